From an optimization exercise on the open Yosys and OpenROAD flow, aimed at small area; shortcuts taken in it are not production practice.
In this exercise RTL edits were held to simulation tests only and were not proved equivalent to the original.
Runs are listed by start time; runs that overlapped did not see each other's results, and the first one shown may already differ from the original design.
Not every run is shown, and edits may drop behaviour that the tests do not exercise.
No activity file was given, so power comes from the tool's default toggle rates. The flow treats the clock pin as an ideal source, which a real chip does not have.

## flow/design.v

```verilog
package dcache_pkg;
	localparam int ADDR_WIDTH = 16;
	localparam int DATA_WIDTH = 32;
	localparam int INDEX_WIDTH = 4;
	localparam int OFFSET_WIDTH = 2;
	localparam int LINE_WORDS = 1 << OFFSET_WIDTH;
	localparam int NUM_LINES = 1 << INDEX_WIDTH;
	localparam int TAG_WIDTH = ADDR_WIDTH - INDEX_WIDTH - OFFSET_WIDTH - 2;
	typedef logic [ADDR_WIDTH - 1 : 0] addr_t;
	typedef logic [DATA_WIDTH - 1 : 0] word_t;
	typedef logic [TAG_WIDTH - 1 : 0] tag_t;
	typedef logic [INDEX_WIDTH - 1 : 0] index_t;
	typedef logic [OFFSET_WIDTH - 1 : 0] offset_t;
	typedef logic [LINE_WORDS - 1 : 0] beat_t;
	typedef enum logic [1:0] {
		STATE_READY,
		STATE_FLUSH,
		STATE_WAIT,
		STATE_REFILL
	} dcache_state_t;
endpackage
`timescale 1ns/1ps
module dcache_top (
	input  logic               clk,
	input  logic               rst_n,
	input  logic               i_req_valid,
	input  logic               i_req_write,
	input  dcache_pkg::addr_t  i_req_addr,
	input  dcache_pkg::addr_t  i_req_addr_next,
	input  dcache_pkg::word_t  i_req_wdata,
	output logic               o_resp_valid,
	output dcache_pkg::word_t  o_resp_rdata,
	output logic               o_mem_rd_go,
	output dcache_pkg::addr_t  o_mem_rd_base,
	input  logic               i_mem_rd_done,
	input  logic               i_mem_rd_valid,
	input  dcache_pkg::word_t  i_mem_rd_data,
	output logic               o_mem_wr_go,
	output dcache_pkg::addr_t  o_mem_wr_base,
	input  logic               i_mem_wr_done,
	output logic               o_mem_wr_valid,
	output dcache_pkg::word_t  o_mem_wr_data
);
	localparam int NL = dcache_pkg::NUM_LINES;
	localparam int NW = NL * dcache_pkg::LINE_WORDS;
	localparam logic [1:0] S_READY  = 2'd0;
	localparam logic [1:0] S_FLUSH  = 2'd1;
	localparam logic [1:0] S_WAIT   = 2'd2;
	localparam logic [1:0] S_REFILL = 2'd3;
	logic [1:0] state, next_state;
	logic [1:0] beat;
	logic [NL - 1 : 0] valid_bits, dirty_bits;
	dcache_pkg::tag_t  tags [NL];
	dcache_pkg::word_t words [NW];
	dcache_pkg::tag_t   req_tag;
	dcache_pkg::index_t req_index;
	logic [1:0] req_offset, word_sel;
	logic ready, flush, wait_st, refill;
	logic [NL - 1 : 0] line_hot;
	logic [3:0] word_hot;
	logic [NW - 1 : 0] sel_hot;
	dcache_pkg::tag_t  tag_rdata;
	dcache_pkg::word_t rdata, wdata;
	logic line_valid, line_dirty, match, victim_dirty, hit, miss;
	logic beat_last, word_we, fill, mark_dirty;
	assign {req_tag, req_index, req_offset} = i_req_addr[15:2];
	assign ready   = state == S_READY;
	assign flush   = state == S_FLUSH;
	assign wait_st = state == S_WAIT;
	assign refill  = state == S_REFILL;
	assign word_sel = ready ? req_offset : beat;
	always_comb
	begin
		for (int l = 0; l < NL; l++)
			line_hot[l] = req_index == l;
		for (int w = 0; w < 4; w++)
			word_hot[w] = word_sel == w;
		for (int k = 0; k < NW; k++)
			sel_hot[k] = line_hot[k / 4] & word_hot[k % 4];
	end
	always_comb
	begin
		tag_rdata = '0;
		for (int l = 0; l < NL; l++)
			tag_rdata |= tags[l] & {dcache_pkg::TAG_WIDTH{line_hot[l]}};
		rdata = '0;
		for (int k = 0; k < NW; k++)
			rdata |= words[k] & {dcache_pkg::DATA_WIDTH{sel_hot[k]}};
	end
	assign line_valid = |(valid_bits & line_hot);
	assign line_dirty = |(dirty_bits & line_hot);
	assign match = line_valid & (tag_rdata == req_tag);
	assign victim_dirty = line_valid & line_dirty;
	assign hit = i_req_valid & match & ready;
	assign miss = i_req_valid & ~match & ready;
	assign beat_last = beat == 2'd3;
	always_comb
	begin
		next_state = state;
		unique case (state)
			S_READY:
			begin
				if (miss && victim_dirty && i_mem_wr_done)
					next_state = S_FLUSH;
				else if (miss && !victim_dirty && i_mem_rd_done)
					next_state = S_REFILL;
			end
			S_FLUSH:
				if (beat_last)
					next_state = S_WAIT;
			S_WAIT:
				if (i_mem_wr_done && i_mem_rd_done)
					next_state = S_REFILL;
			S_REFILL:
				if (i_mem_rd_valid && beat_last)
					next_state = S_READY;
		endcase
	end
	always_ff @(posedge clk or negedge rst_n)
	begin
		if (!rst_n)
		begin
			state <= S_READY;
			beat <= '0;
		end
		else
		begin
			state <= next_state;
			if (flush || (refill && i_mem_rd_valid))
				beat <= beat + 2'd1;
		end
	end
	assign mark_dirty = hit & i_req_write;
	assign fill = refill & i_mem_rd_valid & beat_last;
	assign word_we = mark_dirty | (refill & i_mem_rd_valid);
	assign wdata = ready ? i_req_wdata : i_mem_rd_data;
	always_ff @(posedge clk)
	begin
		for (int k = 0; k < NW; k++)
			if (word_we && sel_hot[k])
				words[k] <= wdata;
		for (int l = 0; l < NL; l++)
			if (fill && line_hot[l])
				tags[l] <= req_tag;
	end
	always_ff @(posedge clk or negedge rst_n)
	begin
		if (!rst_n)
			valid_bits <= '0;
		else
			valid_bits <= valid_bits | (line_hot & {NL{fill}});
	end
	always_ff @(posedge clk)
	begin
		for (int l = 0; l < NL; l++)
			if ((fill || mark_dirty) && line_hot[l])
				dirty_bits[l] <= ~fill;
	end
	assign o_resp_valid = hit;
	assign o_resp_rdata = rdata;
	assign o_mem_wr_data = rdata;
	assign o_mem_wr_go = miss & victim_dirty & i_mem_wr_done;
	assign o_mem_wr_base = {tag_rdata, req_index, 4'b0000};
	assign o_mem_wr_valid = flush;
	assign o_mem_rd_go = (miss & ~victim_dirty & i_mem_rd_done)
		| (wait_st & i_mem_wr_done & i_mem_rd_done);
	assign o_mem_rd_base = {req_tag, req_index, 4'b0000};
endmodule
```

## flow/run.sh

```bash
#!/bin/bash
# synth_recipe.tcl (not shown) runs the flow's synth.tcl, then flattens the netlist and writes it again
# the make line also repeats each setting of config.mk as NAME=value (left out here)
make -C /OpenROAD-flow-scripts/flow DESIGN_CONFIG=/design/flow/config.mk WORK_HOME=/design/flow/orfs CLKGATE_MAP_FILE= SYNTH_SCRIPT=/design/flow/synth_recipe.tcl finish
```

## flow/config.mk

```make
export PLATFORM = sky130hd
export DESIGN_NAME = dcache_top
export DESIGN_NICKNAME = dcache_top
export VERILOG_FILES = /design/flow/design.v
export SDC_FILE = /design/flow/constraint.sdc
export NUM_CORES = 4
export LEC_CHECK = 0
export CAP_MARGIN = 20
export CORE_MARGIN = 2
export CORE_UTILIZATION = 40
export SLEW_MARGIN = 20
```

## flow/constraint.sdc

```tcl
create_clock -name core_clock -period 7.5 [get_ports {clk}]
set_input_delay 1.5000 -clock core_clock [delete_from_list [all_inputs] [get_ports {clk}]]
set_output_delay 1.5000 -clock core_clock [all_outputs]
set_load 0.01 [all_outputs]
```

==> impl_metrics.sql, run 1 <==
INSERT INTO impl_metrics (metric_group, metric, value, unit) VALUES
('setup_path', 'r2r-end', 'words[38][7]$_DFFE_PP_', ''),
('placement', 'gpl.final_weighted_congestion', '0.8994', ''),
('yosys', 'synth_async_sr_flop_share', '0.9042', '%'),
('yosys', 'ys.flop_type', 'edfxtp_1', ''),
('cts', 'cts-buffers-inserted', '216', ''),
('yosys', 'area_leader_netlist', 'edfxtp_1', ''),
('yosys', 'synth.yosys.seq_area_share', '81.40', '%'),
('yosys', 'yosys_warnings', '3', ''),
('floorplan', 'fp.coreArea', '202300', 'µm²'),
('global_route', 'grt_remaining_overflow', '0', ''),
('timing', 'hold_viol', '0', ''),
('setup_path', 'timing.critical_path.to', 'o_mem_wr_data[13]', ''),
('setup_path', 'critical_path_peak_fanout', '14', ''),
('floorplan', 'dieWidth', '455.3', 'µm'),
('setup_path', 'cp.buffers_inverters', '5', ''),
('worst_hold_path', 'holdCritPathClass', 'flop to flop', ''),
('power', 'worst_ir_drop_vdd', '0.3871', 'mV'),
('finish', 'area_growth_syn_to_layout', '19.41', '%'),
('yosys', 'post_synth_main_area_contributors', 'edfxtp_1, a22oi_1, a221oi_1', ''),
('timing', 'holdWs', '0.4654', 'ns'),
('flow_run', 'timing.max_cap.violations', '0', ''),
('setup_path', 'worstPathCellList', 'clkdlybuf4s50_1 -> buf_4 -> nor2_2 -> nand2_1 -> buf_4 -> nor2_4 -> buf_4 -> a221oi_1 -> o2111ai_1 -> nor3_1 -> nand2_1 -> clkdlybuf4s50_1', ''),
('finish', 'final_area', '97300', 'µm²'),
('detailed_routing', 'dr.pass1.iters', '9', ''),
('finish', 'layout.nets', '5027', ''),
('power', 'total_leakage_power', '0.03087', 'µW'),
('cts', 'clk_root_buffer_cell', 'clkbuf_16', ''),
('timing', 'period_share', '97.91', '%'),
('setup_path', 'cpMostUsedCell', 'buf_4', ''),
('cts', 'path_clk_slew', '0.06', 'ns'),
('cts', 'cts_num_sinks', '2212', ''),
('yosys', 'netlist_instances', '4396', ''),
('yosys', 'ys_types', '77', ''),
('floorplan', 'placement_rows', '165', ''),
('floorplan', 'die_area', '207300', 'µm²'),
('timing', 'max_slew_margin', '18.37', '%'),
('yosys', 'synth.avg_cell_area', '18.54', 'µm²'),
('placement', 'place.port_buffers', '176', ''),
('finish', 'final_core_utilization', '48.09', '%'),
('detailed_routing', 'detail_route.wirelength', '347200', 'µm'),
('run_status', 'run_status', 'no timing/DRC/antenna violations', ''),
('setup_path', 'r2r-start', 'tags[12][7]$_DFFE_PP_', ''),
('timing', 'setup_viols_final', '0', ''),
('floorplan', 'die_y', '455.3', 'µm'),
('power', 'pwr_density_cell', '311.4', 'nW/µm²'),
('cts', 'htree_levels', '4', ''),
('finish', 'layout_commonest_cell', 'edfxtp_1', ''),
('setup_path', 'critPathMaxStageDelay', '0.73', 'ns'),
('timing', 'grt_setup_unrepaired', 'no', ''),
('detailed_routing', 'viasPerCell', '6.993', ''),
('cts', 'cts_hold_repair.buffers', '0', ''),
('global_route', 'globalRouteTotalUtil', '32.89', '%'),
('yosys', 'synth_edf_count', '2192', ''),
('finish', 'final_cell_mix', 'edfxtp_1, a22oi_1, buf_4, a221oi_1, clkbuf_16', ''),
('worst_hold_path', 'startpoint_of_the_lowest_slack_hold_path', 'valid_bits[5]$_DFF_PN0_', ''),
('setup_path', 'worstSetupStartpoint', 'i_req_addr[7]', ''),
('yosys', 'syn_area', '81480', 'µm²'),
('setup_path', 'cp.depth', '12', ''),
('setup_path', 'timing.critical_path.arrival', '5.84', 'ns'),
('floorplan', 'initial_core_util', '40.27', '%'),
('placement', 'post-dp-hpwl', '195100', 'µm'),
('setup_path', 'slowest_stage', 'nor3_1', ''),
('setup_path', 'worst-endpoint-required', '6.00', 'ns'),
('global_route', 'antenna_found_initial', '27', ''),
('setup_path', 'critical-path-top-delay-family', 'buffers and inverters', ''),
('yosys', 'yosys.area.top_type_share', '80.78', '%'),
('finish', 'fraction_of_layout_instances_using_a_drive_strength_above_1', '18.37', '%'),
('setup_path', 'setup.worst_path.end_class', 'primary output', ''),
('global_route', 'grt_start_max_net_pins', '65', ''),
('cts', 'cts_buffer_depth', '3', ''),
('detailed_routing', 'vias', '54380', '');
## worst min-delay path by stage
stage | slack, ns | cells after the start | endpoint
after floorplan | 0.43 | 1 | valid_bits[8]$_DFF_PN0_
after global placement | 0.45 | 1 | valid_bits[6]$_DFF_PN0_
after detailed placement | 0.45 | 1 | valid_bits[8]$_DFF_PN0_
after CTS | 0.47 | 1 | valid_bits[8]$_DFF_PN0_
after global routing | 0.47 | 1 | valid_bits[8]$_DFF_PN0_
final | 0.47 | 1 | valid_bits[5]$_DFF_PN0_
## cells by family (layout without fill, tap and decap cells)
| group | after synthesis | in the layout | synth area share, % |
|---|---|---|---|
| xor+xnor | 6 | 6 | 0.06449 |
| buf+inv | 315 | 1001 | 1.855 |
| mux | 63 | 63 | 0.8645 |
| flops | 2212 | 2212 | 81.40 |
| fa+ha+maj | 6 | 6 | 0.09213 |
| other cells | 1 | 23 | 0.004602 |
| simple gates | 636 | 636 | 4.366 |
| compound gates | 1157 | 1157 | 11.36 |
## synth_stat cells (all sizes together) (5+ instances only)
master and n:
a21oi 17, a221oi 264, a222oi 27, a22o 213, a22oi 523, a32oi 8, buf 155, clkbuf 151
dfrtp 20, edfxtp 2192, ha 6, inv 9, mux2 46, mux2i 16, nand2 109, nand2b 6
nand3 77, nand3b 6, nand4 121, nor2 136, nor2b 13, nor3 93, nor4 21, o2111ai 10
o21ai 56, o22ai 7, or2 19, or4 10, xnor2 5
## worst register-to-register path, cell delays in order (launching register included)
cell and delay, ns:
edfxtp_1 0.37, mux2_2 0.27, a221oi_1 0.26, a211o_1 0.18
nand4bb_1 0.23, xnor2_1 0.41, nand4b_1 0.31, nor3_2 0.22
buf_4 0.17, a21oi_4 0.14, buf_12 0.28, nor3_4 0.84
buf_12 0.29
## area by class of cell
cell class	count	area, µm²
Inverter	9	33.78
Timing Repair Buffer	603	6299
Sequential cell	2212	66320
Tap cell	2672	3343
Fill cell	16600	105000
Multi-Input combinational cell	1876	14680
Clock buffer	274	5687
Clock inverter	115	897.1
Antenna cell	15	37.54
## layer usage
layer | GRT usage (%) | routed length, µm | vias up
li1 | - | - | 19650
met1 | 42.26 | 114600 | 27400
met2 | 48.06 | 149500 | 5975
met3 | 11.16 | 57520 | 1338
met4 | 20.29 | 25300 | 20
met5 | 0 | 257 | -
## report_power, final
group / switching [µW] / internal (µW) / total [µW]
Combinational: 3770 / 1510 / 5280
Sequential: 47.4 / 14600 / 14700
Clock: 4720 / 5650 / 10400
Total: 8540 / 21800 / 30300
## state kept, by name, summed over array words and instances (netlist names)
register,flops
state,2
tags,128
words,2048
dirty_bits,16
beat,2
valid_bits,16
## through the flow
stage	instances	total power, µW	setup WS (ns)
floorplan	4403	17090	1.073
global placement	7371	19950	0.1451
detailed placement	7372	20020	0.2394
CTS	7761	30100	0.2250
global route	7763	30820	0.1585
finish	7776	30300	0.1569
==> run 2: changes to the inputs <==
--- a/flow/design.v
+++ b/flow/design.v
@@ -21,2 +21,37 @@
 endpackage
+module dcache_onehot_mux #(
+	parameter int N = 64
+) (
+	input  logic [N - 1 : 0] i_sel,
+	input  logic [N - 1 : 0] i_data,
+	output logic             o_data
+);
+	localparam int G = N / 3;
+	localparam int R = N % 3;
+	logic [G + (R > 0) - 1 : 0] term_n;
+	for (genvar g = 0; g < G; g++)
+	begin : g_term
+		dcache_aoi222 u_aoi (
+			.i_a0 (i_sel[3 * g]),     .i_b0 (i_data[3 * g]),
+			.i_a1 (i_sel[3 * g + 1]), .i_b1 (i_data[3 * g + 1]),
+			.i_a2 (i_sel[3 * g + 2]), .i_b2 (i_data[3 * g + 2]),
+			.o_y  (term_n[g])
+		);
+	end
+	if (R == 1)
+	begin : g_rest1
+		assign term_n[G] = ~(i_sel[N - 1] & i_data[N - 1]);
+	end
+	else if (R == 2)
+	begin : g_rest2
+		assign term_n[G] = ~((i_sel[N - 2] & i_data[N - 2]) | (i_sel[N - 1] & i_data[N - 1]));
+	end
+	assign o_data = ~&term_n;
+endmodule
+module dcache_aoi222 (
+	input  logic i_a0, i_b0, i_a1, i_b1, i_a2, i_b2,
+	output logic o_y
+);
+	assign o_y = ~((i_a0 & i_b0) | (i_a1 & i_b1) | (i_a2 & i_b2));
+endmodule
 `timescale 1ns/1ps
@@ -50,3 +85,3 @@
 	logic [1:0] state, next_state;
-	logic [1:0] beat;
+	logic [1:0] beat, beat_next;
 	logic [NL - 1 : 0] valid_bits, dirty_bits;
@@ -70,9 +105,15 @@
 	assign refill  = state == S_REFILL;
-	assign word_sel = ready ? req_offset : beat;
+	always_ff @(posedge clk)
+	begin
+		for (int l = 0; l < NL; l++)
+			line_hot[l] <= i_req_addr_next[7:4] == l;
+	end
+	assign word_sel = (next_state == S_READY) ? i_req_addr_next[3:2] : beat_next;
+	always_ff @(posedge clk)
+	begin
+		for (int w = 0; w < 4; w++)
+			word_hot[w] <= word_sel == w;
+	end
 	always_comb
 	begin
-		for (int l = 0; l < NL; l++)
-			line_hot[l] = req_index == l;
-		for (int w = 0; w < 4; w++)
-			word_hot[w] = word_sel == w;
 		for (int k = 0; k < NW; k++)
@@ -80,13 +121,18 @@
 	end
-	always_comb
-	begin
-		tag_rdata = '0;
-		for (int l = 0; l < NL; l++)
-			tag_rdata |= tags[l] & {dcache_pkg::TAG_WIDTH{line_hot[l]}};
-		rdata = '0;
-		for (int k = 0; k < NW; k++)
-			rdata |= words[k] & {dcache_pkg::DATA_WIDTH{sel_hot[k]}};
-	end
-	assign line_valid = |(valid_bits & line_hot);
-	assign line_dirty = |(dirty_bits & line_hot);
+	for (genvar b = 0; b < dcache_pkg::DATA_WIDTH; b++)
+	begin : g_rbit
+		logic [NW - 1 : 0] col;
+		for (genvar k = 0; k < NW; k++)
+			assign col[k] = words[k][b];
+		dcache_onehot_mux #(.N (NW)) u_mux (.i_sel (sel_hot), .i_data (col), .o_data (rdata[b]));
+	end
+	for (genvar b = 0; b < dcache_pkg::TAG_WIDTH; b++)
+	begin : g_tbit
+		logic [NL - 1 : 0] col;
+		for (genvar l = 0; l < NL; l++)
+			assign col[l] = tags[l][b];
+		dcache_onehot_mux #(.N (NL)) u_mux (.i_sel (line_hot), .i_data (col), .o_data (tag_rdata[b]));
+	end
+	dcache_onehot_mux #(.N (NL)) u_valid_mux (.i_sel (line_hot), .i_data (valid_bits), .o_data (line_valid));
+	dcache_onehot_mux #(.N (NL)) u_dirty_mux (.i_sel (line_hot), .i_data (dirty_bits), .o_data (line_dirty));
 	assign match = line_valid & (tag_rdata == req_tag);
@@ -96,2 +142,3 @@
 	assign beat_last = beat == 2'd3;
+	assign beat_next = beat + 2'(flush || (refill && i_mem_rd_valid));
 	always_comb
@@ -128,4 +175,3 @@
 			state <= next_state;
-			if (flush || (refill && i_mem_rd_valid))
-				beat <= beat + 2'd1;
+			beat <= beat_next;
 		end
==> flow/flow/run.sh (new file) <==
#!/bin/bash
# The standard layout, with single-drive port buffers and a clock tree built
# from larger sink clusters and without dummy balancing loads.
set -euo pipefail
export BUFFER_PORTS_ARGS="-buffer_cell sky130_fd_sc_hd__buf_1"
export CTS_ARGS="-sink_clustering_enable -repair_clock_nets -dont_use_dummy_load -sink_clustering_size 30 -sink_clustering_max_diameter 80"
bash standard.sh > standard.log 2>&1
==> flow/standard.sh (new file) <==
#!/bin/bash
# synth_recipe.tcl (not shown) runs the flow's synth.tcl, then flattens the netlist and writes it again
# the make line also repeats each setting of config.mk as NAME=value (left out here)
make -C /OpenROAD-flow-scripts/flow DESIGN_CONFIG=/design/flow/config.mk WORK_HOME=/design/flow/orfs CLKGATE_MAP_FILE= SYNTH_SCRIPT=/design/flow/synth_recipe.tcl "${@:-finish}"
--- a/flow/config.mk
+++ b/flow/config.mk
@@ -7,5 +7,8 @@
 export LEC_CHECK = 0
-export CAP_MARGIN = 20
+export CAP_MARGIN = 5
 export CORE_MARGIN = 2
-export CORE_UTILIZATION = 40
-export SLEW_MARGIN = 20
+export CORE_UTILIZATION = 60
+export GPL_TIMING_DRIVEN = 0
+export SLEW_MARGIN = 5
+export SYNTH_HIERARCHICAL = 1
+export SYNTH_MINIMUM_KEEP_SIZE = 0
removed: flow/run.sh
==> run 2 against run 1 <==
Sequential share of layout area is 9.8 points higher; largest power group unchanged; worst setup slack improved by 0.63 ns; global-route usage decreased by 0.35 points; critical path type is now flop to primary output; combinational power down 49%; routed wire length decreased by 37%; final cell count decreased by 26%; critical path depth shrank 3.
==> impl_metrics.sql, run 2 <==
INSERT INTO impl_metrics (metric_group, metric, value, unit) VALUES
('finish', 'layout.nets', '4100', ''),
('setup_path', 'critical-path-top-delay-family', 'simple AND/OR/NAND/NOR gates', ''),
('detailed_routing', 'antenna_left', '0', ''),
('yosys', 'netlist_instances', '3639', ''),
('yosys', 'post_synth_main_area_contributors', 'edfxtp_1, a222oi_1, nand4_1', ''),
('finish', 'biggestRegsByFlops', 'words: 2048 flops, tags: 128 flops', ''),
('run_status', 'run_status', 'no timing/DRC/antenna violations', ''),
('timing', 'setup_viols_final', '0', ''),
('worst_hold_path', 'hold_depth', '1', ''),
('timing', 'period_share', '89.47', '%'),
('placement', 'gpl.final_weighted_congestion', '0.8315', ''),
('setup_path', 'setup.worst_path.end_class', 'primary output', ''),
('floorplan', 'dieWidth', '365.4', 'µm'),
('finish', 'register_with_the_most_flip_flops', 'words', ''),
('timing', 'hold_viol', '0', ''),
('cts', 'cts-buffers-inserted', '89', ''),
('floorplan', 'initial_core_util', '60.44', '%'),
('power', 'total_leakage_power', '0.02599', 'µW'),
('setup_path', 'timing.critical_path.arrival', '5.21', 'ns'),
('yosys', 'netlist_top_cells_count', 'edfxtp_1, a222oi_1, nand4_1', ''),
('floorplan', 'die_area', '133500', 'µm²'),
('yosys', 'ys_types', '41', ''),
('global_route', 'grt_first_pass_wirelength', '299600', 'µm'),
('global_route', 'grt_remaining_overflow', '0', ''),
('cts', 'cts_post_setup_buffers_inserted', '0', ''),
('yosys', 'area_leader_netlist', 'edfxtp_1', ''),
('yosys', 'synth-seq-cells', '2232', ''),
('cts', 'htree_levels', '3', ''),
('floorplan', 'pin_count', '203', ''),
('setup_path', 'critPathMaxStageDelay', '1.14', 'ns'),
('cts', 'clock_tree_from_tritoncts', 'done', ''),
('finish', 'final_cell_mix', 'edfxtp_1, a222oi_1, buf_1, nand4_1, and2_2', ''),
('global_route', 'antenna_found_initial', '12', ''),
('setup_path', 'cp.buffers_inverters', '4', ''),
('placement', 'post-dp-hpwl', '128500', 'µm'),
('cts', 'cts_num_sinks', '2232', ''),
('finish', 'largest_register_ff_count', '2048', ''),
('power', 'worst_ir_drop_vdd', '0.4226', 'mV'),
('worst_hold_path', 'holdCritPathClass', 'flop to flop', ''),
('floorplan', 'die_y', '365.4', 'µm'),
('cts', 'post_cts_resize_count', '0', ''),
('floorplan', 'fp.coreArea', '129600', 'µm²'),
('cts', 'cts_hold_repair.buffers', '0', ''),
('finish', 'area_growth_syn_to_layout', '9.225', '%'),
('setup_path', 'crit_path_kind', 'flop to primary output', ''),
('yosys', 'syn_area', '78370', 'µm²'),
('yosys', 'yosys_warnings', '9', ''),
('setup_path', 'r2r.worst_path.cells', '8', ''),
('yosys', 'synth.yosys.seq_area_share', '85.14', '%'),
('finish', 'layout_commonest_cell', 'edfxtp_1', ''),
('timing', 'max_slew.worst_pin.slew', '1.395', 'ns'),
('yosys', 'count_leader_synth', 'edfxtp_1', ''),
('timing', 'timing_max_transition_violations_final', '0', ''),
('detailed_routing', 'drt-initial-drc-count', '8957', ''),
('floorplan', 'placement_rows', '132', ''),
('cts', 'clkLatencyLatePin', '0.76', 'ns'),
('detailed_routing', 'detail_route.drc_violations', '0', ''),
('yosys', 'synth_async_sr_flop_share', '0.8961', '%'),
('setup_path', 'critical_path_peak_fanout', '18', ''),
('global_route', 'via_count_of_the_first_global_routing_pass', '40690', ''),
('cts', 'path_clk_slew', '0.11', 'ns'),
('global_route', 'globalRouteTotalUtil', '32.53', '%'),
('timing', 'max_slew_margin', '6.990', '%'),
('flow_run', 'timing.max_cap.violations', '0', ''),
('timing', 'grt_setup_unrepaired', 'no', ''),
('setup_path', 'start_kind', 'flop', ''),
('placement', 'place.port_buffers', '176', ''),
('timing', 'layout_setup_ws', '0.7897', 'ns'),
('detailed_routing', 'dr.pass1.iters', '9', ''),
('finish', 'fraction_of_layout_instances_using_a_drive_strength_above_1', '10.87', '%'),
('cts', 'clk_root_buffer_cell', 'clkbuf_16', ''),
('yosys', 'synth.avg_cell_area', '21.53', 'µm²'),
('yosys', 'synth_edf_count', '2192', ''),
('detailed_routing', 'routed_wire_length_per_instance', '38.05', 'µm'),
('timing', 'holdWs', '0.4807', 'ns'),
('detailed_routing', 'viasPerCell', '7.357', ''),
('timing', 'final_worst_clock_skew', '0.08288', 'ns'),
('yosys', 'ys.flop_type', 'edfxtp_1', ''),
('timing', 'max_freq', '0.1490', 'GHz'),
('setup_path', 'cp.depth', '9', ''),
('detailed_routing', 'detail_route.wirelength', '218400', 'µm'),
('global_route', 'grt_start_max_net_pins', '65', ''),
('finish', 'num-fill-cells', '8467', ''),
('setup_path', 'worstPathCellList', 'clkbuf_1 -> and2_2 -> buf_16 -> a222oi_1 -> nand4_1 -> nor4_1 -> nand2_1 -> buf_4 -> buf_1', ''),
('detailed_routing', 'vias', '42240', ''),
('timing', 'fin_tns_setup', '0', 'ns'),
('yosys', 'yosys.area.top_type_share', '84.00', '%'),
('placement', 'worst_slack_placed', '1.588', 'ns'),
('setup_path', 'worst-endpoint-required', '6.00', 'ns'),
('setup_path', 'slowest_stage', 'nor4_1', ''),
('power', 'pwr_density_cell', '264.9', 'nW/µm²'),
('cts', 'cts_buffer_depth', '3', ''),
('timing', 'timing.final.crit_period', '6.710', 'ns');
## run 2: cell types whose count changed after synthesis, sizes merged, moves of 32 or more
cell,delta
o21ai,-56
a22oi,-523
a211oi,+32
and2,+142
nor3,-86
a221oi,-264
nand3,-39
a222oi,+695
a22o,-213
nor2,-121
buf,-93
clkbuf,-142
## run 2: final cells by class
| class | instances | area, µm² | area share (%) |
|---|---|---|---|
| multi-input combinational | 1338 | 11410 | 13.33 |
| clock buffer | 89 | 2227 | 2.602 |
| antenna | 5 | 12.51 | 0.01462 |
| tap | 1742 | 2180 | 2.546 |
| timing repair buffer | 259 | 2506 | 2.928 |
| inverter | 5 | 18.77 | 0.02193 |
| buffer | 71 | 515.5 | 0.6023 |
| sequential | 2232 | 66720 | 77.95 |
## run 2: cells by family (layout without fill, tap and decap cells)
kind of cell	Yosys count	count (layout)	share of synthesized area (%)
XOR/XNOR	9	9	0.1006
multiplexers	32	32	0.4598
adder cells (fa/ha/maj)	1	1	0.01596
AND/OR/NAND/NOR	516	516	3.849
buffers and inverters	76	424	0.6817
AO/OA/AOI/OAI	772	772	9.743
flip-flops	2232	2232	85.14
other	1	13	0.004785
## run 2: worst reg2reg max path, cell delays in order (launching register included)
cell and delay (ns):
dfxtp_1 1.13, a222oi_1 0.29, and3_1 0.24, nand4_1 0.17, xor2_1 0.11, or4_4 0.58
nand4bb_4 0.37, a21boi_4 0.46, and2_2 1.00
## run 2: per-layer routing
layer  vias to the layer above  share of wire, %  global-route usage [%]  wire, µm
met2                      2864                47                   51.81    103100
li1                      17260                 -                       -         -
met4                         8               3.6                   10.46      7949
met5                         -             0.029                       0        63
met3                       308                13                   6.576     28160
met1                     21800                36                   45.89     79190
## run 2: per-stage QoR
stage | area [µm²] | total power, µW | utilization (%) | std cells
final | 85590 | 22670 | 66.02 | 5741
after global routing | 85580 | 23240 | 66.01 | 5736
after global placement | 81230 | 17150 | 62.65 | 5564
after CTS | 85490 | 22670 | 65.94 | 5736
after floorplan | 78390 | 15840 | - | 3646
after detailed placement | 83260 | 17320 | 64.22 | 5647
## run 2: Yosys stat by module (local to each module, per instance), a selection
module	cell area (µm²)	flops+latches	cells	copies in the design
dcache_aoi222	10.01	0	1	722
dcache_top	69330	2232	2599	1
## run 2: final timing paths
path / start / to / slack, ns
worst max-delay path: word_hot[3]$_DFF_P_ / o_resp_rdata[20] / 0.79
worst min-delay path: valid_bits[7]$_DFF_PN0_ / valid_bits[7]$_DFF_PN0_ / 0.48
worst max register to register: line_hot[0]$_DFF_P_ / words[55][31]$_DFFE_PP_ / 2.76
worst min register to register: valid_bits[7]$_DFF_PN0_ / valid_bits[7]$_DFF_PN0_ / 0.48
max in group asynchronous: rst_n / valid_bits[7]$_DFF_PN0_ / 6.30
min in group asynchronous: rst_n / valid_bits[1]$_DFF_PN0_ / 0.73
## run 2: where the power goes
| group | internal (µW) | switching, µW | total (µW) |
|---|---|---|---|
| logic | 661 | 2050 | 2710 |
| clock network | 2140 | 3440 | 5570 |
| registers | 14300 | 100 | 14400 |
==> run 3: changes to the inputs <==
==> flow/flow/run.sh (replaced) <==
#!/bin/bash
# The standard layout, with single-drive port buffers and a clock tree built
# from larger sink clusters and without dummy balancing loads.
set -euo pipefail
export BUFFER_PORTS_ARGS="-buffer_cell sky130_fd_sc_hd__buf_1"
export CTS_ARGS="-sink_clustering_enable -repair_clock_nets -dont_use_dummy_load -sink_clustering_size 30 -sink_clustering_max_diameter 100"
bash standard.sh > standard.log 2>&1
--- a/flow/config.mk
+++ b/flow/config.mk
@@ -9,4 +9,3 @@
 export CORE_MARGIN = 2
-export CORE_UTILIZATION = 60
-export GPL_TIMING_DRIVEN = 0
+export CORE_UTILIZATION = 70
 export SLEW_MARGIN = 5
==> run 3 against run 2 <==
First-iteration DRC count is 2.4% higher; sequential share of layout area is 2.0 points higher; sequential cell count stayed put; clock skew is 0.041 ns lower; largest cell class unchanged; critical path type unchanged; non-clock buffer count is 39 lower; via count hardly changed; final cell count is 5.2% lower; global-route usage is 2.7 points higher; largest power group unchanged; die area is 14% lower; combinational power is 9.2% lower; register-to-register slack worse by 0.40 ns.
==> impl_metrics.sql, run 3 <==
INSERT INTO impl_metrics (metric_group, metric, value, unit) VALUES
('run_status', 'run_status', 'no timing/DRC/antenna violations', ''),
('yosys', 'ys.flop_type', 'edfxtp_1', ''),
('global_route', 'grt_first_pass_wirelength', '285400', 'µm'),
('cts', 'cts_hold_repair.buffers', '0', ''),
('setup_path', 'start_kind', 'flop', ''),
('yosys', 'syn_area', '78370', 'µm²'),
('flow_run', 'timing.max_cap.violations', '0', ''),
('finish', 'largest_register_ff_count', '2048', ''),
('timing', 'timing_max_transition_violations_final', '0', ''),
('setup_path', 'critPathMaxStageDelay', '1.05', 'ns'),
('yosys', 'synth.avg_cell_area', '21.53', 'µm²'),
('worst_hold_path', 'holdCritPathClass', 'flop to flop', ''),
('setup_path', 'setup.worst_path.end_class', 'primary output', ''),
('yosys', 'synth.yosys.seq_area_share', '85.14', '%'),
('setup_path', 'critical_path_peak_fanout', '32', ''),
('setup_path', 'timing.critical_path.arrival', '4.72', 'ns'),
('cts', 'path_clk_slew', '0.11', 'ns'),
('finish', 'layout_commonest_cell', 'edfxtp_1', ''),
('power', 'worst_ir_drop_vdd', '0.2703', 'mV'),
('yosys', 'post_synth_main_area_contributors', 'edfxtp_1, a222oi_1, nand4_1', ''),
('power', 'pwr_density_cell', '266.6', 'nW/µm²'),
('timing', 'max_freq', '0.1607', 'GHz'),
('power', 'post-layout-total-power', '22260', 'µW'),
('timing', 'max_slew_margin', '17.99', '%'),
('global_route', 'globalRouteTotalUtil', '35.28', '%'),
('cts', 'clkLatencyLatePin', '0.70', 'ns'),
('floorplan', 'die_y', '338.6', 'µm'),
('global_route', 'via_count_of_the_first_global_routing_pass', '40720', ''),
('floorplan', 'die_area', '114600', 'µm²'),
('cts', 'clock_tree_from_tritoncts', 'done', ''),
('finish', 'fraction_of_layout_instances_using_a_drive_strength_above_1', '8.633', '%'),
('finish', 'register_with_the_most_flip_flops', 'words', ''),
('placement', 'placed_cell_area', '81370', 'µm²'),
('placement', 'post-dp-hpwl', '112000', 'µm'),
('detailed_routing', 'vias', '42250', ''),
('detailed_routing', 'drt-initial-drc-count', '9175', ''),
('floorplan', 'initial_core_util', '70.71', '%'),
('detailed_routing', 'viasPerCell', '7.764', ''),
('detailed_routing', 'dr.pass1.iters', '10', ''),
('placement', 'gpl.final_weighted_congestion', '0.8855', ''),
('floorplan', 'fp.coreArea', '110800', 'µm²'),
('yosys', 'count_leader_synth', 'edfxtp_1', ''),
('timing', 'setup_viols_final', '0', ''),
('floorplan', 'dieWidth', '338.6', 'µm'),
('finish', 'num-fill-cells', '6160', ''),
('yosys', 'netlist_instances', '3639', ''),
('timing', 'layout_setup_ws', '1.279', 'ns'),
('setup_path', 'worst-endpoint-required', '6.00', 'ns'),
('floorplan', 'placement_rows', '122', ''),
('finish', 'final_area', '83480', 'µm²'),
('placement', 'worst_slack_placed', '2.258', 'ns'),
('detailed_routing', 'detail_route.wirelength', '203900', 'µm'),
('yosys', 'area_leader_netlist', 'edfxtp_1', ''),
('yosys', 'yosys_warnings', '9', ''),
('timing', 'period_share', '82.95', '%'),
('setup_path', 'slowest_stage', 'nor4_1', ''),
('setup_path', 'worstPathCellList', 'and2_1 -> buf_4 -> a222oi_1 -> nand4_1 -> nor4_1 -> nand2_1 -> buf_1', ''),
('power', 'total_leakage_power', '0.02532', 'µW'),
('yosys', 'synth_edf_count', '2192', ''),
('detailed_routing', 'routed_wire_length_per_instance', '37.47', 'µm'),
('detailed_routing', 'top_layer', 'met5', ''),
('detailed_routing', 'detail_route.drc_violations', '0', ''),
('detailed_routing', 'detailroute.wirelength.met3', '30380', 'µm'),
('finish', 'layout.nets', '4056', ''),
('detailed_routing', 'route.layer.met1.wl', '69730', 'µm'),
('finish', 'biggestRegsByFlops', 'words: 2048 flops, tags: 128 flops', ''),
('cts', 'htree_levels', '3', ''),
('cts', 'cts_buffer_depth', '3', ''),
('cts', 'cts_num_sinks', '2232', ''),
('timing', 'fin_tns_setup', '0', 'ns'),
('global_route', 'grt_remaining_overflow', '0', ''),
('detailed_routing', 'met2_wl_post_dr', '95550', 'µm'),
('setup_path', 'cp.buffers_inverters', '2', ''),
('yosys', 'ys_types', '41', ''),
('cts', 'post_cts_resize_count', '0', ''),
('yosys', 'netlist_top_cells_count', 'edfxtp_1, a222oi_1, nand4_1', ''),
('timing', 'final_worst_clock_skew', '0.04236', 'ns'),
('timing', 'timing.final.crit_period', '6.221', 'ns'),
('setup_path', 'critical-path-top-delay-family', 'simple AND/OR/NAND/NOR gates', ''),
('global_route', 'grt_start_max_net_pins', '65', ''),
('detailed_routing', 'antenna_left', '0', ''),
('cts', 'clk_root_buffer_cell', 'clkbuf_16', ''),
('yosys', 'yosys.area.top_type_share', '84.00', '%'),
('finish', 'final-instance-count-excl-fill', '5442', ''),
('global_route', 'antenna_found_initial', '11', ''),
('placement', 'place.port_buffers', '168', ''),
('timing', 'hold_viol', '0', ''),
('cts', 'cts_post_setup_buffers_inserted', '0', ''),
('setup_path', 'crit_path_kind', 'flop to primary output', ''),
('timing', 'grt_setup_unrepaired', 'no', ''),
('placement', 'post-place-cells', '5354', ''),
('timing', 'max_slew.worst_pin.slew', '1.228', 'ns'),
('cts', 'cts-buffers-inserted', '84', ''),
('finish', 'area_growth_syn_to_layout', '6.529', '%'),
('finish', 'final_cell_mix', 'edfxtp_1, a222oi_1, buf_1, nand4_1, buf_4', ''),
('floorplan', 'pin_count', '203', ''),
('yosys', 'synth_async_sr_flop_share', '0.8961', '%'),
('yosys', 'synth-seq-cells', '2232', '');
## run 3: cell counts after synthesis
Identical to the previous run, type by type.
## run 3: layout make-up
cell class | count | area (µm²) | share of cell area (%)
diodes | 4 | 10.01 | 0.01199
inverters | 5 | 18.77 | 0.02248
multi-input cells | 1338 | 11210 | 13.43
repair buffers | 291 | 1555 | 1.863
clock buffers | 84 | 2102 | 2.518
flip-flops and latches | 2232 | 66720 | 79.93
well taps | 1488 | 1862 | 2.230
## run 3: worst reg2reg max path: cells and delay by family (launching register included)
family	cells	cell delay, ns
DFF	1	1.15
xor gates and xnor gates	1	0.11
AOI/OAI and AO/OA	2	1.05
and+or+nand+nor	5	2.38
## run 3: stage by stage
step	util [%]	hold slack [ns]
floorplan	-	0.4384
CTS	75.32	0.4785
global placement	73.42	0.4510
finish	75.33	0.4820
global route	75.32	0.4957
detailed placement	73.42	0.4528
## run 3: power by group
group / total [µW] / internal, µW / switching (µW)
Combinational: 2460 / 507 / 1950
Clock: 5390 / 2030 / 3360
Sequential: 14400 / 14300 / 126
## run 3: logic make-up (layout without fill, tap and decap cells)
group,Yosys count,in the layout,share of synthesized area (%)
flip-flops,2232,2232,85.14
adder cells (fa/ha/maj),1,1,0.01596
AO/OA/AOI/OAI,772,772,9.743
AND/OR/NAND/NOR,516,516,3.849
buffers and inverters,76,380,0.6817
multiplexers,32,32,0.4598
XOR/XNOR,9,9,0.1006
other,1,12,0.004785
## run 3: path summary, 6_finish.rpt
check                                    startpoint                  endpoint  slack, ns  cells after the start
max                             word_hot[3]$_DFF_P_          o_resp_rdata[21]       1.28                      7
min in group asynchronous                     rst_n  valid_bits[11]$_DFF_PN0_       0.77                      1
min                        valid_bits[13]$_DFF_PN0_  valid_bits[13]$_DFF_PN0_       0.48                      1
min reg2reg                valid_bits[13]$_DFF_PN0_  valid_bits[13]$_DFF_PN0_       0.48                      1
max reg2reg                     line_hot[9]$_DFF_P_   words[33][23]$_DFFE_PP_       2.36                      8
max in group asynchronous                     rst_n   valid_bits[2]$_DFF_PN0_       6.36                      1
## run 3: per-layer routing
metal  vias up  track usage (%)
li1      17160                -
met1     21320            49.39
met2      3383            55.21
met3       380            9.023
met4        10            12.44
met5         -                0
## run 3: per-module statistics from Yosys, one instance, submodules excluded, a selection
module	copies in the design	flops+latches
dcache_aoi222	722	0
dcache_top	1	2232
==> run 4: changes to the inputs <==
--- a/flow/design.v
+++ b/flow/design.v
@@ -93,2 +93,4 @@
 	logic ready, flush, wait_st, refill;
+	dcache_pkg::index_t line_r;
+	logic [1:0] word_r;
 	logic [NL - 1 : 0] line_hot;
@@ -106,14 +108,12 @@
 	always_ff @(posedge clk)
+		line_r <= i_req_addr_next[7:4];
+	assign word_sel = (next_state == S_READY) ? i_req_addr_next[3:2] : beat_next;
+	always_ff @(posedge clk)
+		word_r <= word_sel;
+	always_comb
 	begin
 		for (int l = 0; l < NL; l++)
-			line_hot[l] <= i_req_addr_next[7:4] == l;
-	end
-	assign word_sel = (next_state == S_READY) ? i_req_addr_next[3:2] : beat_next;
-	always_ff @(posedge clk)
-	begin
+			line_hot[l] = line_r == l;
 		for (int w = 0; w < 4; w++)
-			word_hot[w] <= word_sel == w;
-	end
-	always_comb
-	begin
+			word_hot[w] = word_r == w;
 		for (int k = 0; k < NW; k++)
==> run 4 against run 3 <==
Critical path type unchanged; power grew 1.5%; core utilization increased by 0.17 points; count of clock-buffer cells in the layout shrank 1; area after synthesis shrank 0.62%; hold slack got worse by 0.0029 ns.
==> impl_metrics.sql, run 4 <==
INSERT INTO impl_metrics (metric_group, metric, value, unit) VALUES
('yosys', 'synth_async_sr_flop_share', '0.9017', '%'),
('floorplan', 'dieWidth', '337.5', 'µm'),
('finish', 'register_with_the_most_flip_flops', 'words', ''),
('run_status', 'run_status', 'no timing/DRC/antenna violations', ''),
('timing', 'hold_viol', '0', ''),
('setup_path', 'slowest_stage', 'nor4_1', ''),
('timing', 'timing.final.crit_period', '6.407', 'ns'),
('power', 'pwr_density_cell', '270.7', 'nW/µm²'),
('timing', 'max_freq', '0.1561', 'GHz'),
('global_route', 'globalRouteTotalUtil', '35.22', '%'),
('timing', 'layout_setup_ws', '1.093', 'ns'),
('setup_path', 'worst-endpoint-required', '6.00', 'ns'),
('setup_path', 'timing.critical_path.arrival', '4.91', 'ns'),
('placement', 'gpl.final_weighted_congestion', '0.8955', ''),
('detailed_routing', 'drt-initial-drc-count', '9206', ''),
('floorplan', 'placement_rows', '122', ''),
('floorplan', 'die_area', '113900', 'µm²'),
('finish', 'biggestRegsByFlops', 'words: 2048 flops, tags: 128 flops', ''),
('detailed_routing', 'detail_route.wirelength', '200900', 'µm'),
('global_route', 'grtUsageMet1', '48.35', '%'),
('finish', 'final_core_utilization', '75.50', '%'),
('finish', 'layout.area.seq', '66440', 'µm²'),
('finish', 'fraction_of_layout_instances_using_a_drive_strength_above_1', '10.49', '%'),
('yosys', 'ys_types', '43', ''),
('cts', 'cts_hold_repair.buffers', '0', ''),
('detailed_routing', 'dr.pass1.iters', '11', ''),
('finish', 'multi_input_area', '11390', 'µm²'),
('yosys', 'area_leader_netlist', 'edfxtp_1', ''),
('timing', 'fin_tns_setup', '0', 'ns'),
('setup_path', 'critical_path_peak_fanout', '23', ''),
('global_route', 'global_route.usage.met3', '8.793', '%'),
('yosys', 'synth.yosys.seq_area_share', '85.32', '%'),
('global_route', 'grt_first_pass_wirelength', '279000', 'µm'),
('detailed_routing', 'antenna_left', '0', ''),
('yosys', 'yosys_warnings', '9', ''),
('floorplan', 'pin_count', '203', ''),
('setup_path', 'r2r-end', 'words[12][8]$_DFFE_PP_', ''),
('global_route', 'grt_start_max_net_pins', '65', ''),
('yosys', 'netlist_instances', '3649', ''),
('detailed_routing', 'routed_wire_length_per_instance', '36.96', 'µm'),
('timing', 'max_slew_margin', '9.405', '%'),
('worst_hold_path', 'holdCritPathClass', 'flop to flop', ''),
('yosys', 'synth_edf_count', '2192', ''),
('global_route', 'antenna_found_initial', '14', ''),
('cts', 'cts_post_setup_buffers_inserted', '0', ''),
('cts', 'cts-buffers-inserted', '83', ''),
('detailed_routing', 'viasPerCell', '7.682', ''),
('cts', 'post_cts_resize_count', '0', ''),
('cts', 'cts_num_sinks', '2218', ''),
('timing', 'final_worst_clock_skew', '0.06579', 'ns'),
('global_route', 'use_met2', '55.35', '%'),
('timing', 'period_share', '85.42', '%'),
('setup_path', 'reg2reg_slack', '1.52', 'ns'),
('detailed_routing', 'detail_route.drc_violations', '0', ''),
('timing', 'setup_viols_final', '0', ''),
('yosys', 'synth.avg_cell_area', '21.34', 'µm²'),
('setup_path', 'critPathMaxStageDelay', '0.79', 'ns'),
('yosys', 'ys.flop_type', 'edfxtp_1', ''),
('yosys', 'netlist_top_cells_count', 'edfxtp_1, a222oi_1, nand4_1', ''),
('setup_path', 'r2r.worst_path.cells', '13', ''),
('finish', 'layout_commonest_cell', 'edfxtp_1', ''),
('power', 'total_switching_power', '5732', 'µW'),
('setup_path', 'setup.worst_path.end_class', 'primary output', ''),
('setup_path', 'worstSetupStartpoint', 'line_r[3]$_DFF_P_', ''),
('yosys', 'count_leader_synth', 'edfxtp_1', ''),
('power', 'total_leakage_power', '0.02497', 'µW'),
('cts', 'clk_root_buffer_cell', 'clkbuf_16', ''),
('power', 'combinationalPowerShare', '13.0', '%'),
('timing', 'holdWs', '0.4791', 'ns'),
('placement', 'post-dp-hpwl', '115500', 'µm'),
('global_route', 'globalRoute.busiestLayer', 'met2', ''),
('global_route', 'via_count_of_the_first_global_routing_pass', '40070', ''),
('placement', 'worst_slack_placed', '1.659', 'ns'),
('timing', 'grt_setup_unrepaired', 'no', ''),
('yosys', 'synth-seq-cells', '2218', ''),
('power', 'power_frac_clock', '23.6', '%'),
('setup_path', 'worstPathCellList', 'nor2b_1 -> nand3_1 -> nor2_2 -> buf_4 -> a222oi_1 -> nand4_1 -> nor4_1 -> nand2_1 -> buf_1', ''),
('cts', 'cts_buffer_depth', '3', ''),
('floorplan', 'fp.coreArea', '110500', 'µm²'),
('power', 'share_seq_of_total_power', '63.4', '%'),
('floorplan', 'die_y', '337.5', 'µm'),
('finish', 'final_cell_mix', 'edfxtp_1, a222oi_1, buf_1, nand4_1, buf_4', ''),
('setup_path', 'crit_path_kind', 'flop to primary output', ''),
('global_route', 'grt_remaining_overflow', '0', ''),
('yosys', 'yosys.area.top_type_share', '84.52', '%'),
('finish', 'area_growth_syn_to_layout', '7.142', '%'),
('placement', 'place.port_buffers', '168', ''),
('floorplan', 'initial_core_util', '70.47', '%'),
('yosys', 'post_synth_main_area_contributors', 'edfxtp_1, a222oi_1, nand4_1', ''),
('setup_path', 'timing.critical_path.to', 'o_mem_wr_data[24]', ''),
('detailed_routing', 'vias', '41760', ''),
('power', 'switching_share', '25.38', '%'),
('cts', 'clkLatencyLatePin', '0.73', 'ns'),
('setup_path', 'r2r-start', 'line_r[3]$_DFF_P_', ''),
('yosys', 'syn_area', '77880', 'µm²'),
('power', 'worst_ir_drop_vdd', '0.3168', 'mV'),
('setup_path', 'start_kind', 'flop', ''),
('power', 'internal_power', '16850', 'µW'),
('flow_run', 'timing.max_cap.violations', '0', ''),
('cts', 'htree_levels', '3', ''),
('finish', 'largest_register_ff_count', '2048', ''),
('timing', 'max_slew.worst_pin.slew', '1.356', 'ns'),
('cts', 'clock_tree_from_tritoncts', 'done', ''),
('finish', 'num-fill-cells', '6099', ''),
('cts', 'path_clk_slew', '0.11', 'ns'),
('timing', 'timing_max_transition_violations_final', '0', ''),
('finish', 'layout.nets', '4051', '');
run 4: layout make-up:
cell class / instances / share of cell area, %
Sequential cell: 2218 / 79.63
Multi-Input combinational cell: 1331 / 13.65
Clock buffer: 83 / 2.489
Tap cell: 1488 / 2.231
Timing Repair Buffer: 297 / 1.918
Inverter: 16 / 0.07198
Antenna cell: 3 / 0.008997
run 4: modules after synthesis (local to each module, per instance), a selection:
| module | cells inside | copies in the design | flip-flops and latches |
|---|---|---|---|
| dcache_top | 2609 | 1 | 2218 |
| dcache_aoi222 | 1 | 722 | 0 |
run 4: worst max-delay path, delay by kind of cell, from the launching register on:
family                 cells  cell delay, ns
AO/OA/AOI/OAI              1            0.33
buffers and inverters      2            0.58
flip-flops                 1            0.39
AND/OR/NAND/NOR            6            2.89
run 4: logic make-up (layout without fill, tap and decap cells):
family / count (synthesis) / after routing / share of synthesized area, %
mux: 34 / 34 / 0.4916
other cells: 1 / 11 / 0.004815
compound gates: 766 / 766 / 9.768
xor+xnor: 9 / 9 / 0.1012
buf+inv: 107 / 396 / 0.8467
fa+ha+maj: 1 / 1 / 0.01606
flops: 2218 / 2218 / 85.32
simple gates: 513 / 513 / 3.453
run 4: metal layers:
layer	vias up	wire, µm
met5	-	65
met4	10	8546
met3	396	27970
met2	3121	95390
met1	21100	68960
li1	17130	-
run 4: worst min path at each step:
stage                              from                        to  slack [ns]  cells after the start
2_1_floorplan   valid_bits[0]$_DFF_PN0_   valid_bits[0]$_DFF_PN0_        0.44                      1
3_3_place_gp    valid_bits[3]$_DFF_PN0_   valid_bits[3]$_DFF_PN0_        0.45                      1
3_5_place_dp    valid_bits[3]$_DFF_PN0_   valid_bits[3]$_DFF_PN0_        0.45                      1
4_1_cts        valid_bits[13]$_DFF_PN0_  valid_bits[13]$_DFF_PN0_        0.48                      1
5_1_grt         valid_bits[6]$_DFF_PN0_   valid_bits[6]$_DFF_PN0_        0.49                      1
6_report       valid_bits[10]$_DFF_PN0_  valid_bits[10]$_DFF_PN0_        0.48                      1
run 4: power by group through the flow:
stage / clock [µW] / sequential (µW) / combinational (µW)
floorplan: 0 / 14600 / 1490
global placement: 0 / 14600 / 2790
detailed placement: 0 / 14600 / 2890
CTS: 5330 / 14300 / 2890
global route: 5740 / 14300 / 3030
finish: 5340 / 14300 / 2930
run 4: through the flow:
step           std cells  instance area [µm²]  total power, µW
6_report            5436                83440            22580
5_1_grt             5433                83430            23110
4_1_cts             5433                83430            22540
3_5_place_dp        5350                81350            17490
3_3_place_gp        5350                81350            17380
2_1_floorplan       3656                77900            16060
==> run 5: changes to the inputs <==
--- a/flow/design.v
+++ b/flow/design.v
@@ -56,2 +56,9 @@
 endmodule
+module dcache_and2 (
+	input  logic i_a,
+	input  logic i_b,
+	output logic o_y
+);
+	assign o_y = i_a & i_b;
+endmodule
 `timescale 1ns/1ps
@@ -97,3 +104,3 @@
 	logic [3:0] word_hot;
-	logic [NW - 1 : 0] sel_hot;
+	logic [NW - 1 : 0] sel_hot, word_de;
 	dcache_pkg::tag_t  tag_rdata;
@@ -118,4 +125,7 @@
 			word_hot[w] = word_r == w;
-		for (int k = 0; k < NW; k++)
-			sel_hot[k] = line_hot[k / 4] & word_hot[k % 4];
+	end
+	for (genvar k = 0; k < NW; k++)
+	begin : g_word
+		dcache_and2 u_sel (.i_a (line_hot[k / 4]), .i_b (word_hot[k % 4]), .o_y (sel_hot[k]));
+		dcache_and2 u_we (.i_a (word_we), .i_b (sel_hot[k]), .o_y (word_de[k]));
 	end
@@ -185,3 +195,3 @@
 		for (int k = 0; k < NW; k++)
-			if (word_we && sel_hot[k])
+			if (word_de[k])
 				words[k] <= wdata;
==> run 5 against run 4 <==
Still clean; combinational power is 4% higher; sequential power about the same; non-clock buffer count increased by 30; final cell count increased by 0.48%; first-iteration DRC count rose by 1.7%; die area barely moved; critical path depth increased by 1; clock power hardly changed; core utilization shrank 0.15 points; final area down 0.19%; critical path type unchanged; critical endpoint is now o_resp_rdata[28].
==> impl_metrics.sql, run 5 <==
INSERT INTO impl_metrics (metric_group, metric, value, unit) VALUES
('setup_path', 'worst-endpoint-required', '6.00', 'ns'),
('yosys', 'area_leader_netlist', 'edfxtp_1', ''),
('floorplan', 'pin_count', '203', ''),
('floorplan', 'die_area', '113900', 'µm²'),
('setup_path', 'slowest_stage', 'nor4_1', ''),
('global_route', 'grt_start_max_net_pins', '65', ''),
('finish', 'fraction_of_layout_instances_using_a_drive_strength_above_1', '8.535', '%'),
('yosys', 'count_leader_synth', 'edfxtp_1', ''),
('floorplan', 'die_y', '337.5', 'µm'),
('finish', 'register_with_the_most_flip_flops', 'words', ''),
('finish', 'layout_commonest_cell', 'edfxtp_1', ''),
('timing', 'max_slew_margin', '3.718', '%'),
('placement', 'gpl.final_weighted_congestion', '0.8516', ''),
('detailed_routing', 'antenna_left', '0', ''),
('yosys', 'synth-seq-cells', '2218', ''),
('setup_path', 'timing.critical_path.arrival', '5.35', 'ns'),
('yosys', 'syn_area', '77850', 'µm²'),
('finish', 'largest_register_ff_count', '2048', ''),
('setup_path', 'critical_path_peak_fanout', '16', ''),
('timing', 'final_worst_clock_skew', '0.03818', 'ns'),
('detailed_routing', 'routed_wire_length_per_instance', '37.13', 'µm'),
('yosys', 'yosys_warnings', '9', ''),
('timing', 'holdWs', '0.4795', 'ns'),
('finish', 'area_growth_syn_to_layout', '6.970', '%'),
('timing', 'grt_setup_unrepaired', 'no', ''),
('power', 'total_leakage_power', '0.02541', 'µW'),
('detailed_routing', 'detail_route.drc_violations', '0', ''),
('floorplan', 'fp.coreArea', '110500', 'µm²'),
('cts', 'htree_levels', '3', ''),
('floorplan', 'initial_core_util', '70.44', '%'),
('run_status', 'run_status', 'no timing/DRC/antenna violations', ''),
('floorplan', 'dieWidth', '337.5', 'µm'),
('finish', 'layout.nets', '4078', ''),
('setup_path', 'crit_path_kind', 'flop to primary output', ''),
('yosys', 'synth_edf_count', '2192', ''),
('detailed_routing', 'dr.pass1.iters', '9', ''),
('yosys', 'synth_async_sr_flop_share', '0.9017', '%'),
('cts', 'post_cts_resize_count', '0', ''),
('detailed_routing', 'detail_route.wirelength', '202800', 'µm'),
('floorplan', 'placement_rows', '122', ''),
('global_route', 'grt_remaining_overflow', '0', ''),
('placement', 'place.port_buffers', '168', ''),
('yosys', 'synth.yosys.seq_area_share', '85.35', '%'),
('placement', 'post-dp-hpwl', '117200', 'µm'),
('detailed_routing', 'viasPerCell', '7.673', ''),
('cts', 'cts-buffers-inserted', '83', ''),
('cts', 'clk_root_buffer_cell', 'clkbuf_16', ''),
('cts', 'clock_tree_from_tritoncts', 'done', ''),
('global_route', 'grt_first_pass_wirelength', '282900', 'µm'),
('finish', 'biggestRegsByFlops', 'words: 2048 flops, tags: 128 flops', ''),
('yosys', 'yosys.area.top_type_share', '84.55', '%'),
('yosys', 'post_synth_main_area_contributors', 'edfxtp_1, a222oi_1, nand4_1', ''),
('worst_hold_path', 'holdCritPathClass', 'flop to flop', ''),
('detailed_routing', 'vias', '41910', ''),
('setup_path', 'critPathMaxStageDelay', '1.23', 'ns'),
('cts', 'path_clk_slew', '0.11', 'ns'),
('timing', 'hold_viol', '0', ''),
('setup_path', 'critical-path-top-delay-family', 'simple AND/OR/NAND/NOR gates', ''),
('flow_run', 'timing.max_cap.violations', '0', ''),
('cts', 'cts_num_sinks', '2218', ''),
('timing', 'period_share', '91.37', '%'),
('timing', 'fin_tns_setup', '0', 'ns'),
('setup_path', 'reg2reg_slack', '1.34', 'ns'),
('setup_path', 'worstPathCellList', 'nor2b_1 -> nand3_1 -> inv_1 -> and2_1 -> buf_4 -> a222oi_1 -> nand4_1 -> nor4_1 -> nand2_1 -> buf_1', ''),
('setup_path', 'start_kind', 'flop', ''),
('cts', 'cts_post_setup_buffers_inserted', '0', ''),
('global_route', 'via_count_of_the_first_global_routing_pass', '40120', ''),
('power', 'worst_ir_drop_vdd', '0.3519', 'mV'),
('global_route', 'antenna_found_initial', '11', ''),
('timing', 'max_slew.worst_pin.slew', '1.438', 'ns'),
('timing', 'timing_max_transition_violations_final', '0', ''),
('cts', 'cts_buffer_depth', '3', ''),
('timing', 'setup_viols_final', '0', ''),
('cts', 'cts_hold_repair.buffers', '0', ''),
('yosys', 'netlist_instances', '3617', ''),
('global_route', 'globalRouteTotalUtil', '35.69', '%'),
('finish', 'final_cell_mix', 'edfxtp_1, a222oi_1, buf_1, buf_4, nand4_1', ''),
('yosys', 'ys_types', '41', ''),
('setup_path', 'cp.buffers_inverters', '3', ''),
('timing', 'max_freq', '0.1459', 'GHz'),
('cts', 'clkLatencyLatePin', '0.72', 'ns'),
('yosys', 'synth.avg_cell_area', '21.52', 'µm²'),
('yosys', 'ys.flop_type', 'edfxtp_1', ''),
('setup_path', 'setup.worst_path.end_class', 'primary output', ''),
('yosys', 'netlist_top_cells_count', 'edfxtp_1, a222oi_1, nand4_1', ''),
('power', 'pwr_density_cell', '273.8', 'nW/µm²'),
('detailed_routing', 'drt-initial-drc-count', '9363', ''),
('timing', 'timing.final.crit_period', '6.853', 'ns');
run 5: cell count changes in the layout (fill, tap and decap cells not counted), moves of 4 or more:
cell and change:
buf_4 +30, nor2_4 -72, or2_1 +16, and2_1 +78
nor2_2 -62, and2_2 +50, o21bai_4 -4, or2_2 -17
nor2_1 +9
run 5: stage by stage:
stage	instances	utilization (%)	power, µW	setup slack [ns]	area [µm²]
2_1_floorplan	3624	-	16120	3.367	77880
3_5_place_dp	5377	73.46	17680	1.432	81190
3_3_place_gp	5377	73.46	17560	1.749	81190
6_report	5462	75.35	22800	0.6471	83280
4_1_cts	5460	75.34	22750	1.013	83270
5_1_grt	5460	75.35	23330	0.7669	83270
run 5: cell type report:
cell class,count,area (µm²)
Sequential cell,2218,66440
Antenna cell,2,5.005
Inverter,18,67.56
Clock buffer,83,2077
Timing Repair Buffer,327,1824
Multi-Input combinational cell,1326,11000
Tap cell,1488,1862
Fill cell,6114,27240
run 5: report_power, final:
group	switching, µW	leakage [µW]	internal, µW
Sequential	74.1	0.0200	14300
Clock	3330	0.00102	2000
Combinational	2400	0.00435	656
Total	5810	0.0254	17000
run 5: path summary, 6_finish.rpt:
kind,startpoint,to,depth (start not counted)
setup reg to reg,line_r[0]$_DFF_P_,words[0][24]$_DFFE_PP_,14
min in group asynchronous,rst_n,valid_bits[8]$_DFF_PN0_,1
hold / removal,valid_bits[13]$_DFF_PN0_,valid_bits[13]$_DFF_PN0_,1
setup / recovery,line_r[1]$_DFF_P_,o_resp_rdata[28],10
max in group asynchronous,rst_n,valid_bits[11]$_DFF_PN0_,1
hold reg to reg,valid_bits[13]$_DFF_PN0_,valid_bits[13]$_DFF_PN0_,1
run 5: per-module statistics from Yosys, one instance, submodules excluded, a selection:
module	area, µm²	times used	flops+latches	cells inside
dcache_aoi222	10.01	722	0	1
dcache_top	68020	1	2218	2449
dcache_and2	6.256	128	0	1
run 5: logic make-up (layout without fill, tap and decap cells):
| kind of cell | count (synthesis) | count (layout) | synth area share [%] |
|---|---|---|---|
| adder cells (fa/ha/maj) | 1 | 1 | 0.01607 |
| flip-flops | 2218 | 2218 | 85.35 |
| other | 1 | 10 | 0.004817 |
| multiplexers | 34 | 34 | 0.4918 |
| AO/OA/AOI/OAI | 762 | 762 | 9.671 |
| AND/OR/NAND/NOR | 512 | 512 | 3.693 |
| XOR/XNOR | 9 | 9 | 0.1013 |
| buffers and inverters | 80 | 428 | 0.6734 |
run 5: layer usage:
layer | up-vias | global-route usage (%) | part of all wire (%)
met2 | 3199 | 56.30 | 47
met5 | - | 0 | 0.035
met4 | 12 | 15.57 | 4.7
li1 | 17160 | - | -
met1 | 21170 | 50.01 | 34
met3 | 367 | 6.631 | 13
==> run 6: changes to the inputs <==
--- a/flow/design.v
+++ b/flow/design.v
@@ -104,3 +104,3 @@
 	logic [3:0] word_hot;
-	logic [NW - 1 : 0] sel_hot, word_de;
+	logic [NW - 1 : 0] sel_hot, word_de_lo, word_de_hi;
 	dcache_pkg::tag_t  tag_rdata;
@@ -129,3 +129,4 @@
 		dcache_and2 u_sel (.i_a (line_hot[k / 4]), .i_b (word_hot[k % 4]), .o_y (sel_hot[k]));
-		dcache_and2 u_we (.i_a (word_we), .i_b (sel_hot[k]), .o_y (word_de[k]));
+		dcache_and2 u_we_lo (.i_a (word_we), .i_b (sel_hot[k]), .o_y (word_de_lo[k]));
+		dcache_and2 u_we_hi (.i_a (word_we), .i_b (sel_hot[k]), .o_y (word_de_hi[k]));
 	end
@@ -195,4 +196,8 @@
 		for (int k = 0; k < NW; k++)
-			if (word_de[k])
-				words[k] <= wdata;
+		begin
+			if (word_de_lo[k])
+				words[k][15:0] <= wdata[15:0];
+			if (word_de_hi[k])
+				words[k][31:16] <= wdata[31:16];
+		end
 		for (int l = 0; l < NL; l++)
==> run 6 against run 5 <==
Still clean; register-to-register slack better by 0.55 ns; count of clock-buffer cells in the layout unchanged; non-clock buffer count down 67; critical path depth unchanged; combinational power down 7.2%; final area down 0.18%; critical endpoint is now o_mem_wr_data[16].
==> impl_metrics.sql, run 6 <==
INSERT INTO impl_metrics (metric_group, metric, value, unit) VALUES
('run_status', 'run_status', 'no timing/DRC/antenna violations', ''),
('global_route', 'grt_first_pass_wirelength', '268400', 'µm'),
('global_route', 'globalRouteTotalUtil', '32.51', '%'),
('timing', 'timing_max_transition_violations_final', '0', ''),
('flow_run', 'timing.max_cap.violations', '0', ''),
('timing', 'timing.final.crit_period', '6.729', 'ns'),
('setup_path', 'critical_path_peak_fanout', '19', ''),
('setup_path', 'r2r.worst_path.cells', '13', ''),
('finish', 'biggestRegsByFlops', 'words: 2048 flops, tags: 128 flops', ''),
('yosys', 'ys.flop_type', 'edfxtp_1', ''),
('yosys', 'synth-seq-cells', '2218', ''),
('floorplan', 'initial_core_util', '70.61', '%'),
('finish', 'multi_input_area', '11340', 'µm²'),
('worst_hold_path', 'holdCritPathClass', 'flop to flop', ''),
('yosys', 'yosys.area.top_type_share', '84.12', '%'),
('worst_hold_path', 'hold-path-endpoint', 'valid_bits[2]$_DFF_PN0_', ''),
('cts', 'clk_root_buffer_cell', 'clkbuf_16', ''),
('global_route', 'grt_start_max_net_pins', '65', ''),
('yosys', 'netlist_top_cells_count', 'edfxtp_1, a222oi_1, and2_1', ''),
('yosys', 'post_synth_main_area_contributors', 'edfxtp_1, a222oi_1, and2_1', ''),
('yosys', 'yosys_warnings', '9', ''),
('yosys', 'ys_types', '41', ''),
('cts', 'cts_num_sinks', '2218', ''),
('setup_path', 'worst-endpoint-required', '6.00', 'ns'),
('yosys', 'synth_edf_count', '2192', ''),
('yosys', 'synth.yosys.seq_area_share', '84.91', '%'),
('global_route', 'antenna_found_initial', '6', ''),
('setup_path', 'reg2reg_slack', '1.89', 'ns'),
('floorplan', 'placement_rows', '122', ''),
('detailed_routing', 'viasPerCell', '7.591', ''),
('yosys', 'synth_async_sr_flop_share', '0.9017', '%'),
('timing', 'max_freq', '0.1486', 'GHz'),
('cts', 'cts_post_setup_buffers_inserted', '0', ''),
('finish', 'layout.nets', '4075', ''),
('power', 'pwr_density_cell', '271.4', 'nW/µm²'),
('timing', 'max_slew_margin', '15.19', '%'),
('yosys', 'netlist_instances', '3681', ''),
('setup_path', 'r2r-end', 'words[9][28]$_DFFE_PP_', ''),
('finish', 'area_growth_syn_to_layout', '6.228', '%'),
('cts', 'clock_tree_from_tritoncts', 'done', ''),
('timing', 'final_worst_clock_skew', '0.02541', 'ns'),
('floorplan', 'fp.coreArea', '110800', 'µm²'),
('worst_hold_path', 'startpoint_of_the_lowest_slack_hold_path', 'valid_bits[2]$_DFF_PN0_', ''),
('setup_path', 'timing.critical_path.arrival', '5.23', 'ns'),
('detailed_routing', 'detail_route.drc_violations', '0', ''),
('placement', 'worst_slack_placed', '1.796', 'ns'),
('finish', 'register_with_the_most_flip_flops', 'words', ''),
('detailed_routing', 'vias', '41450', ''),
('cts', 'post_cts_resize_count', '0', ''),
('global_route', 'via_count_of_the_first_global_routing_pass', '39320', ''),
('setup_path', 'setup.worst_path.end_class', 'primary output', ''),
('floorplan', 'die_area', '114500', 'µm²'),
('finish', 'final_cell_mix', 'edfxtp_1, a222oi_1, and2_1, buf_1, nand4_1', ''),
('setup_path', 'start_kind', 'flop', ''),
('finish', 'layout_commonest_cell', 'edfxtp_1', ''),
('worst_hold_path', 'hold_depth', '1', ''),
('timing', 'hold_viol', '0', ''),
('setup_path', 'r2r-start', 'line_r[0]$_DFF_P_', ''),
('cts', 'cts-buffers-inserted', '83', ''),
('timing', 'max_slew.worst_pin.slew', '1.260', 'ns'),
('floorplan', 'pin_count', '203', ''),
('yosys', 'syn_area', '78250', 'µm²'),
('detailed_routing', 'drt-initial-drc-count', '9561', ''),
('placement', 'gpl.final_weighted_congestion', '0.8590', ''),
('timing', 'setup_viols_final', '0', ''),
('yosys', 'area_leader_netlist', 'edfxtp_1', ''),
('setup_path', 'crit_path_kind', 'flop to primary output', ''),
('cts', 'clkLatencyLatePin', '0.70', 'ns'),
('detailed_routing', 'antenna_left', '0', ''),
('power', 'worst_ir_drop_vdd', '0.3211', 'mV'),
('detailed_routing', 'detail_route.wirelength', '188100', 'µm'),
('detailed_routing', 'routed_wire_length_per_instance', '34.45', 'µm'),
('yosys', 'count_leader_synth', 'edfxtp_1', ''),
('timing', 'grt_setup_unrepaired', 'no', ''),
('finish', 'fraction_of_layout_instances_using_a_drive_strength_above_1', '5.870', '%'),
('placement', 'place.port_buffers', '168', ''),
('cts', 'cts_hold_repair.buffers', '0', ''),
('yosys', 'synth.avg_cell_area', '21.26', 'µm²'),
('finish', 'largest_register_ff_count', '2048', ''),
('finish', 'layout.area.seq', '66440', 'µm²'),
('timing', 'period_share', '89.72', '%'),
('detailed_routing', 'dr.pass1.iters', '9', ''),
('cts', 'path_clk_slew', '0.11', 'ns'),
('cts', 'htree_levels', '3', ''),
('global_route', 'grt_remaining_overflow', '0', ''),
('timing', 'layout_setup_ws', '0.7713', 'ns'),
('placement', 'post-dp-hpwl', '114400', 'µm'),
('floorplan', 'die_y', '338.3', 'µm'),
('power', 'total_leakage_power', '0.02521', 'µW'),
('cts', 'cts_buffer_depth', '3', ''),
('timing', 'fin_tns_setup', '0', 'ns'),
('floorplan', 'dieWidth', '338.3', 'µm'),
('finish', 'num-fill-cells', '6197', '');
-- run 6: power by group --
group | leakage [µW] | switching, µW | internal, µW | total [µW]
Combinational | 0.00415 | 2240 | 601 | 2840
Sequential | 0.0200 | 74.7 | 14300 | 14400
Clock | 0.00102 | 3300 | 2000 | 5300
-- run 6: how the worst max path moves through the flow --
| stage | start | endpoint | slack [ns] |
|---|---|---|---|
| 4_1_cts | line_r[0]$_DFF_P_ | o_mem_wr_data[16] | 0.98 |
| 5_1_grt | line_r[1]$_DFF_P_ | o_resp_rdata[16] | 0.67 |
| 3_3_place_gp | line_r[0]$_DFF_P_ | o_mem_wr_data[16] | 1.80 |
| 6_report | line_r[1]$_DFF_P_ | o_mem_wr_data[16] | 0.77 |
| 2_1_floorplan | i_req_addr[8] | words[0][0]$_DFFE_PP_ | 3.09 |
| 3_5_place_dp | line_r[0]$_DFF_P_ | o_resp_rdata[16] | 1.80 |
-- run 6: Yosys stat by module, one instance, submodules excluded, excerpt --
module | cells inside | times used | flops+latches
dcache_and2 | 1 | 192 | 0
dcache_aoi222 | 1 | 722 | 0
dcache_top | 2449 | 1 | 2218
-- run 6: final cells by class --
cell class              instances  share of cell area [%]
inverters                      18                 0.08128
well taps                    1488                   2.240
repair buffers                260                   1.590
flip-flops and latches       2218                   79.93
diodes                          3                0.009031
clock buffers                  83                   2.499
multi-input cells            1390                   13.65
-- run 6: cell families after synthesis --
| logic type | after synthesis | share of synthesized area, % |
|---|---|---|
| DFF | 2218 | 84.91 |
| AOI/OAI and AO/OA | 762 | 9.621 |
| and+or+nand+nor | 576 | 4.186 |
| buffers and inverters | 80 | 0.6700 |
| muxes | 34 | 0.4893 |
| xor gates and xnor gates | 9 | 0.1007 |
| adders and majority gates | 1 | 0.01599 |
| other | 1 | 0.004792 |
-- run 6: routing by layer --
layer / global-route usage [%] / part of all wire (%) / wire [µm] / up-vias
met5: 0 / 0.013 / 25 / -
met4: 7.389 / 2.1 / 3977 / 4
met3: 4.178 / 12 / 22160 / 223
met2: 52.78 / 49 / 92810 / 2851
met1: 48.64 / 37 / 69130 / 21140
li1: - / - / - / 17230
-- run 6: worst max-delay path: stages (launching register included) --
cell	delay, ns
dfxtp_1	0.45
nor2b_1	0.13
nand3_1	0.14
inv_1	0.39
and2_1	0.54
buf_4	0.32
a222oi_1	0.49
nand4_1	0.46
nor4_1	1.09
nand2_1	0.27
buf_1	0.21
-- run 6: through the flow --
| step | util, % | power (µW) | hold WS [ns] | std cells | instance area [µm²] |
|---|---|---|---|---|---|
| 2_1_floorplan | - | 16140 | 0.4325 | 3688 | 78280 |
| 3_3_place_gp | 73.13 | 17380 | 0.4450 | 5374 | 81040 |
| 3_5_place_dp | 73.13 | 17490 | 0.4509 | 5374 | 81040 |
| 4_1_cts | 75.00 | 22550 | 0.4780 | 5457 | 83120 |
| 5_1_grt | 75.00 | 23110 | 0.4880 | 5457 | 83120 |
| 6_report | 75.01 | 22560 | 0.4789 | 5460 | 83120 |

-- separate check: timing with driven ports --
In the flow no input, the clock included, has a driving cell. The finished layouts below were timed again as built, in two steps.
Step 1: set_driving_cell puts a clkbuf_16 on clk and a buf_2 on each other input, an assumption about the parent block.
Step 2, shift: input delay + t, output delay - t, t = (earliest + latest rising clock arrival at the registers) / 2. This alone moves slack from input paths to output paths.
Three values: no drivers, after step 1, after step 2; two values: the first two.
| run | t (ns) | slack for setup (ns) | hold slack, ns | worst setup path at the end |
|---|---|---|---|---|
| run 1 | 0.958 | 0.157 / 0.131 / 0.131 | 0.465 / 0.465 / 0.465 | input to output |
| run 2 | 0.794 | 0.790 / 0.711 / 1.505 | 0.481 / 0.481 / 0.481 | register to output |
| run 3 | 0.768 | 1.279 / 1.198 / 1.966 | 0.482 / 0.482 / 0.482 | register to output |
| run 4 | 0.766 | 1.093 / 1.021 / 1.524 | 0.479 / 0.479 / 0.479 | register to register |
| run 5 | 0.774 | 0.647 / 0.569 / 1.341 | 0.480 / 0.480 / 0.480 | register to register |
| run 6 | 0.768 | 0.771 / 0.693 / 1.462 | 0.479 / 0.479 / 0.479 | register to output |
After both steps setup and hold are still met in every run listed. For run 1, which loses most, drivers alone change the setup slack by -0.026 ns; drivers and shift together by -0.026 ns.
